Context: an optimization exercise on an open-source flow, tuned for small area, a short achievable clock period and few clock cycles per item. The choices shown serve that exercise and are no tape-out recipe.
Only simulation tests tie the RTL to the original design; equivalence was not proved.
Order is by start time. A run may have started before the one above it ended, and the first run may already hold edits.
Some runs may be left out. An edit can pass the tests and still lose a function that they never use.
Power is estimated from default activity; no workload was simulated.

[design.v]
package mpjs_pkg;
  localparam int unsigned MaxJobsDef = 16;
  localparam int unsigned EntryW = 8 + 32 + 16 + 16 + 8 + 32 + 1;
  localparam logic [2:0] ModeFcfs = 3'd0;
  localparam logic [2:0] ModeNeed = 3'd1;
  localparam logic [2:0] ModeRem  = 3'd2;
  localparam logic [2:0] ModePrio = 3'd3;
  localparam logic [2:0] ModeRr   = 3'd4;
  localparam logic RegMode  = 1'b0;
  localparam logic RegSlice = 1'b1;
  localparam logic CmdAdd  = 1'b0;
  localparam logic CmdTick = 1'b1;
  localparam logic [2:0] StAdded = 3'd0;
  localparam logic [2:0] StFull  = 3'd1;
  localparam logic [2:0] StIdle  = 3'd2;
  localparam logic [2:0] StRan   = 3'd3;
  localparam logic [2:0] StDone  = 3'd4;
  typedef struct packed {
    logic [7:0]  tag;
    logic [31:0] arrival;
    logic [15:0] need;
    logic [15:0] remain;
    logic [7:0]  prio;
    logic [31:0] start;
    logic        started;
  } entry_t;
  typedef enum logic [2:0] {
    S_IDLE, S_SCAN, S_RUN, S_SHIFT, S_PUT, S_OUT
  } state_e;
endpackage
module mpjs_ram #(
  parameter int unsigned Width = 8,
  parameter int unsigned Depth = 16
) (
  input  logic                     clk_i,
  input  logic                     we_i,
  input  logic [$clog2(Depth)-1:0] waddr_i,
  input  logic [Width-1:0]         wdata_i,
  input  logic [$clog2(Depth)-1:0] raddr_i,
  output logic [Width-1:0]         rdata_o
);
  logic [Width-1:0] mem_q [Depth];
  always_ff @(posedge clk_i) begin
    if (we_i) begin
      mem_q[waddr_i] <= wdata_i;
    end
    rdata_o <= mem_q[raddr_i];
  end
endmodule
import mpjs_pkg::*;
module multi_policy_job_scheduler_core #(
  parameter int unsigned MaxJobs = mpjs_pkg::MaxJobsDef
) (
  input  logic         clk_i,
  input  logic         rst_ni,
  input  logic         cfg_we_i,
  input  logic         cfg_index_i,
  input  logic [7:0]   cfg_data_i,
  input  logic         s_axis_tvalid,
  output logic         s_axis_tready,
  input  logic         s_axis_tuser,
  input  logic [31:0]  s_axis_tdata,
  output logic         m_axis_tvalid,
  input  logic         m_axis_tready,
  output logic [2:0]   m_axis_tuser,
  output logic [167:0] m_axis_tdata
);
  localparam int N = 16;
  function automatic logic le16(input logic [15:0] a, input logic [15:0] b);
    logic lt, eq;
    lt = 1'b0; eq = 1'b1;
    for (int k = 15; k >= 0; k--) begin
      lt = lt | (eq & ~a[k] & b[k]);
      eq = eq & ~(a[k] ^ b[k]);
    end
    le16 = lt | eq;
  endfunction
  logic [N-1:0] v_q, sd_q;
  logic [3:0]   rank_q  [N];
  logic [N-1:0] bm_q    [N];    
  logic [7:0]   tag_q   [N];
  logic [31:0]  arr_q   [N];
  logic [15:0]  need_q  [N];
  logic [15:0]  rem_q   [N];
  logic [7:0]   prio_q  [N];
  logic [31:0]  st_q    [N];
  logic [4:0]   len_q, ads_q;
  logic [2:0]   mode_q;
  logic [7:0]   slice_q, used_q;
  logic         rb_q;                    
  logic [3:0]   rbq_q;                   
  logic         rbp_q;                   
  logic [15:0]  rbk_q;                   
  logic         out_v_q, o_tk_q;
  logic [2:0]   o_st_q;
  logic [7:0]   o_tag_q;
  logic [31:0]  o_tick_q, o_first_q, o_arr_q;
  logic [15:0]  o_need_q;
  logic [31:0] t_cur;
  assign t_cur = o_tick_q + {31'd0, o_tk_q};
  assign s_axis_tready = !rb_q && (!out_v_q || m_axis_tready);
  assign m_axis_tvalid = out_v_q;
  logic acc, is_tick, full, empty, sorted;
  assign acc     = s_axis_tvalid && s_axis_tready;
  assign is_tick = s_axis_tuser;
  assign full    = len_q[4];
  assign empty   = (len_q == 5'd0);
  assign sorted  = (mode_q == ModeNeed) || (mode_q == ModeRem) || (mode_q == ModePrio);
  logic [15:0] key [N];
  always_comb begin
    for (int i = 0; i < N; i++) begin
      case (mode_q)
        ModeNeed: key[i] = need_q[i];
        ModeRem:  key[i] = rem_q[i];
        default:  key[i] = {8'd0, prio_q[i]};
      endcase
    end
  end
  logic [N-1:0] w_oh;
  always_comb begin
    for (int i = 0; i < N; i++) begin
      logic win;
      win = 1'b1;
      for (int j = 0; j < N; j++) begin
        if (j < i) win = win & (!v_q[j] || !bm_q[j][i]);
        if (j > i) win = win & (!v_q[j] || bm_q[i][j]);
      end
      w_oh[i] = v_q[i] && (sorted ? win : (rank_q[i] == 4'd0));
    end
  end
  logic [7:0]  w_tag;
  logic [31:0] w_arr, w_st;
  logic [15:0] w_need, w_rem;
  logic [3:0]  w_rank;
  logic        w_sd;
  always_comb begin
    w_tag = '0; w_arr = '0; w_st = '0; w_need = '0; w_rem = '0;
    w_rank = '0; w_sd = 1'b0;
    for (int i = 0; i < N; i++) begin
      if (w_oh[i]) begin
        w_tag  = w_tag  | tag_q[i];
        w_arr  = w_arr  | arr_q[i];
        w_st   = w_st   | st_q[i];
        w_need = w_need | need_q[i];
        w_rem  = w_rem  | rem_q[i];
        w_rank = w_rank | rank_q[i];
        w_sd   = w_sd   | sd_q[i];
      end
    end
  end
  logic [N-1:0] f_oh;
  always_comb begin
    f_oh = '0;
    for (int i = N - 1; i >= 0; i--) begin
      if (!v_q[i]) f_oh = N'(1) << i;
    end
  end
  logic [7:0] eff_slice;
  assign eff_slice = (slice_q == 8'd0) ? 8'd1 : slice_q;
  logic done, slice_end, rq_move;
  logic [3:0] lm1, amin, dst;
  assign done = (w_rem[15:1] == 15'd0);
  assign slice_end = (mode_q == ModeRr) && (used_q + 8'd1 >= eff_slice);
  assign lm1 = 4'(len_q - 5'd1);
  assign amin = (ads_q > {1'b0, lm1}) ? lm1 : ads_q[3:0];
  assign dst = lm1 - amin;
  assign rq_move = slice_end && !done && (len_q >= 5'd2) && (dst != 4'd0);
  logic do_add, do_tick, do_idle;
  assign do_add  = acc && !is_tick && !full;
  assign do_tick = acc && is_tick && !empty;
  assign do_idle = acc && is_tick && empty;
  logic [N-1:0] rb_oh, rbn_oh, ins_oh, ins_mask, beats;
  logic [15:0]  key_rbn, key_x;
  always_comb begin
    key_rbn = '0;
    for (int i = 0; i < N; i++) begin
      rb_oh[i]  = v_q[i] && (rank_q[i] == rbq_q);
      rbn_oh[i] = v_q[i] && (rank_q[i] == (rbp_q ? rbq_q : rbq_q + 4'd1));
      if (rbn_oh[i]) key_rbn = key_rbn | key[i];
    end
    if (rb_q) key_x = rbk_q;
    else if (mode_q == ModePrio) key_x = {8'd0, s_axis_tdata[31:24]};
    else key_x = s_axis_tdata[23:8];
    ins_oh = rb_q ? rb_oh : f_oh;
    for (int i = 0; i < N; i++) begin
      ins_mask[i] = v_q[i] && (!rb_q || rank_q[i] < rbq_q);
      beats[i] = ins_mask[i] && le16(key[i], key_x);
    end
  end
  logic do_ins;
  assign do_ins = rb_q ? !rbp_q : (do_add && sorted);
  always_ff @(posedge clk_i or negedge rst_ni) begin
    if (!rst_ni) begin
      v_q <= '0;
      len_q <= '0;
      ads_q <= '0;
      used_q <= '0;
      mode_q <= ModeFcfs;
      slice_q <= 8'd4;
      rb_q <= 1'b0;
      rbq_q <= '0;
      rbp_q <= 1'b0;
      out_v_q <= 1'b0;
      o_tk_q <= 1'b0;
      o_tick_q <= '0;
    end else begin
      if (rb_q) begin
        rbp_q <= 1'b0;
        if (!rbp_q) rbq_q <= rbq_q + 4'd1;
        if (empty || (!rbp_q && {1'b0, rbq_q} == len_q - 5'd1)) rb_q <= 1'b0;
      end
      if (cfg_we_i) begin
        case (cfg_index_i)
          RegMode: begin
            mode_q <= cfg_data_i[2:0];
            rb_q <= (cfg_data_i[2:0] == ModeNeed) || (cfg_data_i[2:0] == ModeRem) ||
                    (cfg_data_i[2:0] == ModePrio);
            rbq_q <= '0;
            rbp_q <= 1'b1;
          end
          RegSlice: slice_q <= cfg_data_i;
          default: ;
        endcase
      end
      if (acc) begin
        out_v_q <= 1'b1;
        o_tk_q <= is_tick;
        o_tick_q <= t_cur;
      end else if (m_axis_tready) begin
        out_v_q <= 1'b0;
      end
      if (do_add) begin
        v_q <= v_q | f_oh;
        len_q <= len_q + 5'd1;
        if (mode_q == ModeRr && used_q != 8'd0 && ads_q < 5'd16) ads_q <= ads_q + 5'd1;
      end
      if (do_idle) begin
        used_q <= '0;
        ads_q <= '0;
      end
      if (do_tick) begin
        if (done) begin
          v_q <= v_q & ~w_oh;
          len_q <= len_q - 5'd1;
          used_q <= '0;
          ads_q <= '0;
        end else if (slice_end || mode_q != ModeRr) begin
          used_q <= '0;
          ads_q <= '0;
        end else begin
          used_q <= used_q + 8'd1;
        end
      end
    end
  end
  always_ff @(posedge clk_i) begin
    for (int i = 0; i < N; i++) begin
      if (do_add && f_oh[i]) begin
        tag_q[i]  <= s_axis_tdata[7:0];
        arr_q[i]  <= t_cur;
        need_q[i] <= s_axis_tdata[23:8];
        prio_q[i] <= s_axis_tdata[31:24];
      end
      if (do_add && f_oh[i]) begin
        rem_q[i] <= s_axis_tdata[23:8];
      end else if (do_tick && w_oh[i]) begin
        rem_q[i] <= w_rem - 16'd1;
      end
      if (do_add && f_oh[i]) begin
        sd_q[i] <= 1'b0;
      end else if (do_tick && w_oh[i]) begin
        sd_q[i] <= 1'b1;
      end
      if (do_tick && w_oh[i] && !w_sd) begin
        st_q[i] <= t_cur;
      end
      if (do_add && f_oh[i]) begin
        rank_q[i] <= len_q[3:0];
      end else if (do_tick) begin
        if (done) begin
          if (rank_q[i] > w_rank) rank_q[i] <= rank_q[i] - 4'd1;
        end else if (rq_move) begin
          if (w_oh[i]) rank_q[i] <= dst;
          else if (rank_q[i] != 4'd0 && rank_q[i] <= dst) rank_q[i] <= rank_q[i] - 4'd1;
        end
      end
      for (int j = 0; j < N; j++) begin
        if (j > i && do_ins && (ins_oh[i] || ins_oh[j]))
          bm_q[i][j] <= ins_oh[j] ? beats[i] : !beats[j];
      end
    end
    if (rb_q) rbk_q <= key_rbn;
  end
  always_ff @(posedge clk_i) begin
    if (acc) begin
      o_arr_q  <= w_arr;
      o_need_q <= w_need;
      if (!is_tick) begin
        o_st_q    <= full ? StFull : StAdded;
        o_tag_q   <= s_axis_tdata[7:0];
        o_first_q <= '0;
      end else if (empty) begin
        o_st_q    <= StIdle;
        o_tag_q   <= '0;
        o_first_q <= '0;
      end else begin
        o_st_q    <= done ? StDone : StRan;
        o_tag_q   <= w_tag;
        o_first_q <= w_sd ? w_st : t_cur;
      end
    end
  end
  logic o_done;
  logic [31:0] o_ta;
  assign o_done = (o_st_q == StDone);
  assign o_ta = o_tick_q + 32'd1 - o_arr_q;
  assign m_axis_tuser = o_st_q;
  assign m_axis_tdata[7:0]     = o_tag_q;
  assign m_axis_tdata[39:8]    = o_tick_q;
  assign m_axis_tdata[71:40]   = o_first_q;
  assign m_axis_tdata[103:72]  = o_done ? o_ta : 32'd0;
  assign m_axis_tdata[135:104] = o_done ? (o_ta - {16'd0, o_need_q}) : 32'd0;
  assign m_axis_tdata[167:136] = o_done ? (o_first_q - o_arr_q) : 32'd0;
endmodule
[constraint.sdc]
create_clock -name core_clock -period 7.0 [get_ports {clk_i}]
set_input_delay 1.4000 -clock core_clock [delete_from_list [all_inputs] [get_ports {clk_i}]]
set_output_delay 1.4000 -clock core_clock [all_outputs]
set_load 0.01 [all_outputs]
[run.sh]
#!/bin/bash
# synth_recipe.tcl (not shown) runs the flow's synth.tcl, then flattens the netlist and writes it again
# the make line also repeats each setting of config.mk as NAME=value (left out here)
make -C /OpenROAD-flow-scripts/flow DESIGN_CONFIG=/design/flow/config.mk WORK_HOME=/design/flow/orfs CLKGATE_MAP_FILE= SYNTH_SCRIPT=/design/flow/synth_recipe.tcl finish
[config.mk]
export PLATFORM = sky130hd
export DESIGN_NAME = multi_policy_job_scheduler_core
export DESIGN_NICKNAME = multi_policy_job_scheduler_core
export VERILOG_FILES = /design/flow/design.v
export SDC_FILE = /design/flow/constraint.sdc
export NUM_CORES = 4
export LEC_CHECK = 0
export CAP_MARGIN = 20
export CORE_MARGIN = 2
export CORE_UTILIZATION = 40
export SLEW_MARGIN = 20
==> results of run 1 <==
[cells in the mapped netlist (36+ instances only)]
library cell,n,area share
o21ai_0,476,0.022
a221oi_1,352,0.029
a22oi_1,336,0.024
xnor2_1,206,0.017
and3_1,36,0.0021
clkbuf_1,395,0.014
nor2_1,537,0.019
ha_1,373,0.044
inv_1,191,0.0067
nand4_1,128,0.0075
a21o_1,46,0.0032
a41o_1,37,0.0035
a21oi_1,555,0.026
nor4_1,49,0.0029
nand2b_1,94,0.0055
nand2_1,648,0.023
o22ai_1,187,0.011
o221ai_1,68,0.0056
o211ai_1,51,0.0036
nor2b_1,75,0.0044
a211oi_1,52,0.0037
buf_1,97,0.0034
maj3_1,38,0.0036
nor3_1,93,0.0044
edfxtp_1,2083,0.59
dfrtp_1,84,0.020
a31oi_1,42,0.0025
nand3_1,174,0.0082
and2_1,54,0.0032
xor2_1,119,0.0098
buf_2,111,0.0052
a22o_1,455,0.037
[registers in the layout, summed over array words and instances (netlist names), 64 cells and up]
signal	count
st_q	512
rem_q	256
arr_q	512
need_q	256
rank_q	64
bm_q	120
prio_q	128
tag_q	128
[repair_timing]
action                     in CTS  in global routing
resized for setup              79                 52
setup buffers                   8                  5
pin swaps                      31                 31
gates cloned                    0                  0
setup endpoints to repair      17                 22
[power breakdown]
group,internal (uW),total (uW),switching [uW]
Clock,7450,12900,5410
Sequential,15000,15200,242
Combinational,4350,13000,8660
[per-layer routing]
metal  global-route usage  vias to the layer above  share of wire
li1                     -                    35100              -
met1                0.463                    43600           0.38
met2                0.517                     6472           0.43
met3               0.0879                     1459           0.12
met4                0.212                       22          0.073
met5                    0                        -        0.00032
[layout make-up]
cell class                      instances  area [um^2]  area share
Antenna cell                           20         50.0    0.000402
Inverter                              205          815     0.00654
Multi-Input combinational cell       5686        39300       0.315
Timing Repair Buffer                  789         7210      0.0579
Tap cell                             3533         4420      0.0355
Clock inverter                        137         1510      0.0121
Sequential cell                      2184        65000       0.522
Clock buffer                          296         6300      0.0505
[logic make-up (layout without fill, tap and decap cells)]
logic type / after synthesis / after routing / synth area share
compound gates: 2915 / 2915 / 0.192
xor+xnor: 325 / 325 / 0.0267
fa+ha+maj: 417 / 417 / 0.0483
buf+inv: 826 / 1427 / 0.0311
flops: 2184 / 2184 / 0.610
mux: 42 / 42 / 0.00437
other cells: 0 / 20 / 0
simple gates: 1987 / 1987 / 0.0874
[worst register-to-register path, stage by stage (launching register included)]
cell and delay (ns):
dfrtp_2 0.59, buf_4 0.32, a222oi_1 0.44, o2111ai_1 0.24, o31ai_1 0.69, and2_4 0.50
buf_4 0.51, buf_4 0.60, a22o_1 0.25, a221oi_1 0.05, nand4_1 0.19, and4b_1 0.31
nand3_4 0.19, buf_12 0.36, nor2_1 0.17, a21oi_1 0.16, o21ai_0 0.12, buf_4 0.25
[worst min path at each step]
stage                               start  slack (ns)               endpoint  depth (start not counted)
finish              sd_q[12]$_SDFFE_PP0P_        0.47  sd_q[12]$_SDFFE_PP0P_                          2
global route        sd_q[14]$_SDFFE_PP0P_        0.50  sd_q[14]$_SDFFE_PP0P_                          2
floorplan           sd_q[15]$_SDFFE_PP0P_        0.44  sd_q[15]$_SDFFE_PP0P_                          2
global placement     sd_q[2]$_SDFFE_PP0P_        0.45   sd_q[2]$_SDFFE_PP0P_                          2
CTS                 sd_q[12]$_SDFFE_PP0P_        0.48  sd_q[12]$_SDFFE_PP0P_                          2
detailed placement  sd_q[14]$_SDFFE_PP0P_        0.46  sd_q[14]$_SDFFE_PP0P_                          2
[cells in the final DEF, fill, tap and decap left out, drive strengths merged, types with 75 or more instances in the layout]
cell	instances
edfxtp	2083
nand2	649
buf	585
a21oi	561
nor2	541
o21ai	493
a22o	455
ha	373
a221oi	353
a22oi	336
clkbuf	297
inv	209
xnor2	206
clkdlybuf4s50	200
o22ai	187
nand3	175
nand4	128
xor2	119
nand2b	95
nor3	94
clkinv	89
dfrtp	84
nor2b	75
[per-stage QoR]
| step | setup slack [ns] | hold slack [ns] |
|---|---|---|
| 3_3_place_gp | -0.446 | 0.448 |
| 3_5_place_dp | -0.360 | 0.460 |
| 4_1_cts | -0.294 | 0.476 |
| 5_1_grt | -0.524 | 0.499 |
| 6_report | -0.310 | 0.474 |
| 2_1_floorplan | -1.35 | 0.437 |
==> Flow_metrics.wiki, run 1 <==
{| class="wikitable"
! Metric !! Value
|-
| Result of the run || finished with violations
|-
| Crit share post-route || 1.04
|-
| DRC Markers || 0
|-
| FF-to-FF Start || v_q[5]$_DFF_PN0_
|-
| 1st-pass router iterations || 12
|-
| Capturing instance or port of the critical path || m_axis_tdata[128]
|-
| Signed area change from the synthesized netlist to the final layout || 16.9%
|-
| IR Drop Worst-Case VDD || 578 uV
|-
| Nature of the critical path startpoint || flip-flop
|-
| Total chip power || 41100 uW
|-
| Count of cell instances traversed by the critical path || 26
|-
| Final Core Density || 0.470
|-
| Antenna violations before repair || 33
|-
| CTS H-Tree Depth || 4
|-
| Worst-Skew Late Latency || 0.98 ns
|-
| Final clock skew || 0.104 ns
|-
| Max Clk Rate || 137 MHz
|-
| Type of the worst min-delay path || reg -> reg
|-
| Post-Synthesis Cells || 8696
|-
| Slowest cell on the critical path || edfxtp_1
|-
| Critical path's most frequent cell || a21oi_2
|-
| Post-route setup slack || -0.310 ns
|-
| Half-perimeter wire length after detailed placement || 318 mm
|-
| Final Hold Viols || 0
|-
| Final instance count without filler cells || 12900
|-
| Die H || 520 um
|-
| Final setup violation count || 5
|-
| Final Slew Violations || 0
|-
| Dominant register cell in the synthesized netlist || edfxtp_1
|-
| Worst Max-Slew Pin Slew || 1.24 ns
|-
| Distinct cells, synth || 99
|-
| Total power per unit cell area || 330 nW/um^2
|-
| Maximum number of pins on one net before global-route repair || 120
|-
| EDFF count, synth || 2083
|-
| Total routing usage reported by global routing || 0.350
|-
| Number of buffer cells added on primary ports || 219
|-
| Worst slew margin || 0.168
|-
| Die Span X || 520 um
|-
| Post-detailed-route count of antenna-violating nets || 0
|-
| Leakage || 0.0422 uW
|-
| Set of violated layout checks || negative setup slack
|-
| Delay of the slowest critical-path stage || 0.43 ns
|-
| Min cycle time layout || 7.31 ns
|-
| Final weighted congestion in routability-driven placement || 1.02
|-
| Clock sink count || 2184
|-
| IO Pins || 220
|-
| Hold-fix buffer count after cts || 0
|-
| WP buf/inv || 5
|-
| Placed Cells incl. Taps || 12400
|-
| Ratio of cells with drive above 1 in the final layout || 0.129
|-
| Vias per cell || 6.75
|-
| Detail-routed net length per standard cell || 38.1 um
|-
| Worst path arrival time || 5.91 ns
|-
| Worst Setup Path Type || reg -> out
|-
| Worst reg2reg path depth || 17
|-
| Setup repair after global routing missed its margin || true
|-
| CTS tree || built
|-
| Total negative setup slack || -1.40 ns
|-
| Total of warnings raised by yosys || 10
|-
| Kind of end point of the critical path || primary output
|-
| Sequential share of the synthesized area || 0.610
|-
| Finished layout cell area || 125000 um^2
|-
| Floorplan core area || 265000 um^2
|-
| GRT Residual Overflow || 0
|-
| Total clock buffers created by CTS || 237
|-
| Crit-path leading delay family || compound AO/OA/AOI/OAI gates
|-
| Critical R2R Capture || rank_q[4][2]$_DFFE_PP_
|-
| Register-to-register path setup slack || 0.82 ns
|-
| Clock input transition at the sequential cells of the worst setup and hold paths || 0.06 ns
|-
| Via count of the first global-routing pass || 81500
|-
| Data required time of the worst path || 5.60 ns
|-
| Total Wirelength || 490 mm
|-
| Placed Area || 116000 um^2
|-
| Maximum number of buffers from clock root to sink || 4
|-
| Via total after detailed routing || 86700
|-
| Count of maximum capacitance violations || 0
|-
| Total die area || 271000 um^2
|-
| FP Rows || 189
|-
| Wire length of the first global-routing pass || 666 mm
|-
| Netlist area before placement || 107000 um^2
|-
| Critical path peak fanout || 5
|-
| Clock root buffer || clkbuf_16
|-
| Worst setup path startpoint || o_arr_q[1]$_DFFE_PP_
|-
| Initial standard-cell utilization of the core || 0.402
|-
| Final nets || 9527
|-
| Register bit total from synthesis || 2184
|-
| Synthesized Nets || 9120
|-
| Detailed router's first-iteration violation count || 14400
|-
| Share of flip-flops with an asynchronous set or reset after synthesis || 0.0389
|-
| Post-Synthesis Mean Instance Area || 12.3 um^2
|-
| Count of fill cells added during filler insertion || 23500
|}
Testbench counts, summed over its fixed seeds: cycles 6,426, beats 6,000.
==> run 2: changes to the inputs <==
--- a/design.v
+++ b/design.v
@@ -84,28 +84,30 @@
   logic [15:0]  rem_q   [N];
   logic [7:0]   prio_q  [N];
   logic [31:0]  st_q    [N];
+  logic [N-1:0] w_q;
   logic [4:0]   len_q, ads_q;
+  logic [3:0]   dst_q;                   
   logic [2:0]   mode_q;
   logic [7:0]   slice_q, used_q;
   logic         rb_q;                    
-  logic [3:0]   rbq_q;                   
   logic         rbp_q;                   
+  logic [3:0]   rbq_q;                   
   logic [15:0]  rbk_q;                   
   logic         out_v_q, o_tk_q;
   logic [2:0]   o_st_q;
   logic [7:0]   o_tag_q;
-  logic [31:0]  o_tick_q, o_first_q, o_arr_q;
-  logic [15:0]  o_need_q;
+  logic [31:0]  o_tick_q, o_first_q, o_ta_q, o_wait_q, o_resp_q;
   logic [31:0] t_cur;
   assign t_cur = o_tick_q + {31'd0, o_tk_q};
   assign s_axis_tready = !rb_q && (!out_v_q || m_axis_tready);
   assign m_axis_tvalid = out_v_q;
-  logic acc, is_tick, full, empty, sorted;
+  logic acc, is_tick, full, empty, sorted, mode_we;
   assign acc     = s_axis_tvalid && s_axis_tready;
   assign is_tick = s_axis_tuser;
   assign full    = len_q[4];
   assign empty   = (len_q == 5'd0);
   assign sorted  = (mode_q == ModeNeed) || (mode_q == ModeRem) || (mode_q == ModePrio);
+  assign mode_we = cfg_we_i && (cfg_index_i == RegMode);
   logic [15:0] key [N];
   always_comb begin
     for (int i = 0; i < N; i++) begin
@@ -116,38 +118,36 @@
       endcase
     end
   end
-  logic [N-1:0] w_oh;
-  always_comb begin
-    for (int i = 0; i < N; i++) begin
-      logic win;
-      win = 1'b1;
-      for (int j = 0; j < N; j++) begin
-        if (j < i) win = win & (!v_q[j] || !bm_q[j][i]);
-        if (j > i) win = win & (!v_q[j] || bm_q[i][j]);
-      end
-      w_oh[i] = v_q[i] && (sorted ? win : (rank_q[i] == 4'd0));
-    end
-  end
-  logic [7:0]  w_tag;
+  logic [7:0]  w_tag, w_prio;
   logic [31:0] w_arr, w_st;
   logic [15:0] w_need, w_rem;
   logic [3:0]  w_rank;
-  logic        w_sd;
+  logic        w_sd, done;
   always_comb begin
-    w_tag = '0; w_arr = '0; w_st = '0; w_need = '0; w_rem = '0;
-    w_rank = '0; w_sd = 1'b0;
+    w_tag = '0; w_prio = '0; w_arr = '0; w_st = '0; w_need = '0; w_rem = '0;
+    w_rank = '0; w_sd = 1'b0; done = 1'b0;
     for (int i = 0; i < N; i++) begin
-      if (w_oh[i]) begin
+      if (w_q[i]) begin
         w_tag  = w_tag  | tag_q[i];
+        w_prio = w_prio | prio_q[i];
         w_arr  = w_arr  | arr_q[i];
         w_st   = w_st   | st_q[i];
         w_need = w_need | need_q[i];
         w_rem  = w_rem  | rem_q[i];
         w_rank = w_rank | rank_q[i];
         w_sd   = w_sd   | sd_q[i];
+        done   = done   | (rem_q[i][15:1] == 15'd0);
       end
     end
   end
+  logic [15:0] key_w;
+  always_comb begin
+    case (mode_q)
+      ModeNeed: key_w = w_need;
+      ModeRem:  key_w = w_rem;
+      default:  key_w = {8'd0, w_prio};
+    endcase
+  end
   logic [N-1:0] f_oh;
   always_comb begin
     f_oh = '0;
@@ -157,27 +157,28 @@
   end
   logic [7:0] eff_slice;
   assign eff_slice = (slice_q == 8'd0) ? 8'd1 : slice_q;
-  logic done, slice_end, rq_move;
-  logic [3:0] lm1, amin, dst;
-  assign done = (w_rem[15:1] == 15'd0);
+  logic slice_end, rq_move;
   assign slice_end = (mode_q == ModeRr) && (used_q + 8'd1 >= eff_slice);
-  assign lm1 = 4'(len_q - 5'd1);
-  assign amin = (ads_q > {1'b0, lm1}) ? lm1 : ads_q[3:0];
-  assign dst = lm1 - amin;
-  assign rq_move = slice_end && !done && (len_q >= 5'd2) && (dst != 4'd0);
+  assign rq_move = slice_end && !done && (len_q >= 5'd2) && (dst_q != 4'd0);
+  function automatic logic [3:0] dst_of(input logic [4:0] n, input logic [4:0] a);
+    logic [4:0] m;
+    m = n - 5'd1;
+    dst_of = 4'((a > m) ? 5'd0 : m - a);
+  endfunction
+  logic ads_inc;
+  assign ads_inc = (mode_q == ModeRr) && (used_q != 8'd0) && (ads_q < 5'd16);
+  logic [3:0] dst_add, dst_keep0, dst_done;
+  assign dst_add   = dst_of(len_q + 5'd1, ads_q + {4'd0, ads_inc});
+  assign dst_keep0 = 4'(len_q - 5'd1);
+  assign dst_done  = 4'(len_q - 5'd2);
   logic do_add, do_tick, do_idle;
   assign do_add  = acc && !is_tick && !full;
   assign do_tick = acc && is_tick && !empty;
   assign do_idle = acc && is_tick && empty;
-  logic [N-1:0] rb_oh, rbn_oh, ins_oh, ins_mask, beats;
-  logic [15:0]  key_rbn, key_x;
+  logic [N-1:0] rb_oh, ins_oh, ins_mask, beats;
+  logic [15:0]  key_x;
   always_comb begin
-    key_rbn = '0;
-    for (int i = 0; i < N; i++) begin
-      rb_oh[i]  = v_q[i] && (rank_q[i] == rbq_q);
-      rbn_oh[i] = v_q[i] && (rank_q[i] == (rbp_q ? rbq_q : rbq_q + 4'd1));
-      if (rbn_oh[i]) key_rbn = key_rbn | key[i];
-    end
+    for (int i = 0; i < N; i++) rb_oh[i] = v_q[i] && (rank_q[i] == rbq_q);
     if (rb_q) key_x = rbk_q;
     else if (mode_q == ModePrio) key_x = {8'd0, s_axis_tdata[31:24]};
     else key_x = s_axis_tdata[23:8];
@@ -187,27 +188,64 @@
       beats[i] = ins_mask[i] && le16(key[i], key_x);
     end
   end
-  logic do_ins;
-  assign do_ins = rb_q ? !rbp_q : (do_add && sorted);
+  logic do_ins, rb_last;
+  assign do_ins  = rb_q ? !rbp_q : (do_add && sorted);
+  assign rb_last = empty || (!rbp_q && {1'b0, rbq_q} == len_q - 5'd1);
+  logic [N-1:0] v_n;
+  always_comb begin
+    v_n = v_q;
+    if (do_add) v_n = v_n | f_oh;
+    if (do_tick && done) v_n = v_n & ~w_q;
+  end
+  logic [N-1:0] excl, r_oh, head_oh, second_oh, rbw_oh;
+  logic [3:0]   rbw;
+  assign rbw  = rbp_q ? 4'd1 : rbq_q + 4'd2;
+  assign excl = rb_q ? rb_oh : w_q;
+  always_comb begin
+    for (int i = 0; i < N; i++) begin
+      logic win;
+      win = 1'b1;
+      for (int j = 0; j < N; j++) begin
+        if (j < i) win = win & (!v_q[j] || excl[j] || !bm_q[j][i]);
+        if (j > i) win = win & (!v_q[j] || excl[j] || bm_q[i][j]);
+      end
+      r_oh[i]      = v_q[i] && !excl[i] && win;
+      head_oh[i]   = v_q[i] && (rank_q[i] == 4'd0);
+      second_oh[i] = v_q[i] && (rank_q[i] == 4'd1);
+      rbw_oh[i]    = v_q[i] && (rank_q[i] == rbw);
+    end
+  end
+  logic [N-1:0] w_d;
+  always_comb begin
+    w_d = w_q;
+    if (mode_we) w_d = head_oh;
+    else if (rb_q) w_d = !rb_last ? rbw_oh : empty ? '0 : (|beats) ? r_oh : rb_oh;
+    else if (do_tick && (done || rq_move)) w_d = sorted ? r_oh : second_oh;
+    else if (do_add && (empty || (sorted && !(|beats)))) w_d = f_oh;
+  end
   always_ff @(posedge clk_i or negedge rst_ni) begin
     if (!rst_ni) begin
       v_q <= '0;
+      w_q <= '0;
       len_q <= '0;
       ads_q <= '0;
+      dst_q <= '0;
       used_q <= '0;
       mode_q <= ModeFcfs;
       slice_q <= 8'd4;
       rb_q <= 1'b0;
-      rbq_q <= '0;
       rbp_q <= 1'b0;
+      rbq_q <= '0;
       out_v_q <= 1'b0;
       o_tk_q <= 1'b0;
       o_tick_q <= '0;
     end else begin
+      v_q <= v_n;
+      w_q <= w_d;
       if (rb_q) begin
         rbp_q <= 1'b0;
         if (!rbp_q) rbq_q <= rbq_q + 4'd1;
-        if (empty || (!rbp_q && {1'b0, rbq_q} == len_q - 5'd1)) rb_q <= 1'b0;
+        if (rb_last) rb_q <= 1'b0;
       end
       if (cfg_we_i) begin
         case (cfg_index_i)
@@ -230,9 +268,9 @@
         out_v_q <= 1'b0;
       end
       if (do_add) begin
-        v_q <= v_q | f_oh;
         len_q <= len_q + 5'd1;
-        if (mode_q == ModeRr && used_q != 8'd0 && ads_q < 5'd16) ads_q <= ads_q + 5'd1;
+        if (ads_inc) ads_q <= ads_q + 5'd1;
+        dst_q <= dst_add;
       end
       if (do_idle) begin
         used_q <= '0;
@@ -240,13 +278,14 @@
       end
       if (do_tick) begin
         if (done) begin
-          v_q <= v_q & ~w_oh;
           len_q <= len_q - 5'd1;
           used_q <= '0;
           ads_q <= '0;
+          dst_q <= dst_done;
         end else if (slice_end || mode_q != ModeRr) begin
           used_q <= '0;
           ads_q <= '0;
+          dst_q <= dst_keep0;
         end else begin
           used_q <= used_q + 8'd1;
         end
@@ -263,15 +302,15 @@
       end
       if (do_add && f_oh[i]) begin
         rem_q[i] <= s_axis_tdata[23:8];
-      end else if (do_tick && w_oh[i]) begin
+      end else if (do_tick && w_q[i]) begin
         rem_q[i] <= w_rem - 16'd1;
       end
       if (do_add && f_oh[i]) begin
         sd_q[i] <= 1'b0;
-      end else if (do_tick && w_oh[i]) begin
+      end else if (do_tick && w_q[i]) begin
         sd_q[i] <= 1'b1;
       end
-      if (do_tick && w_oh[i] && !w_sd) begin
+      if (do_tick && w_q[i] && !w_sd) begin
         st_q[i] <= t_cur;
       end
       if (do_add && f_oh[i]) begin
@@ -280,8 +319,8 @@
         if (done) begin
           if (rank_q[i] > w_rank) rank_q[i] <= rank_q[i] - 4'd1;
         end else if (rq_move) begin
-          if (w_oh[i]) rank_q[i] <= dst;
-          else if (rank_q[i] != 4'd0 && rank_q[i] <= dst) rank_q[i] <= rank_q[i] - 4'd1;
+          if (w_q[i]) rank_q[i] <= dst_q;
+          else if (rank_q[i] != 4'd0 && rank_q[i] <= dst_q) rank_q[i] <= rank_q[i] - 4'd1;
         end
       end
       for (int j = 0; j < N; j++) begin
@@ -289,12 +328,17 @@
           bm_q[i][j] <= ins_oh[j] ? beats[i] : !beats[j];
       end
     end
-    if (rb_q) rbk_q <= key_rbn;
+    if (rb_q) rbk_q <= key_w;
   end
+  logic [31:0] ta_w, wait_w, first_w;
+  assign ta_w    = o_tick_q + ~w_arr + {30'd0, 1'b1, o_tk_q};
+  assign wait_w  = o_tick_q + ~w_arr + {16'hffff, ~w_need} + {30'd0, 1'b1, o_tk_q} + 32'd1;
+  assign first_w = w_sd ? w_st : t_cur;
   always_ff @(posedge clk_i) begin
     if (acc) begin
-      o_arr_q  <= w_arr;
-      o_need_q <= w_need;
+      o_ta_q   <= '0;
+      o_wait_q <= '0;
+      o_resp_q <= '0;
       if (!is_tick) begin
         o_st_q    <= full ? StFull : StAdded;
         o_tag_q   <= s_axis_tdata[7:0];
@@ -306,19 +350,15 @@
       end else begin
         o_st_q    <= done ? StDone : StRan;
         o_tag_q   <= w_tag;
-        o_first_q <= w_sd ? w_st : t_cur;
+        o_first_q <= first_w;
+        if (done) begin
+          o_ta_q   <= ta_w;
+          o_wait_q <= wait_w;
+          o_resp_q <= first_w - w_arr;
+        end
       end
     end
   end
-  logic o_done;
-  logic [31:0] o_ta;
-  assign o_done = (o_st_q == StDone);
-  assign o_ta = o_tick_q + 32'd1 - o_arr_q;
   assign m_axis_tuser = o_st_q;
-  assign m_axis_tdata[7:0]     = o_tag_q;
-  assign m_axis_tdata[39:8]    = o_tick_q;
-  assign m_axis_tdata[71:40]   = o_first_q;
-  assign m_axis_tdata[103:72]  = o_done ? o_ta : 32'd0;
-  assign m_axis_tdata[135:104] = o_done ? (o_ta - {16'd0, o_need_q}) : 32'd0;
-  assign m_axis_tdata[167:136] = o_done ? (o_first_q - o_arr_q) : 32'd0;
+  assign m_axis_tdata = {o_resp_q, o_wait_q, o_ta_q, o_first_q, o_tick_q, o_tag_q};
 endmodule
--- a/config.mk
+++ b/config.mk
@@ -7,5 +7,6 @@
 export LEC_CHECK = 0
 export CAP_MARGIN = 20
 export CORE_MARGIN = 2
-export CORE_UTILIZATION = 40
+export CORE_UTILIZATION = 55
+export PLACE_DENSITY = 0.75
 export SLEW_MARGIN = 20
==> Flow_metrics.wiki, run 2 <==
{| class="wikitable"
! Metric !! Value
|-
| Total Wirelength || 502 mm
|-
| Via count of the first global-routing pass || 87300
|-
| Count of fill cells added during filler insertion || 15600
|-
| Result of the run || complete, no violations
|-
| IO Pins || 220
|-
| Floorplan core area || 204000 um^2
|-
| Top cell type by total area after synthesis || edfxtp_1
|-
| Number of buffer cells added on primary ports || 219
|-
| Total die area || 209000 um^2
|-
| Commonest cells post-synth || edfxtp_1 (2131), nand2_1 (757), o21ai_0 (644), a22oi_1 (612), nor2_1 (565)
|-
| Register-to-register path setup slack || 0.21 ns
|-
| FF-to-FF Start || w_q[3]$_DFFE_PN0P_
|-
| Maximum number of buffers from clock root to sink || 3
|-
| Ratio of cells with drive above 1 in the final layout || 0.110
|-
| Synthesized Nets || 9917
|-
| Post-route setup slack || 0.210 ns
|-
| Worst path arrival time || 7.39 ns
|-
| Count of maximum capacitance violations || 0
|-
| Worst-case setup slack after placement || 0.0529 ns
|-
| Post-Synthesis Mean Instance Area || 11.9 um^2
|-
| Sequential share of the synthesized area || 0.593
|-
| Detail-routed net length per standard cell || 39.9 um
|-
| Worst slew margin || 0.0860
|-
| Final nets || 10100
|-
| Signed area change from the synthesized netlist to the final layout || 13.2%
|-
| Initial standard-cell utilization of the core || 0.552
|-
| 1st-pass router iterations || 10
|-
| Placed Area || 120000 um^2
|-
| Final instance count without filler cells || 12600
|-
| Largest registers || arr_q: 512 flops, st_q: 512 flops
|-
| Met3 routing resource usage after global routing || 0.198
|-
| Clock sink count || 2252
|-
| Setup repair after global routing missed its margin || false
|-
| Fraction of met2 tracks used by global routing || 0.646
|-
| Share of flip-flops with an asynchronous set or reset after synthesis || 0.0466
|-
| Vias per cell || 7.47
|-
| End point of the worst hold path || sd_q[6]$_SDFFE_PP0P_
|-
| Final setup violation count || 0
|-
| Placed Cells incl. Taps || 12100
|-
| Register bit total from synthesis || 2252
|-
| Crit share post-route || 0.970
|-
| Clock root buffer || clkbuf_16
|-
| Most frequent standard cell in the layout excluding fill and tap cells || edfxtp_1
|-
| CTS H-Tree Depth || 4
|-
| Netlist area before placement || 113000 um^2
|-
| Final weighted congestion in routability-driven placement || 1.07
|-
| Nature of the critical path startpoint || flip-flop
|-
| Most common cell in the netlist || edfxtp_1
|-
| Worst reg2reg path depth || 19
|-
| Kind of end point of the critical path || flip-flop
|-
| Detailed router's first-iteration violation count || 18100
|-
| GR Layer Usage met1 || 0.629
|-
| Die H || 457 um
|-
| GRT Residual Overflow || 0
|-
| Worst Hold Launch || sd_q[6]$_SDFFE_PP0P_
|-
| Total chip power || 54300 uW
|-
| Total of warnings raised by yosys || 10
|-
| Worst hold path cell count || 2
|-
| Max Clk Rate || 147 MHz
|-
| Worst setup path startpoint || w_q[3]$_DFFE_PN0P_
|-
| Worst-Skew Late Latency || 0.97 ns
|-
| Worst Max-Slew Pin Slew || 1.36 ns
|-
| DRC Markers || 0
|-
| Fraction of synthesized cell area taken by the top area cell type || 0.567
|-
| Final clock skew || 0.0939 ns
|-
| Final Slew Violations || 0
|-
| Min cycle time layout || 6.79 ns
|-
| Post-Synthesis Cells || 9452
|-
| Postcts setup bufs || 0
|-
| Post-detailed-route count of antenna-violating nets || 0
|-
| Clock input transition at the sequential cells of the worst setup and hold paths || 0.06 ns
|-
| Top post-synthesis cells by area || edfxtp_1 (57%), ha_1 (4.6%), a22oi_1 (4.1%)
|-
| Leakage || 0.0439 uW
|-
| CTS tree || built
|-
| Type of the worst min-delay path || reg -> reg
|-
| Maximum number of pins on one net before global-route repair || 111
|-
| Worst Setup Path Type || reg -> reg
|-
| Total clock buffers created by CTS || 229
|-
| EDFF count, synth || 2131
|-
| Total negative setup slack || 0 ns
|-
| Wire length of the first global-routing pass || 688 mm
|-
| IR Drop Worst-Case VDD || 376 uV
|-
| Data required time of the worst path || 7.60 ns
|-
| Critical R2R Capture || o_resp_q[29]$_SDFFCE_PP0P_
|-
| Finished layout cell area || 128000 um^2
|-
| Dominant register cell in the synthesized netlist || edfxtp_1
|-
| Critical path peak fanout || 39
|-
| FP Rows || 166
|-
| Half-perimeter wire length after detailed placement || 333 mm
|-
| Die Span X || 457 um
|-
| Final Hold Viols || 0
|-
| Total routing usage reported by global routing || 0.469
|-
| Antenna violations before repair || 48
|-
| Highest-count cells in the layout ignoring fill and taps || edfxtp_1 (2131), nand2_1 (749), o21ai_0 (637)
|-
| Total power per unit cell area || 425 nW/um^2
|-
| Layer with the highest usage || met2
|-
| Distinct cells, synth || 109
|-
| Via total after detailed routing || 94100
|}
## run 2: worst max-delay path, cell delays in order (launching register included)
cell and delay [ns]:
dfrtp_4 0.49, buf_12 0.17, buf_4 0.46, a221oi_1 0.38
nand3_1 0.26, nor2_4 0.28, buf_4 0.56, mux2_2 0.48
ha_1 0.33, a21boi_0 0.53, o21ai_0 0.31, a21boi_0 0.46
o32ai_1 0.19, o221ai_1 0.37, o41ai_2 0.15, o2111ai_1 0.26
o211ai_1 0.20, o21bai_1 0.27, xnor2_1 0.16, nor2_1 0.07
## run 2: stage by stage
stage	hold WS [ns]	utilization
final	0.470	0.625
after global routing	0.503	0.625
after CTS	0.471	0.624
after detailed placement	0.455	0.587
after global placement	0.449	0.587
after floorplan	0.437	-
## run 2: worst max path at each step
stage | to | slack (ns) | cells past startpoint
floorplan | o_wait_q[31]$_SDFFCE_PP0P_ | 0.03 | 30
global placement | o_wait_q[31]$_SDFFCE_PP0P_ | 0.03 | 24
detailed placement | o_wait_q[31]$_SDFFCE_PP0P_ | 0.05 | 24
CTS | o_wait_q[31]$_SDFFCE_PP0P_ | 0.03 | 25
global route | o_wait_q[31]$_SDFFCE_PP0P_ | 0.008 | 30
finish | o_resp_q[29]$_SDFFCE_PP0P_ | 0.21 | 19
## run 2: layout make-up
class                   instances  area [um^2]  area share
clock buffers                 284         6010      0.0470
clock inverters               145         1610      0.0126
flip-flops and latches       2252        67000       0.525
repair buffers                672         6170      0.0483
diodes                         25         62.6    0.000490
multi-input cells            6334        42800       0.335
inverters                     188          768     0.00601
well taps                    2688         3360      0.0263
## run 2: metal layers
layer,wire length [um],part of all wire
met1,179000,0.36
met2,203000,0.40
met3,86700,0.17
met4,32800,0.065
met5,457,0.00091
## run 2: power by group
| part | total (uW) | switching [uW] | internal, uW |
|---|---|---|---|
| clock network | 12500 | 5630 | 6920 |
| registers | 17200 | 873 | 16300 |
| logic | 24600 | 16500 | 8040 |
| total | 54300 | 23000 | 31300 |
## run 2: kinds of logic after synthesis
logic type | after synthesis | share of synthesized area
and+or+nand+nor | 2388 | 0.102
DFF | 2252 | 0.593
adders and majority gates | 476 | 0.0518
AOI/OAI and AO/OA | 3052 | 0.187
buffers and inverters | 866 | 0.0331
xor gates and xnor gates | 357 | 0.0278
muxes | 61 | 0.00580
## run 2: repair_timing
action                                 4_1_cts  5_1_grt
endpoints found under the hold margin        0        0
hold buffers                                 0        0
gates resized for setup                      1       15
setup endpoints to repair                    1       12
Testbench counts for the RTL of run 2, summed over its fixed seeds: cycles 6,426, beats 6,000.
==> run 3: changes to the inputs <==
--- a/design.v
+++ b/design.v
@@ -75,6 +75,23 @@
     end
     le16 = lt | eq;
   endfunction
+  function automatic logic [31:0] padd(input logic [31:0] a, input logic [31:0] b,
+                                       input logic cin);
+    logic [31:0] g, p, x;
+    g = a & b;
+    p = a ^ b;
+    x = p;
+    g[0] = g[0] | (p[0] & cin);
+    for (int l = 0; l < 5; l++) begin
+      for (int i = 0; i < 32; i++) begin
+        if (((i >> l) & 1) == 1) begin
+          g[i] = g[i] | (p[i] & g[((i >> l) << l) - 1]);
+          p[i] = p[i] & p[((i >> l) << l) - 1];
+        end
+      end
+    end
+    padd = x ^ {g[30:0], cin};
+  endfunction
   logic [N-1:0] v_q, sd_q;
   logic [3:0]   rank_q  [N];
   logic [N-1:0] bm_q    [N];    
@@ -90,15 +107,14 @@
   logic [2:0]   mode_q;
   logic [7:0]   slice_q, used_q;
   logic         rb_q;                    
-  logic         rbp_q;                   
   logic [3:0]   rbq_q;                   
-  logic [15:0]  rbk_q;                   
   logic         out_v_q, o_tk_q;
   logic [2:0]   o_st_q;
   logic [7:0]   o_tag_q;
   logic [31:0]  o_tick_q, o_first_q, o_ta_q, o_wait_q, o_resp_q;
-  logic [31:0] t_cur;
+  logic [31:0] t_cur, arr_new;
   assign t_cur = o_tick_q + {31'd0, o_tk_q};
+  assign arr_new = ~o_tick_q + {30'd0, !o_tk_q, o_tk_q};    
   assign s_axis_tready = !rb_q && (!out_v_q || m_axis_tready);
   assign m_axis_tvalid = out_v_q;
   logic acc, is_tick, full, empty, sorted, mode_we;
@@ -175,22 +191,21 @@
   assign do_add  = acc && !is_tick && !full;
   assign do_tick = acc && is_tick && !empty;
   assign do_idle = acc && is_tick && empty;
-  logic [N-1:0] rb_oh, ins_oh, ins_mask, beats;
+  logic [N-1:0] ins_oh, ins_mask, beats;
   logic [15:0]  key_x;
   always_comb begin
-    for (int i = 0; i < N; i++) rb_oh[i] = v_q[i] && (rank_q[i] == rbq_q);
-    if (rb_q) key_x = rbk_q;
+    if (rb_q) key_x = key_w;
     else if (mode_q == ModePrio) key_x = {8'd0, s_axis_tdata[31:24]};
     else key_x = s_axis_tdata[23:8];
-    ins_oh = rb_q ? rb_oh : f_oh;
+    ins_oh = rb_q ? w_q : f_oh;
     for (int i = 0; i < N; i++) begin
       ins_mask[i] = v_q[i] && (!rb_q || rank_q[i] < rbq_q);
       beats[i] = ins_mask[i] && le16(key[i], key_x);
     end
   end
   logic do_ins, rb_last;
-  assign do_ins  = rb_q ? !rbp_q : (do_add && sorted);
-  assign rb_last = empty || (!rbp_q && {1'b0, rbq_q} == len_q - 5'd1);
+  assign do_ins  = rb_q ? !empty : (do_add && sorted);
+  assign rb_last = empty || ({1'b0, rbq_q} == len_q - 5'd1);
   logic [N-1:0] v_n;
   always_comb begin
     v_n = v_q;
@@ -199,8 +214,8 @@
   end
   logic [N-1:0] excl, r_oh, head_oh, second_oh, rbw_oh;
   logic [3:0]   rbw;
-  assign rbw  = rbp_q ? 4'd1 : rbq_q + 4'd2;
-  assign excl = rb_q ? rb_oh : w_q;
+  assign rbw  = rbq_q + 4'd1;
+  assign excl = w_q;
   always_comb begin
     for (int i = 0; i < N; i++) begin
       logic win;
@@ -219,7 +234,7 @@
   always_comb begin
     w_d = w_q;
     if (mode_we) w_d = head_oh;
-    else if (rb_q) w_d = !rb_last ? rbw_oh : empty ? '0 : (|beats) ? r_oh : rb_oh;
+    else if (rb_q) w_d = !rb_last ? rbw_oh : empty ? '0 : (|beats) ? r_oh : w_q;
     else if (do_tick && (done || rq_move)) w_d = sorted ? r_oh : second_oh;
     else if (do_add && (empty || (sorted && !(|beats)))) w_d = f_oh;
   end
@@ -234,7 +249,6 @@
       mode_q <= ModeFcfs;
       slice_q <= 8'd4;
       rb_q <= 1'b0;
-      rbp_q <= 1'b0;
       rbq_q <= '0;
       out_v_q <= 1'b0;
       o_tk_q <= 1'b0;
@@ -243,8 +257,7 @@
       v_q <= v_n;
       w_q <= w_d;
       if (rb_q) begin
-        rbp_q <= 1'b0;
-        if (!rbp_q) rbq_q <= rbq_q + 4'd1;
+        rbq_q <= rbq_q + 4'd1;
         if (rb_last) rb_q <= 1'b0;
       end
       if (cfg_we_i) begin
@@ -254,7 +267,6 @@
             rb_q <= (cfg_data_i[2:0] == ModeNeed) || (cfg_data_i[2:0] == ModeRem) ||
                     (cfg_data_i[2:0] == ModePrio);
             rbq_q <= '0;
-            rbp_q <= 1'b1;
           end
           RegSlice: slice_q <= cfg_data_i;
           default: ;
@@ -296,7 +308,7 @@
     for (int i = 0; i < N; i++) begin
       if (do_add && f_oh[i]) begin
         tag_q[i]  <= s_axis_tdata[7:0];
-        arr_q[i]  <= t_cur;
+        arr_q[i]  <= arr_new;
         need_q[i] <= s_axis_tdata[23:8];
         prio_q[i] <= s_axis_tdata[31:24];
       end
@@ -328,12 +340,19 @@
           bm_q[i][j] <= ins_oh[j] ? beats[i] : !beats[j];
       end
     end
-    if (rb_q) rbk_q <= key_w;
   end
-  logic [31:0] ta_w, wait_w, first_w;
-  assign ta_w    = o_tick_q + ~w_arr + {30'd0, 1'b1, o_tk_q};
-  assign wait_w  = o_tick_q + ~w_arr + {16'hffff, ~w_need} + {30'd0, 1'b1, o_tk_q} + 32'd1;
-  assign first_w = w_sd ? w_st : t_cur;
+  logic [31:0] ta_w, wait_w, resp_w, first_w, fsel, s1, c1, s2, c2;
+  always_comb begin
+    ta_w = padd(o_tick_q, w_arr, o_tk_q);
+    s1 = o_tick_q ^ w_arr ^ {16'hffff, ~w_need};
+    c1 = (o_tick_q & w_arr) | (o_tick_q & {16'hffff, ~w_need}) | (w_arr & {16'hffff, ~w_need});
+    wait_w = padd(s1, {c1[30:0], 1'b1}, o_tk_q);
+    fsel = w_sd ? w_st : o_tick_q;
+    s2 = ~(fsel ^ w_arr);
+    c2 = fsel | w_arr;
+    resp_w = padd(s2, {c2[30:0], 1'b0}, !w_sd && o_tk_q);
+    first_w = w_sd ? w_st : t_cur;
+  end
   always_ff @(posedge clk_i) begin
     if (acc) begin
       o_ta_q   <= '0;
@@ -354,7 +373,7 @@
         if (done) begin
           o_ta_q   <= ta_w;
           o_wait_q <= wait_w;
-          o_resp_q <= first_w - w_arr;
+          o_resp_q <= resp_w;
         end
       end
     end
--- a/config.mk
+++ b/config.mk
@@ -7,6 +7,7 @@
 export LEC_CHECK = 0
 export CAP_MARGIN = 20
 export CORE_MARGIN = 2
-export CORE_UTILIZATION = 55
-export PLACE_DENSITY = 0.75
+export CORE_UTILIZATION = 50
+export PLACE_DENSITY = 0.7
+export SETUP_SLACK_MARGIN = 1.5
 export SLEW_MARGIN = 20
==> Flow_metrics.wiki, run 3 <==
{| class="wikitable"
! Metric !! Value
|-
| Final clock skew || 0.106 ns
|-
| Simple-Gate Fraction of Synth Area || 0.0919
|-
| DRC Markers || 0
|-
| Clock sink count || 2235
|-
| IO Pins || 220
|-
| Half-perimeter wire length after detailed placement || 332 mm
|-
| Worst-Skew Late Latency || 0.97 ns
|-
| Share of flip-flops with an asynchronous set or reset after synthesis || 0.0465
|-
| CTS tree || built
|-
| Total power per unit cell area || 497 nW/um^2
|-
| Post-Synthesis Cells || 9195
|-
| Register bit total from synthesis || 2235
|-
| Die Span X || 476 um
|-
| Top post-synthesis cells by area || edfxtp_1 (57%), ha_1 (4.8%), a22oi_1 (3.9%)
|-
| Count of fill cells added during filler insertion || 17500
|-
| Vias per cell || 7.14
|-
| Initial standard-cell utilization of the core || 0.502
|-
| Post-detailed-route count of antenna-violating nets || 0
|-
| Multiplexer fraction of the synthesized cell area || 0.00454
|-
| Post-Synthesis Mean Instance Area || 12.1 um^2
|-
| Signed area change from the synthesized netlist to the final layout || 17.9%
|-
| Final instance count without filler cells || 12900
|-
| Synthesized Nets || 9700
|-
| Final setup violation count || 0
|-
| WP buf/inv || 6
|-
| Maximum number of pins on one net before global-route repair || 133
|-
| Clock root buffer || clkbuf_16
|-
| Most common cell in the netlist || edfxtp_1
|-
| Post-synthesis compound-gate area fraction || 0.185
|-
| Post-route setup slack || 1.31 ns
|-
| Critical Path, Cell by Cell || buf_12 -> buf_4 -> a22o_1 -> a221oi_2 -> nand4_2 -> a22oi_2 -> a31oi_4 -> buf_4 -> o21a_1 -> maj3_1 -> o221ai_4 -> maj3_2 -> a221o_1 -> a31o_4 -> buf_8 -> nand3_1 -> or2_4 -> a41oi_4 -> buf_12 -> buf_16 -> mux2_4
|-
| Detailed router's first-iteration violation count || 16200
|-
| Total Wirelength || 506 mm
|-
| Kind of end point of the critical path || flip-flop
|-
| Worst slew margin || 0.0765
|-
| Highest-count cells in the layout ignoring fill and taps || edfxtp_1 (2115), nand2_1 (796), o21ai_0 (614)
|-
| Wire length of the first global-routing pass || 686 mm
|-
| Critical path peak fanout || 15
|-
| Xor/xnor share of the synthesized area || 0.0269
|-
| Finished layout cell area || 131000 um^2
|-
| Type of the worst min-delay path || in -> async
|-
| Worst-case setup slack after placement || 0.507 ns
|-
| Total of warnings raised by yosys || 10
|-
| Worst Setup Path Type || reg -> reg
|-
| Fraction of synthesized cell area taken by the top area cell type || 0.570
|-
| Largest registers || arr_q: 512 flops, st_q: 512 flops
|-
| Count of maximum capacitance violations || 0
|-
| Dominant register cell in the synthesized netlist || edfxtp_1
|-
| Max Clk Rate || 176 MHz
|-
| Commonest cells post-synth || edfxtp_1 (2115), nand2_1 (809), o21ai_0 (645), a22oi_1 (573), a21oi_1 (550)
|-
| Via total after detailed routing || 91800
|-
| Netlist area before placement || 111000 um^2
|-
| Final nets || 10200
|-
| Worst path arrival time || 6.52 ns
|-
| Total clock buffers created by CTS || 232
|-
| Sequential share of the synthesized area || 0.596
|-
| Distinct cells, synth || 113
|-
| Crit share post-route || 0.813
|-
| Dominant combinational cell family by area after synthesis || compound AO/OA/AOI/OAI gates
|-
| Placed Cells incl. Taps || 12200
|-
| Maximum number of buffers from clock root to sink || 3
|-
| Number of buffer cells added on primary ports || 219
|-
| Total routing usage reported by global routing || 0.435
|-
| IR Drop Worst-Case VDD || 671 uV
|-
| Ratio of cells with drive above 1 in the final layout || 0.154
|-
| FP Rows || 173
|-
| Delay of the slowest critical-path stage || 0.51 ns
|-
| Detail-routed net length per standard cell || 39.3 um
|-
| Data required time of the worst path || 7.83 ns
|-
| Result of the run || complete, no violations
|-
| Leakage || 0.0456 uW
|-
| Final Core Density || 0.592
|-
| Top cell type by total area after synthesis || edfxtp_1
|-
| Via count of the first global-routing pass || 85600
|-
| Die H || 476 um
|-
| Final weighted congestion in routability-driven placement || 1.04
|-
| Adder and majority cell fraction of the synthesized area || 0.0576
|-
| GRT Residual Overflow || 0
|-
| Clock input transition at the sequential cells of the worst setup and hold paths || 0.07 ns
|-
| Final Slew Violations || 0
|-
| 1st-pass router iterations || 10
|-
| CTS H-Tree Depth || 4
|-
| Multi-input logic area || 42900 um^2
|-
| Crit-path leading delay family || compound AO/OA/AOI/OAI gates
|-
| Worst Max-Slew Pin Slew || 1.37 ns
|-
| Area occupied by registers || 66500 um^2
|-
| Slowest cell on the critical path || dfrtp_4
|-
| Nature of the critical path startpoint || flip-flop
|-
| Antenna violations before repair || 25
|-
| Total negative setup slack || 0 ns
|-
| Setup repair after global routing missed its margin || true
|-
| Most frequent standard cell in the layout excluding fill and tap cells || edfxtp_1
|-
| Floorplan core area || 222000 um^2
|-
| Placed Area || 119000 um^2
|-
| Total die area || 227000 um^2
|-
| EDFF count, synth || 2115
|-
| Final Hold Viols || 0
|-
| Min cycle time layout || 5.69 ns
|}
run 3: cell count changes after synthesis, moves of 44 or more:
cell / before / now
nand3_1: 264 / 115
nor2_1: 565 / 428
inv_1: 178 / 303
a22o_1: 318 / 388
o22ai_1: 119 / 66
nand2_1: 757 / 809
nand3b_1: 60 / 14
a211oi_1: 78 / 34
run 3: per-stage QoR:
step / power [uW] / hold WS, ns
floorplan: 34400 / 0.437
global placement: 46300 / 0.452
detailed placement: 46800 / 0.458
CTS: 62100 / 0.388
global route: 67300 / 0.396
finish: 65300 / 0.373
run 3: logic make-up (layout without fill, tap and decap cells):
family | after synthesis | in the layout
AOI/OAI and AO/OA | 2978 | 2978
DFF | 2235 | 2235
adders and majority gates | 500 | 500
buffers and inverters | 973 | 1646
and+or+nand+nor | 2124 | 2124
muxes | 43 | 43
xor gates and xnor gates | 342 | 342
other | 0 | 15
run 3: timing repair:
item / 4_1_cts / 5_1_grt
cloned: 6 / 4
pin swaps: 71 / 110
endpoints found under the setup margin: 69 / 58
hold buffers: 0 / 0
resized for setup: 190 / 170
setup buffers: 129 / 49
run 3: layout make-up:
class                      instances  share of cell area
multi-input combinational       5987               0.327
sequential                      2235               0.506
clock inverter                   157              0.0148
inverter                         312             0.00937
tap                             2975              0.0283
clock buffer                     277              0.0470
timing repair buffer             900              0.0667
antenna                           15            0.000286
run 3: power by group:
part           switching (uW)  internal [uW]
Combinational           21900          12500
Clock                    5740           7440
Sequential                796          16800
run 3: layer usage:
layer	wire length (um)	share of wire	global-route usage
met5	369	0.00073	0
met4	42900	0.085	0.288
met3	71400	0.14	0.134
met2	213000	0.42	0.632
met1	178000	0.35	0.563
run 3: path summary, 6_finish.rpt:
path / to / cells after the start / startpoint / slack [ns]
worst max-delay path: w_q[14]$_DFFE_PN0P_ / 21 / w_q[0]$_DFFE_PN0P_ / 1.31
worst min-delay path: ads_q[2]$_DFF_PN0_ / 1 / rst_ni / 0.37
worst max register to register: w_q[14]$_DFFE_PN0P_ / 21 / w_q[0]$_DFFE_PN0P_ / 1.31
worst min register to register: sd_q[2]$_SDFFE_PP0P_ / 2 / sd_q[2]$_SDFFE_PP0P_ / 0.48
max in group asynchronous: w_q[7]$_DFFE_PN0P_ / 2 / rst_ni / 4.91
min in group core_clock: sd_q[2]$_SDFFE_PP0P_ / 2 / sd_q[2]$_SDFFE_PP0P_ / 0.48
Testbench counts for the RTL of run 3, summed over its fixed seeds: cycles 6,402, beats 6,000.
==> run 4: changes to the inputs <==
--- a/design.v
+++ b/design.v
@@ -67,13 +67,16 @@
 );
   localparam int N = 16;
   function automatic logic le16(input logic [15:0] a, input logic [15:0] b);
-    logic lt, eq;
-    lt = 1'b0; eq = 1'b1;
-    for (int k = 15; k >= 0; k--) begin
-      lt = lt | (eq & ~a[k] & b[k]);
-      eq = eq & ~(a[k] ^ b[k]);
+    logic [15:0] lt, eq;
+    lt = ~a & b;
+    eq = ~(a ^ b);
+    for (int l = 1; l < 16; l = l * 2) begin
+      for (int i = 0; i < 16; i = i + 2 * l) begin
+        lt[i] = lt[i + l] | (eq[i + l] & lt[i]);
+        eq[i] = eq[i + l] & eq[i];
+      end
     end
-    le16 = lt | eq;
+    le16 = lt[0] | eq[0];
   endfunction
   function automatic logic [31:0] padd(input logic [31:0] a, input logic [31:0] b,
                                        input logic cin);
@@ -107,7 +110,9 @@
   logic [2:0]   mode_q;
   logic [7:0]   slice_q, used_q;
   logic         rb_q;                    
+  logic         rbp_q;                   
   logic [3:0]   rbq_q;                   
+  logic [15:0]  rbk_q;                   
   logic         out_v_q, o_tk_q;
   logic [2:0]   o_st_q;
   logic [7:0]   o_tag_q;
@@ -191,21 +196,22 @@
   assign do_add  = acc && !is_tick && !full;
   assign do_tick = acc && is_tick && !empty;
   assign do_idle = acc && is_tick && empty;
-  logic [N-1:0] ins_oh, ins_mask, beats;
+  logic [N-1:0] rb_oh, ins_oh, ins_mask, beats;
   logic [15:0]  key_x;
   always_comb begin
-    if (rb_q) key_x = key_w;
+    for (int i = 0; i < N; i++) rb_oh[i] = v_q[i] && (rank_q[i] == rbq_q);
+    if (rb_q) key_x = rbk_q;
     else if (mode_q == ModePrio) key_x = {8'd0, s_axis_tdata[31:24]};
     else key_x = s_axis_tdata[23:8];
-    ins_oh = rb_q ? w_q : f_oh;
+    ins_oh = rb_q ? rb_oh : f_oh;
     for (int i = 0; i < N; i++) begin
       ins_mask[i] = v_q[i] && (!rb_q || rank_q[i] < rbq_q);
       beats[i] = ins_mask[i] && le16(key[i], key_x);
     end
   end
   logic do_ins, rb_last;
-  assign do_ins  = rb_q ? !empty : (do_add && sorted);
-  assign rb_last = empty || ({1'b0, rbq_q} == len_q - 5'd1);
+  assign do_ins  = rb_q ? !rbp_q : (do_add && sorted);
+  assign rb_last = empty || (!rbp_q && {1'b0, rbq_q} == len_q - 5'd1);
   logic [N-1:0] v_n;
   always_comb begin
     v_n = v_q;
@@ -214,8 +220,8 @@
   end
   logic [N-1:0] excl, r_oh, head_oh, second_oh, rbw_oh;
   logic [3:0]   rbw;
-  assign rbw  = rbq_q + 4'd1;
-  assign excl = w_q;
+  assign rbw  = rbp_q ? 4'd1 : rbq_q + 4'd2;
+  assign excl = rb_q ? rb_oh : w_q;
   always_comb begin
     for (int i = 0; i < N; i++) begin
       logic win;
@@ -234,7 +240,7 @@
   always_comb begin
     w_d = w_q;
     if (mode_we) w_d = head_oh;
-    else if (rb_q) w_d = !rb_last ? rbw_oh : empty ? '0 : (|beats) ? r_oh : w_q;
+    else if (rb_q) w_d = !rb_last ? rbw_oh : empty ? '0 : (|beats) ? r_oh : rb_oh;
     else if (do_tick && (done || rq_move)) w_d = sorted ? r_oh : second_oh;
     else if (do_add && (empty || (sorted && !(|beats)))) w_d = f_oh;
   end
@@ -250,6 +256,7 @@
       slice_q <= 8'd4;
       rb_q <= 1'b0;
       rbq_q <= '0;
+      rbp_q <= 1'b0;
       out_v_q <= 1'b0;
       o_tk_q <= 1'b0;
       o_tick_q <= '0;
@@ -257,7 +264,8 @@
       v_q <= v_n;
       w_q <= w_d;
       if (rb_q) begin
-        rbq_q <= rbq_q + 4'd1;
+        rbp_q <= 1'b0;
+        if (!rbp_q) rbq_q <= rbq_q + 4'd1;
         if (rb_last) rb_q <= 1'b0;
       end
       if (cfg_we_i) begin
@@ -267,6 +275,7 @@
             rb_q <= (cfg_data_i[2:0] == ModeNeed) || (cfg_data_i[2:0] == ModeRem) ||
                     (cfg_data_i[2:0] == ModePrio);
             rbq_q <= '0;
+            rbp_q <= 1'b1;
           end
           RegSlice: slice_q <= cfg_data_i;
           default: ;
@@ -340,6 +349,7 @@
           bm_q[i][j] <= ins_oh[j] ? beats[i] : !beats[j];
       end
     end
+    if (rb_q) rbk_q <= key_w;
   end
   logic [31:0] ta_w, wait_w, resp_w, first_w, fsel, s1, c1, s2, c2;
   always_comb begin
--- a/config.mk
+++ b/config.mk
@@ -8,6 +8,7 @@
 export CAP_MARGIN = 20
 export CORE_MARGIN = 2
 export CORE_UTILIZATION = 50
+export CTS_CLUSTER_SIZE = 24
 export PLACE_DENSITY = 0.7
-export SETUP_SLACK_MARGIN = 1.5
+export SETUP_SLACK_MARGIN = 2.2
 export SLEW_MARGIN = 20
==> Flow_metrics.wiki, run 4 <==
{| class="wikitable"
! Metric !! Value
|-
| Worst-case setup slack after placement || 0.286 ns
|-
| Sequential fraction of design power || 0.298
|-
| Top cell type by total area after synthesis || edfxtp_1
|-
| Register bit total from synthesis || 2252
|-
| Final Core Density || 0.594
|-
| Most common cell in the netlist || edfxtp_1
|-
| Final nets || 10500
|-
| Final Slew Violations || 0
|-
| Share of flip-flops with an asynchronous set or reset after synthesis || 0.0466
|-
| Worst Setup Path Type || reg -> reg
|-
| Distinct cells, synth || 98
|-
| Synthesized Nets || 10000
|-
| Slowest cell on the critical path || a22oi_1
|-
| Total routing usage reported by global routing || 0.457
|-
| Clock sink count || 2252
|-
| CTS H-Tree Depth || 4
|-
| Switching fraction of total power || 0.431
|-
| Post-Synthesis Cells || 9266
|-
| Die Span X || 478 um
|-
| Max Clk Rate || 201 MHz
|-
| Final-layout worst hold slack || 0.360 ns
|-
| Dominant register cell in the synthesized netlist || edfxtp_1
|-
| Antenna violations before repair || 66
|-
| Final Hold Viols || 0
|-
| Count of maximum capacitance violations || 0
|-
| Netlist area before placement || 113000 um^2
|-
| Type of the worst min-delay path || in -> async
|-
| Total of warnings raised by yosys || 10
|-
| Floorplan core area || 224000 um^2
|-
| Critical path peak fanout || 35
|-
| Ratio of cells with drive above 1 in the final layout || 0.146
|-
| Total clock buffers created by CTS || 231
|-
| Most frequent standard cell in the layout excluding fill and tap cells || edfxtp_1
|-
| Total chip power || 58400 uW
|-
| Via total after detailed routing || 94100
|-
| Post-Synthesis Mean Instance Area || 12.1 um^2
|-
| Setup repair after global routing missed its margin || true
|-
| Result of the run || complete, no violations
|-
| Worst slew margin || 0.136
|-
| Relative contribution of combinational cells to total power || 0.479
|-
| Post-route setup slack || 2.03 ns
|-
| CTS tree || built
|-
| Total negative setup slack || 0 ns
|-
| Critical Path, Cell by Cell || nor2_1 -> and2_4 -> buf_16 -> buf_6 -> a22oi_1 -> ha_1 -> nand4_1 -> nor2_1 -> a2111oi_0 -> and3_2 -> a2bb2oi_2 -> nand4_1 -> buf_4 -> nor4_4 -> buf_4 -> buf_8 -> o31a_1 -> o31ai_1
|-
| Detailed router's first-iteration violation count || 17900
|-
| Sequential share of the synthesized area || 0.595
|-
| EDFF count, synth || 2131
|-
| Via count of the first global-routing pass || 86300
|-
| Initial standard-cell utilization of the core || 0.502
|-
| Final setup violation count || 0
|-
| Commonest cells post-synth || edfxtp_1 (2131), nand2_1 (746), a22oi_1 (737), a21oi_1 (680), ha_1 (666)
|-
| Maximum number of pins on one net before global-route repair || 148
|-
| Total die area || 229000 um^2
|-
| Register-to-register path setup slack || 2.03 ns
|-
| Final weighted congestion in routability-driven placement || 1.05
|-
| IR Drop Worst-Case VDD || 320 uV
|-
| Internal Dissipation || 33200 uW
|-
| FP Rows || 174
|-
| Worst Max-Slew Pin Slew || 1.29 ns
|-
| Nature of the critical path startpoint || flip-flop
|-
| IO Pins || 220
|-
| Signed area change from the synthesized netlist to the final layout || 18.3%
|-
| Post-detailed-route count of antenna-violating nets || 0
|-
| Worst-Skew Late Latency || 0.97 ns
|-
| Vias per cell || 7.27
|-
| Clock input transition at the sequential cells of the worst setup and hold paths || 0.06 ns
|-
| Kind of end point of the critical path || flip-flop
|-
| Fraction of synthesized cell area taken by the top area cell type || 0.568
|-
| Top post-synthesis cells by area || edfxtp_1 (57%), ha_1 (7.4%), a22oi_1 (4.9%)
|-
| Crit share post-route || 0.709
|-
| Detail-routed net length per standard cell || 42.0 um
|-
| NetSw || 25200 uW
|-
| Half-perimeter wire length after detailed placement || 351 mm
|-
| Highest-count cells in the layout ignoring fill and taps || edfxtp_1 (2131), nand2_1 (738), a22oi_1 (721)
|-
| Delay of the slowest critical-path stage || 0.59 ns
|-
| Data required time of the worst path || 7.75 ns
|-
| Worst path arrival time || 5.72 ns
|-
| Crit-path leading delay family || compound AO/OA/AOI/OAI gates
|-
| Leakage || 0.0459 uW
|-
| Clock root buffer || clkbuf_16
|-
| 1st-pass router iterations || 9
|-
| Proportion of power drawn by the clock network || 0.223
|-
| Total Wirelength || 543 mm
|-
| Largest registers || arr_q: 512 flops, st_q: 512 flops
|-
| Die H || 478 um
|-
| DRC Markers || 0
|-
| Maximum number of buffers from clock root to sink || 3
|-
| Wire length of the first global-routing pass || 721 mm
|-
| Final clock skew || 0.123 ns
|-
| Number of buffer cells added on primary ports || 219
|-
| WP buf/inv || 5
|-
| GRT Residual Overflow || 0
|-
| Min cycle time layout || 4.97 ns
|-
| Total power per unit cell area || 438 nW/um^2
|}
## run 4: cell types whose count changed after synthesis, moves of 35 or more
| cell | previous run | this run |
|---|---|---|
| buf_2 | 99 | 21 |
| a22o_1 | 388 | 315 |
| a221oi_1 | 290 | 195 |
| nor2_1 | 428 | 337 |
| ha_1 | 424 | 666 |
| inv_1 | 303 | 344 |
| a21oi_1 | 550 | 680 |
| buf_6 | 38 | 3 |
| o21ai_0 | 645 | 575 |
| a22oi_1 | 573 | 737 |
| nand3_1 | 115 | 180 |
| clkbuf_1 | 398 | 479 |
| nand2_1 | 809 | 746 |
## run 4: cell type report
| class | count | area (um^2) |
|---|---|---|
| multi-input combinational | 6031 | 44200 |
| inverter | 348 | 1400 |
| tap | 2992 | 3740 |
| antenna | 29 | 72.6 |
| clock buffer | 282 | 6120 |
| timing repair buffer | 865 | 8850 |
| sequential | 2252 | 67000 |
| fill | 17600 | 91100 |
| clock inverter | 148 | 1820 |
## run 4: metrics by stage
stage,cells,cell area [um^2]
after floorplan,9266,113000
after global placement,12300,120000
after detailed placement,12300,120000
after CTS,12800,131000
after global routing,12900,133000
final,12900,133000
## run 4: power groups by stage
stage / combinational [uW] / sequential (uW) / clock, uW
CTS: 25200 / 17300 / 13000
global placement: 22700 / 17800 / 0
global route: 28900 / 17400 / 13500
finish: 27900 / 17400 / 13000
detailed placement: 22900 / 17800 / 0
floorplan: 13700 / 17000 / 0
## run 4: path summary, 6_finish.rpt
check,to,from,cells after the start
max,w_q[15]$_DFFE_PN0P_,mode_q[2]$_DFFE_PN0P_,18
min reg2reg,sd_q[14]$_SDFFE_PP0P_,sd_q[14]$_SDFFE_PP0P_,2
min in group core_clock,sd_q[14]$_SDFFE_PP0P_,sd_q[14]$_SDFFE_PP0P_,2
max reg2reg,w_q[15]$_DFFE_PN0P_,mode_q[2]$_DFFE_PN0P_,18
max in group asynchronous,w_q[6]$_DFFE_PN0P_,rst_ni,2
min,used_q[1]$_DFFE_PN0P_,rst_ni,1
## run 4: cells by family after synthesis
family	count (synthesis)	synth area share
AOI/OAI and AO/OA	3001	0.180
DFF	2252	0.595
and+or+nand+nor	2003	0.0857
buffers and inverters	985	0.0334
adders and majority gates	700	0.0801
xor gates and xnor gates	296	0.0232
muxes	29	0.00275
## run 4: repair_timing
action / 4_1_cts / 5_1_grt
pin swaps: 52 / 89
endpoints found under the setup margin: 908 / 349
gates cloned: 15 / 12
resized for setup: 178 / 288
hold buffers: 0 / 0
setup buffers: 111 / 87
## run 4: metal layers
metal | track usage | vias to the layer above | wire [um]
met4 | 0.240 | 54 | 36400
li1 | - | 37100 | -
met5 | 0 | - | 591
met1 | 0.616 | 46300 | 198000
met2 | 0.632 | 8796 | 219000
met3 | 0.182 | 1896 | 88700
## run 4: worst register-to-register path: stages (launching register included)
cell and delay [ns]:
dfrtp_2 0.50, nor2_1 0.09, and2_4 0.24, buf_16 0.20, buf_6 0.35, a22oi_1 0.59, ha_1 0.41, nand4_1 0.19
nor2_1 0.11, a2111oi_0 0.44, and3_2 0.32, a2bb2oi_2 0.16, nand4_1 0.11, buf_4 0.18, nor4_4 0.33, buf_4 0.20
buf_8 0.15, o31a_1 0.15, o31ai_1 0.09
Testbench counts for the RTL of run 4, summed over its fixed seeds: cycles 6,426, beats 6,000.
==> run 5: changes to the inputs <==
--- a/design.v
+++ b/design.v
@@ -349,7 +349,7 @@
           bm_q[i][j] <= ins_oh[j] ? beats[i] : !beats[j];
       end
     end
-    if (rb_q) rbk_q <= key_w;
+    rbk_q <= key_w;
   end
   logic [31:0] ta_w, wait_w, resp_w, first_w, fsel, s1, c1, s2, c2;
   always_comb begin
--- a/config.mk
+++ b/config.mk
@@ -10,5 +10,5 @@
 export CORE_UTILIZATION = 50
 export CTS_CLUSTER_SIZE = 24
 export PLACE_DENSITY = 0.7
-export SETUP_SLACK_MARGIN = 2.2
+export SETUP_SLACK_MARGIN = 2.6
 export SLEW_MARGIN = 20
==> Flow_metrics.wiki, run 5 <==
{| class="wikitable"
! Metric !! Value
|-
| DRC Markers || 0
|-
| Number of buffer cells added on primary ports || 219
|-
| Nature of the critical path startpoint || flip-flop
|-
| Commonest cells post-synth || edfxtp_1 (2115), a22oi_1 (704), nand2_1 (688), ha_1 (666), a21oi_1 (620)
|-
| Delay of the slowest critical-path stage || 0.61 ns
|-
| Die Span X || 477 um
|-
| Kind of end point of the critical path || flip-flop
|-
| Post-Synthesis Cells || 9097
|-
| Fraction of synthesized cell area taken by the top area cell type || 0.567
|-
| Total die area || 228000 um^2
|-
| Final Hold Viols || 0
|-
| Wire length of the first global-routing pass || 689 mm
|-
| Worst path arrival time || 5.79 ns
|-
| Floorplan core area || 222000 um^2
|-
| Slowest cell on the critical path || dfrtp_4
|-
| Worst slew margin || 0.109
|-
| Hold-fix buffer count after cts || 0
|-
| Sequential share of the synthesized area || 0.597
|-
| Relative contribution of combinational cells to total power || 0.427
|-
| Most frequent standard cell in the layout excluding fill and tap cells || edfxtp_1
|-
| Setup repair after global routing missed its margin || true
|-
| Worst-Skew Late Latency || 0.97 ns
|-
| Final nets || 10400
|-
| Dominant register cell in the synthesized netlist || edfxtp_1
|-
| Clock root buffer || clkbuf_16
|-
| Min cycle time layout || 5.13 ns
|-
| Die H || 477 um
|-
| Type of the worst min-delay path || in -> async
|-
| 1st-pass router iterations || 21
|-
| Crit share post-route || 0.733
|-
| Critical R2R Capture || o_resp_q[30]$_SDFFCE_PP0P_
|-
| Crit-path leading delay family || compound AO/OA/AOI/OAI gates
|-
| NetSw || 20800 uW
|-
| Share of flip-flops with an asynchronous set or reset after synthesis || 0.0466
|-
| Total clock buffers created by CTS || 229
|-
| Critical Path, Cell by Cell || buf_16 -> buf_4 -> a22oi_2 -> nand4_1 -> buf_6 -> or3_4 -> buf_12 -> nand4_1 -> o21ai_1 -> ha_1 -> inv_2 -> ha_4 -> a21oi_4 -> o221ai_2 -> and4_1 -> a211o_1 -> a21oi_4 -> o21ai_4 -> o41ai_4 -> o21ai_1 -> xnor2_1 -> nor2_1
|-
| Maximum number of buffers from clock root to sink || 3
|-
| Final weighted congestion in routability-driven placement || 1.08
|-
| Count of maximum capacitance violations || 0
|-
| WP buf/inv || 5
|-
| Final setup violation count || 0
|-
| Worst reg2reg path depth || 22
|-
| Worst Max-Slew Pin Slew || 1.32 ns
|-
| Antenna violations before repair || 39
|-
| FF-to-FF Start || w_q[9]$_DFFE_PN0P_
|-
| Detailed router's first-iteration violation count || 16700
|-
| Final Slew Violations || 0
|-
| Post-detailed-route count of antenna-violating nets || 0
|-
| Most common cell in the netlist || edfxtp_1
|-
| Via count of the first global-routing pass || 87000
|-
| Worst Setup Path Type || reg -> reg
|-
| CTS H-Tree Depth || 4
|-
| Total power per unit cell area || 382 nW/um^2
|-
| Top post-synthesis cells by area || edfxtp_1 (57%), ha_1 (7.4%), a22oi_1 (4.7%)
|-
| Largest registers || arr_q: 512 flops, st_q: 512 flops
|-
| Final clock skew || 0.125 ns
|-
| Ratio of cells with drive above 1 in the final layout || 0.175
|-
| Capturing instance or port of the critical path || o_resp_q[30]$_SDFFCE_PP0P_
|-
| Synthesized Nets || 9844
|-
| Total negative setup slack || 0 ns
|-
| Result of the run || complete, no violations
|-
| Total of warnings raised by yosys || 10
|-
| Data required time of the worst path || 7.66 ns
|-
| Sequential fraction of design power || 0.324
|-
| Internal Dissipation || 31000 uW
|-
| Detail-routed net length per standard cell || 39.5 um
|-
| Count of cell instances traversed by the critical path || 22
|-
| Clock input transition at the sequential cells of the worst setup and hold paths || 0.07 ns
|-
| Worst setup path startpoint || w_q[9]$_DFFE_PN0P_
|-
| Post-route setup slack || 1.87 ns
|-
| Clock sink count || 2252
|-
| Top cell type by total area after synthesis || edfxtp_1
|-
| Max Clk Rate || 195 MHz
|-
| EDFF count, synth || 2115
|-
| Leakage || 0.0475 uW
|-
| Register-to-register path setup slack || 1.87 ns
|-
| Signed area change from the synthesized netlist to the final layout || 21.1%
|-
| Total chip power || 51700 uW
|-
| GRT Residual Overflow || 0
|-
| Proportion of power drawn by the clock network || 0.249
|-
| Maximum number of pins on one net before global-route repair || 81
|-
| Total routing usage reported by global routing || 0.429
|-
| Worst-case setup slack after placement || 0.189 ns
|-
| Distinct cells, synth || 98
|-
| IO Pins || 220
|-
| IR Drop Worst-Case VDD || 275 uV
|-
| Register bit total from synthesis || 2252
|-
| CTS tree || built
|-
| FP Rows || 173
|-
| Netlist area before placement || 112000 um^2
|-
| Switching fraction of total power || 0.401
|-
| Highest-count cells in the layout ignoring fill and taps || edfxtp_1 (2115), a22oi_1 (675), nand2_1 (672)
|-
| Vias per cell || 7.25
|-
| Total Wirelength || 509 mm
|-
| Critical path peak fanout || 4
|-
| Initial standard-cell utilization of the core || 0.504
|-
| Half-perimeter wire length after detailed placement || 315 mm
|-
| Via total after detailed routing || 93500
|-
| Post-Synthesis Mean Instance Area || 12.3 um^2
|}
## run 5: cell count changes in the layout (fill, tap and decap cells not counted), moves of 36 or more
cell,delta
a21oi_1,-122
a22oi_1,-46
buf_12,+51
buf_4,+36
inv_1,-41
nand2_1,-66
o211ai_1,+40
o21ai_0,-86
o21ai_1,+47
## run 5: how the worst min path moves through the flow
stage | to | slack [ns]
floorplan | sd_q[0]$_SDFFE_PP0P_ | 0.44
global placement | sd_q[10]$_SDFFE_PP0P_ | 0.45
detailed placement | sd_q[12]$_SDFFE_PP0P_ | 0.46
CTS | slice_q[3]$_DFFE_PN0P_ | 0.44
global route | slice_q[0]$_DFFE_PN0P_ | 0.48
finish | slice_q[3]$_DFFE_PN0P_ | 0.45
## run 5: power by group through the flow
stage / sequential [uW] / clock [uW] / combinational [uW]
3_5_place_dp: 17500 / 0 / 16500
3_3_place_gp: 17500 / 0 / 16400
5_1_grt: 16800 / 13300 / 22600
6_report: 16800 / 12900 / 22100
2_1_floorplan: 16500 / 0 / 10200
4_1_cts: 16700 / 12800 / 19900
## run 5: logic make-up (layout without fill, tap and decap cells)
logic type      Yosys count  in the layout  share of synthesized area
other cells               0             37                          0
fa+ha+maj               700            700                     0.0805
buf+inv                 950           1739                     0.0333
mux                      46             46                    0.00420
compound gates         2915           2915                      0.178
simple gates           1928           1933                     0.0836
flops                  2252           2252                      0.597
xor+xnor                306            306                     0.0241
## run 5: cell type report
cell class | count | area [um^2]
timing repair buffer | 982 | 10700
timing repair inverter | 2 | 13.8
clock buffer | 290 | 6110
tap | 2975 | 3720
antenna | 37 | 92.6
fill | 16900 | 86800
clock inverter | 145 | 1750
sequential | 2252 | 66900
inverter | 320 | 1330
multi-input combinational | 5900 | 45000
## run 5: stage by stage
step	hold WS, ns	util	std cells	area (um^2)
final	0.452	0.610	12900	136000
after CTS	0.441	0.596	12700	133000
after detailed placement	0.458	0.540	12100	120000
after global routing	0.482	0.609	12900	135000
after floorplan	0.437	-	9097	113000
after global placement	0.449	0.539	12100	120000
## run 5: timing repair
item	4_1_cts	5_1_grt
gates cloned	28	14
gates resized for setup	384	292
pin swaps	111	163
hold endpoints to repair	0	0
setup endpoints to repair	875	354
setup buffers	226	104
## run 5: worst register-to-register path: cells and delay by family (launching register included)
family | cells | cell delay, ns
compound gates | 9 | 1.68
flops | 1 | 0.61
xor+xnor | 1 | 0.19
simple gates | 5 | 1.09
fa+ha+maj | 2 | 0.53
buf+inv | 5 | 0.79
## run 5: per-layer routing
metal	track usage	up-vias	routed length (um)
met3	0.151	2281	76200
met5	0.00966	-	745
met4	0.308	32	48500
met1	0.533	45700	172000
li1	-	36800	-
met2	0.620	8727	212000
Testbench counts for the RTL of run 5, summed over its fixed seeds: cycles 6,426, beats 6,000.

## what the ideal ports hide
The results above use ideal ports. As a check the final layouts listed here were re-extracted and re-timed, cells and wires unchanged.
Step 1 sets driving cells, clkbuf_16 on the clock port and buf_2 on the other inputs (assumed; they add their load-dependent delay and slew).
Step 2 also shifts input and output timing later by t, the mid clock arrival at the registers, as if the neighbouring blocks saw the same clock.
a / b / c = ideal ports / drivers / drivers and shift; a / b = the first two.
run	t (ns)	setup WS [ns]	worst hold slack (ns)	slew at the worst register clock pin (ns)	pins driven straight from the clock port
run 1	1.015	-0.310 / -0.403 / 0.544	0.474 / 0.474 / 0.474	0.07 / 0.07	1
run 2	1.024	0.210 / 0.210 / 0.210	0.470 / 0.470 / 0.470	0.07 / 0.07	1
run 3	1.020	1.310 / 1.310 / 0.607	0.373 / 0.309 / 0.480	0.07 / 0.07	1
run 4	1.012	2.035 / 2.035 / 1.273	0.360 / 0.302 / 0.479	0.08 / 0.08	1
run 5	1.011	1.868 / 1.868 / 1.129	0.452 / 0.386 / 0.482	0.07 / 0.07	1
The setup slack of run 4, which loses most, moves by 0.000 ns with the drivers and by -0.762 ns with both steps.
